This design comes from an exercise in tuning for small area on the open sky130 flow, not from production work. Where RTL was checked, it was by simulation tests only, not by an equivalence proof against the original. The runs stand in the order in which they began. Some may have run side by side, so a run need not build on the results above it, and the first need not be the original design. Not every run is shown, and edits may drop behaviour that the tests do not exercise. No functional check of the RTL was part of runs 2, 9 and 10. In runs 14 to 16 the design's own scripts or RTL, not TritonCTS, make the clock network. The clock port is modelled as an ideal driver, which makes a skipped or thinned clock tree look cheaper than it is; a real chip needs a root buffer or a tree. No activity file was given, so power comes from the tool's default toggle rates.

[flow/run.sh]
#!/bin/bash
# synth_recipe.tcl (not shown) runs the flow's synth.tcl, then flattens the netlist and writes it again
# the make line also repeats each setting of config.mk as NAME=value (left out here)
make -C /OpenROAD-flow-scripts/flow DESIGN_CONFIG=/design/flow/config.mk WORK_HOME=/design/flow/orfs CLKGATE_MAP_FILE= SYNTH_SCRIPT=/design/flow/synth_recipe.tcl finish
[flow/constraint.sdc]
create_clock -name core_clock -period 6.0 [get_ports {clock}]
set_input_delay 1.2000 -clock core_clock [delete_from_list [all_inputs] [get_ports {clock}]]
set_output_delay 1.2000 -clock core_clock [all_outputs]
set_load 0.01 [all_outputs]
[flow/config.mk]
export PLATFORM = sky130hd
export DESIGN_NAME = clock_ctrl
export DESIGN_NICKNAME = clock_ctrl
export VERILOG_FILES = /design/flow/design.v
export SDC_FILE = /design/flow/constraint.sdc
export NUM_CORES = 4
export LEC_CHECK = 0
export CAP_MARGIN = 20
export CORE_MARGIN = 2
export CORE_UTILIZATION = 40
export SLEW_MARGIN = 20
[flow/design.v]
`timescale 1ns/1ps
`default_nettype none
package dps_pkg;
  localparam int NUM_DPS   = 4;   
  localparam int NUM_SENSE = 7;   
  localparam int PHASE_W         = 8;      
  localparam int STEP_W          = 11;     
  localparam int STEPS_PER_CYCLE = 1400;   
  localparam int PHASE_PER_CYCLE = 256;    
  typedef logic [PHASE_W-1:0] vme_phase_t;   
  typedef logic [STEP_W-1:0]  fine_step_t;   
  typedef enum logic [2:0] {
    ST_WAIT_MAIN = 3'd0,   
    ST_WAIT_DPS  = 3'd1,   
    ST_IDLE      = 3'd2,   
    ST_STEP      = 3'd3,   
    ST_WAIT_DONE = 3'd4,   
    ST_UNFIRE    = 3'd5    
  } dps_state_t;
  function automatic fine_step_t phase_to_step(input vme_phase_t phase);
    logic signed [31:0] scaled;
    scaled = $signed({24'd0, phase}) * STEPS_PER_CYCLE + PHASE_PER_CYCLE / 2;   
    scaled = scaled / PHASE_PER_CYCLE;                                          
    phase_to_step = scaled[STEP_W-1:0];
  endfunction
endpackage
`default_nettype wire
`timescale 1ns/1ps
`default_nettype none
module reset_lock_ctrl (
  input  logic clock,
  input  logic rst_n,
  input  logic lock_main,             
  input  logic global_reset_en,       
  output logic global_reset,          
  output logic clock_lock_lost_err,   
  output logic run_en                 
);
  logic startup_done;   
  logic first_lock;     
  assign first_lock = lock_main | startup_done;
  always_ff @(posedge clock or negedge rst_n) begin
    if (!rst_n) begin
      startup_done <= 1'b0;   
      global_reset <= 1'b1;   
    end else begin
      startup_done <= first_lock;                                      
      global_reset <= !first_lock || (!lock_main && global_reset_en);   
    end
  end
  assign clock_lock_lost_err = !global_reset && !lock_main;
  assign run_en = lock_main && !global_reset;   
endmodule
`default_nettype wire
`timescale 1ns/1ps
`default_nettype none
module phase_step_map (
  input  logic                                             clock,
  input  logic                                             rst_n,
  input  logic [dps_pkg::NUM_DPS-1:0]                      busy,        
  input  logic [dps_pkg::NUM_DPS*dps_pkg::PHASE_W-1:0]     dps_phase,   
  output logic [dps_pkg::NUM_DPS*dps_pkg::STEP_W-1:0]      target       
);
  genvar ch;
  generate
    for (ch = 0; ch < dps_pkg::NUM_DPS; ch++) begin : g_chan
      dps_pkg::fine_step_t step_lut;   
      assign step_lut = dps_pkg::phase_to_step(dps_phase[ch*dps_pkg::PHASE_W +: dps_pkg::PHASE_W]);
      always_ff @(posedge clock or negedge rst_n) begin
        if (!rst_n) begin
          target[ch*dps_pkg::STEP_W +: dps_pkg::STEP_W] <= '0;   
        end else if (!busy[ch]) begin
          target[ch*dps_pkg::STEP_W +: dps_pkg::STEP_W] <= step_lut;
        end
      end
    end
  endgenerate
endmodule
`default_nettype wire
`timescale 1ns/1ps
`default_nettype none
module phaser (
  input  logic                clock,
  input  logic                rst_n,
  input  logic                run_en,     
  input  logic                dps_lock,   
  input  logic                psdone,     
  input  logic                fire,       
  input  logic                clear,      
  input  dps_pkg::fine_step_t target,     
  output logic                busy,       
  output logic                psen,       
  output logic                psincdec,   
  output logic [2:0]          sm_vec      
);
  dps_pkg::dps_state_t state;      
  dps_pkg::fine_step_t position;   
  logic       go_up;      
  assign go_up = target > position;
  always_ff @(posedge clock or negedge rst_n) begin
    if (!rst_n) begin
      state    <= dps_pkg::ST_WAIT_MAIN;
      position <= '0;
      busy     <= 1'b0;
      psen     <= 1'b0;
      psincdec <= 1'b0;
    end else begin
      psen <= 1'b0;   
      if (!run_en) begin
        state <= dps_pkg::ST_WAIT_MAIN;   
        busy  <= 1'b0;
      end else if (clear) begin
        state    <= dps_pkg::ST_WAIT_DPS;   
        position <= '0;            
        busy     <= 1'b0;
      end else begin
        case (state)
          dps_pkg::ST_WAIT_MAIN: begin
            state <= dps_pkg::ST_WAIT_DPS;   
          end
          dps_pkg::ST_WAIT_DPS: begin
            if (dps_lock) begin
              state <= dps_pkg::ST_IDLE;
            end
          end
          dps_pkg::ST_IDLE: begin
            if (fire) begin
              state <= dps_pkg::ST_STEP;
              busy  <= 1'b1;   
            end
          end
          dps_pkg::ST_STEP: begin
            if (position == target) begin
              state <= dps_pkg::ST_UNFIRE;   
            end else begin
              psen     <= 1'b1;
              psincdec <= go_up;
              state    <= dps_pkg::ST_WAIT_DONE;
              if (go_up) begin
                position <= position + 11'd1;
              end else begin
                position <= position - 11'd1;
              end
            end
          end
          dps_pkg::ST_WAIT_DONE: begin
            if (psdone) begin
              state <= dps_pkg::ST_STEP;   
            end
          end
          dps_pkg::ST_UNFIRE: begin
            if (!fire) begin
              state <= dps_pkg::ST_IDLE;
              busy  <= 1'b0;   
            end
          end
          default: begin
            state <= dps_pkg::ST_WAIT_MAIN;   
          end
        endcase
      end
    end
  end
  assign sm_vec = state;
endmodule
`default_nettype wire
`timescale 1ns/1ps
`default_nettype none
module clock_sense (
  input  logic                          clock,
  input  logic                          rst_n,
  input  logic [dps_pkg::NUM_SENSE-1:0] sense_in,   
  output logic [dps_pkg::NUM_SENSE-1:0] sense_ok    
);
  logic [dps_pkg::NUM_SENSE-1:0] rise_q;   
  logic [dps_pkg::NUM_SENSE-1:0] fall_q;   
  always_ff @(posedge clock or negedge rst_n) begin
    if (!rst_n) begin
      rise_q <= '0;
    end else begin
      rise_q <= sense_in;
    end
  end
  always_ff @(negedge clock or negedge rst_n) begin
    if (!rst_n) begin
      fall_q <= '0;
    end else begin
      fall_q <= sense_in;
    end
  end
  assign sense_ok = rise_q ^ fall_q;
endmodule
`default_nettype wire
`timescale 1ns/1ps
`default_nettype none
module clock_ctrl (
  input  logic        clock,
  input  logic        rst_n,
  input  logic        lock_main,             
  input  logic        global_reset_en,       
  input  logic [3:0]  dps_fire,              
  input  logic [3:0]  dps_reset,             
  input  logic [3:0]  dps_lock,              
  input  logic [3:0]  psdone,                
  input  logic [31:0] dps_phase,             
  input  logic [6:0]  clock_sense_in,        
  output logic        global_reset,
  output logic        clock_lock_lost_err,
  output logic [3:0]  dps_busy,              
  output logic [3:0]  psen,                  
  output logic [3:0]  psincdec,              
  output logic [11:0] dps_sm_vec,            
  output logic [6:0]  clock_sense_ok         
);
  logic                        run_en;   
  logic [dps_pkg::NUM_DPS*dps_pkg::STEP_W-1:0]   target;   
  reset_lock_ctrl u_reset_lock_ctrl (
    .clock               (clock),
    .rst_n               (rst_n),
    .lock_main           (lock_main),
    .global_reset_en     (global_reset_en),
    .global_reset        (global_reset),
    .clock_lock_lost_err (clock_lock_lost_err),
    .run_en              (run_en)
  );
  phase_step_map u_phase_step_map (
    .clock     (clock),
    .rst_n     (rst_n),
    .busy      (dps_busy),
    .dps_phase (dps_phase),
    .target    (target)
  );
  genvar i;
  generate
    for (i = 0; i < dps_pkg::NUM_DPS; i++) begin : g_dps
      phaser u_phaser (
        .clock    (clock),
        .rst_n    (rst_n),
        .run_en   (run_en),
        .dps_lock (dps_lock[i]),
        .psdone   (psdone[i]),
        .fire     (dps_fire[i]),
        .clear    (dps_reset[i]),
        .target   (target[i*dps_pkg::STEP_W +: dps_pkg::STEP_W]),
        .busy     (dps_busy[i]),
        .psen     (psen[i]),
        .psincdec (psincdec[i]),
        .sm_vec   (dps_sm_vec[i*3 +: 3])
      );
    end
  endgenerate
  clock_sense u_clock_sense (
    .clock    (clock),
    .rst_n    (rst_n),
    .sense_in (clock_sense_in),
    .sense_ok (clock_sense_ok)
  );
endmodule
`default_nettype wire
==> results of run 1 <==
-- metal layers --
| metal | vias to the layer above | track usage, % | part of all wire (%) | wire length, µm |
|---|---|---|---|---|
| met2 | 73 | 28.3 | 49 | 14500 |
| li1 | 5661 | - | - | - |
| met4 | 0 | 3.03 | 0.70 | 207 |
| met1 | 5292 | 21.3 | 48 | 14000 |
| met5 | - | 0 | 0 | 0 |
| met3 | 12 | 2.48 | 2.6 | 759 |
-- kinds of logic after synthesis --
logic type / share of synthesized area [%]
flip-flops: 22.3
adder cells (fa/ha/maj): 34.2
XOR/XNOR: 7.07
AO/OA/AOI/OAI: 14.0
buffers and inverters: 8.47
AND/OR/NAND/NOR: 12.8
multiplexers: 1.11
-- metrics by stage --
| step | TNS, ns | area [µm²] |
|---|---|---|
| 2_1_floorplan | 0 | 14400 |
| 3_3_place_gp | 0 | 15900 |
| 3_5_place_dp | -0.0232 | 15900 |
| 4_1_cts | 0 | 16500 |
| 5_1_grt | 0 | 16500 |
| 6_report | 0 | 16500 |
-- synthesized netlist by cell type, drive strengths merged (12+ instances only) --
cell	number	area, µm²
a21o	35	263
a21oi	75	379
buf	12	90.1
clkbuf	34	128
dfrtp	120	3000
fa	88	1760
ha	252	3150
inv	266	998
nand2	134	503
nand3	22	110
nand4	15	93.8
nor2	74	278
nor2b	18	113
nor3	42	210
o21ai	115	579
o31ai	13	97.6
xnor2	53	464
xor2	63	552
-- flip-flops by register name (all words and copies together), names as in the netlist --
name,cells
g_dps.u_phaser.busy,4
g_dps.u_phaser.position,44
g_dps.u_phaser.psen,4
g_dps.u_phaser.psincdec,4
g_dps.u_phaser.state,12
u_clock_sense.fall_q,7
u_clock_sense.rise_q,7
u_phase_step_map.target,44
u_reset_lock_ctrl.global_reset,1
u_reset_lock_ctrl.startup_done,1
-- final cells by class --
type | instances | share of cell area [%]
Multi-Input combinational cell | 1173 | 60.1
Tap cell | 461 | 3.49
Antenna cell | 1 | 0.0151
Timing Repair Buffer | 126 | 7.11
Sequential cell | 128 | 19.4
Clock inverter | 9 | 0.938
Inverter | 266 | 6.04
Clock buffer | 23 | 2.89
-- cells in the final DEF, fill, tap and decap left out, types with 4 or more instances in the layout --
master,netlist,routed
buf_4,12,35
bufinv_16,0,4
and3_1,11,11
nor2_1,74,74
nor2b_1,18,18
nor3_1,42,42
a21oi_1,74,74
and2_1,7,7
or3_1,6,6
a211oi_1,6,6
mux2_2,7,7
xnor2_1,53,53
o41ai_1,8,8
clkdlybuf4s50_1,0,90
or2_2,4,4
a31oi_1,6,6
o21ai_0,112,111
xor2_1,63,63
nand4_1,15,15
mux2i_1,8,8
o31ai_1,13,13
a21o_1,35,35
nand2b_1,11,11
o21bai_1,5,5
nor4_1,7,7
inv_1,266,266
ha_1,252,252
clkbuf_16,0,17
dfrtp_1,120,120
fa_1,88,88
nand2_1,134,134
nand3b_1,9,9
nand3_1,22,22
dfrtn_1,7,7
and4_1,4,4
o211ai_1,5,5
a22oi_1,4,4
o21a_1,11,11
nor3b_1,6,6
-- power breakdown --
part / switching [mW] / internal [mW]
registers: 0.136 / 1.10
clock network: 0.388 / 0.729
logic: 2.49 / 2.10
-- worst min-delay path by stage --
| stage | endpoint | slack, ns | startpoint | cells past startpoint |
|---|---|---|---|---|
| after floorplan | u_reset_lock_ctrl.global_reset | 0.37 | u_reset_lock_ctrl.startup_done | 1 |
| after global placement | u_reset_lock_ctrl.global_reset | 0.39 | u_reset_lock_ctrl.startup_done | 1 |
| after detailed placement | u_reset_lock_ctrl.global_reset | 0.39 | u_reset_lock_ctrl.startup_done | 1 |
| after CTS | u_reset_lock_ctrl.global_reset | 0.40 | u_reset_lock_ctrl.startup_done | 1 |
| after global routing | u_reset_lock_ctrl.global_reset | 0.44 | u_reset_lock_ctrl.startup_done | 1 |
| final | u_reset_lock_ctrl.global_reset | 0.41 | u_reset_lock_ctrl.startup_done | 1 |
==> qor.csv, run 1 <==
metric;value;unit
finalPower;6.94;mW
multi_input_area;9940;µm²
drt_pass1_iterations;6;
drtIter0Drc;370;
vdd_drop_max;0.190;mV
die_h;193;µm
root_buffer;clkbuf_16;
wl;29.4;mm
grt_use_total;16.2;%
start_util;40.5;%
area_growth;15.1;%
drv_slew;0;
power_leakage;7.98;nW
worstSetupStartpoint;u_clock_sense.fall_q[4];
clock_latency;0.42;ns
ant_nets;0;
dpl.hpwl;24.4;mm
cts.sinks;128;
yosysSeqAreaShare;22.3;%
r2r_slack;2.00;ns
layout-drive-gt1-share;4.87;%
io_pins;92;
die_x;193;µm
relSlewSlack;33.7;%
endpoint;clock_sense_ok[4];
path_max_fanout;1;
crit_buf_inv;1;
dpl_worst_slack;-0.0232;ns
grt_pass1_wl;51.4;mm
synthesis.area;14400;µm²
cts_setup_buffers;0;
fillCellCount;3480;
cp_top_family;buffers and inverters;
final_cell_count_no_fill;2187;
numCtsBuffers;17;
slowest_delay;0.64;ns
fin_nets;2111;
dp_cells;2154;
setup_viol;0;
die_area;37400;µm²
path_cells;xor2_1, clkdlybuf4s50_1;
grt_max_degree;48;
cts_hold_buf;0;
grt_pass1_vias;11000;
grt-ovfl-total;0;
hold_class;flop to flop;
p_per_area;420;nW/µm²
io_buffers;91;
core_area;35500;µm²
avgSynthCellArea;8.90;µm²
antenna_found_initial;1;
fin_worst_skew;0.0112;ns
crit_slowest_cell;clkdlybuf4s50_1;
r2r_cells;16;
clock_path_buffers;2;
startpoint_type;flop;
crit_arrival;4.68;ns
yosys_most_used_dff;dfrtp_1;
htreeDepth;4;
ys_ff_latch;128;
synth_edf_count;0;
viasPerCell;5.05;
register_area;3200;µm²
r2r-start;g_dps[2].u_phaser.position[4];
syn_nets;2012;
yosysWarnings;4;
ys_types;67;
end_kind;primary output;
ctsResizeCount;0;
status;no timing/DRC/antenna violations;
cts_tree;built;
routed-via-count;11000;
tightest_slew;0.987;ns
postLayoutCoreUtil;46.6;%
rows;69;
r2r_end;g_dps[2].u_phaser.position[9];
syn_inst;1613;
hold_viol_final;0;
wl_per_cell;13.5;µm
fin_ws;0.119;ns
required;4.80;ns
detail_route.drc_violations;0;
worstSetupPathType;flop to primary output;
gp_congestion;0.827;
path_clk_slew;0.06;ns
async_flop_share;100;%
path_depth;2;
rsz0062_at_grt;no;
whs;0.406;ns
max-cap-violations;0;
==> run 2: changes to the inputs <==
--- a/flow/design.v
+++ b/flow/design.v
@@ -59,18 +59,14 @@
   input  logic                                             rst_n,
   input  logic [dps_pkg::NUM_DPS-1:0]                      busy,        
   input  logic [dps_pkg::NUM_DPS*dps_pkg::PHASE_W-1:0]     dps_phase,   
-  output logic [dps_pkg::NUM_DPS*dps_pkg::STEP_W-1:0]      target       
+  output logic [dps_pkg::NUM_DPS*dps_pkg::PHASE_W-1:0]     target       
 );
   genvar ch;
   generate
     for (ch = 0; ch < dps_pkg::NUM_DPS; ch++) begin : g_chan
-      dps_pkg::fine_step_t step_lut;   
-      assign step_lut = dps_pkg::phase_to_step(dps_phase[ch*dps_pkg::PHASE_W +: dps_pkg::PHASE_W]);
-      always_ff @(posedge clock or negedge rst_n) begin
-        if (!rst_n) begin
-          target[ch*dps_pkg::STEP_W +: dps_pkg::STEP_W] <= '0;   
-        end else if (!busy[ch]) begin
-          target[ch*dps_pkg::STEP_W +: dps_pkg::STEP_W] <= step_lut;
+      always_ff @(posedge clock) begin
+        if (!busy[ch]) begin
+          target[ch*dps_pkg::PHASE_W +: dps_pkg::PHASE_W] <= dps_phase[ch*dps_pkg::PHASE_W +: dps_pkg::PHASE_W];
         end
       end
     end
@@ -80,88 +76,89 @@
 `timescale 1ns/1ps
 `default_nettype none
 module phaser (
-  input  logic                clock,
-  input  logic                rst_n,
-  input  logic                run_en,     
-  input  logic                dps_lock,   
-  input  logic                psdone,     
-  input  logic                fire,       
-  input  logic                clear,      
-  input  dps_pkg::fine_step_t target,     
-  output logic                busy,       
-  output logic                psen,       
-  output logic                psincdec,   
-  output logic [2:0]          sm_vec      
-);
-  dps_pkg::dps_state_t state;      
-  dps_pkg::fine_step_t position;   
-  logic       go_up;      
-  assign go_up = target > position;
+  input  logic                 clock,
+  input  logic                 rst_n,
+  input  logic                 run_en,     
+  input  logic                 dps_lock,   
+  input  logic                 psdone,     
+  input  logic                 fire,       
+  input  logic                 clear,      
+  input  dps_pkg::vme_phase_t  target,     
+  output logic                 busy,       
+  output logic                 psen,       
+  output logic                 psincdec,   
+  output logic [2:0]           sm_vec      
+);
+  logic [2:0] state;
+  logic [7:0] idx;    
+  logic [2:0] off;    
+  logic go_up;
+  logic arrived;
+  logic off_zero;
+  logic gap5;         
+  logic gap5_prev;    
+  logic [4:0] im1;
+  logic wrap;         
+  logic [7:0] tog;    
+  logic [2:0] off_up;
+  logic [2:0] off_dn;
+  assign gap5      = ~(idx[0] ^ (idx[4] & (|idx[3:0])));
+  assign im1       = idx[4:0] - 5'd1;
+  assign gap5_prev = ~(im1[0] ^ (im1[4] & (|im1[3:0])));
+  assign off_zero = ~(|off);
+  assign go_up    = target > idx;
+  assign arrived  = (target == idx) && off_zero;
+  assign off_up = (off == 3'b110 && gap5) ? 3'b000 : {off[1:0], ~off[2]};
+  assign off_dn = off_zero ? {1'b1, gap5_prev, 1'b0} : {~off[0], off[2:1]};
+  assign wrap = go_up ? ((off == 3'b100) || (off == 3'b110 && gap5)) : off_zero;
+  always_comb begin
+    tog[0] = 1'b1;
+    for (int b = 1; b < 8; b++) begin
+      tog[b] = tog[b-1] & (idx[b-1] == go_up);
+    end
+  end
+  assign busy   = state[2] | (state[1] & state[0]);
+  assign sm_vec = state;
   always_ff @(posedge clock or negedge rst_n) begin
     if (!rst_n) begin
       state    <= dps_pkg::ST_WAIT_MAIN;
-      position <= '0;
-      busy     <= 1'b0;
+      idx      <= '0;
+      off      <= '0;
       psen     <= 1'b0;
       psincdec <= 1'b0;
     end else begin
-      psen <= 1'b0;   
+      psen <= 1'b0;
       if (!run_en) begin
-        state <= dps_pkg::ST_WAIT_MAIN;   
-        busy  <= 1'b0;
+        state <= dps_pkg::ST_WAIT_MAIN;
       end else if (clear) begin
-        state    <= dps_pkg::ST_WAIT_DPS;   
-        position <= '0;            
-        busy     <= 1'b0;
+        state <= dps_pkg::ST_WAIT_DPS;
+        idx   <= '0;
+        off   <= '0;
       end else begin
         case (state)
-          dps_pkg::ST_WAIT_MAIN: begin
-            state <= dps_pkg::ST_WAIT_DPS;   
-          end
-          dps_pkg::ST_WAIT_DPS: begin
-            if (dps_lock) begin
-              state <= dps_pkg::ST_IDLE;
-            end
-          end
-          dps_pkg::ST_IDLE: begin
-            if (fire) begin
-              state <= dps_pkg::ST_STEP;
-              busy  <= 1'b1;   
-            end
-          end
+          dps_pkg::ST_WAIT_MAIN: state <= dps_pkg::ST_WAIT_DPS;
+          dps_pkg::ST_WAIT_DPS:  if (dps_lock) state <= dps_pkg::ST_IDLE;
+          dps_pkg::ST_IDLE:      if (fire) state <= dps_pkg::ST_STEP;
           dps_pkg::ST_STEP: begin
-            if (position == target) begin
-              state <= dps_pkg::ST_UNFIRE;   
+            if (arrived) begin
+              state <= dps_pkg::ST_UNFIRE;
             end else begin
               psen     <= 1'b1;
               psincdec <= go_up;
               state    <= dps_pkg::ST_WAIT_DONE;
-              if (go_up) begin
-                position <= position + 11'd1;
-              end else begin
-                position <= position - 11'd1;
+              off      <= go_up ? off_up : off_dn;
+              if (wrap) begin
+                idx <= idx ^ tog;
               end
             end
           end
-          dps_pkg::ST_WAIT_DONE: begin
-            if (psdone) begin
-              state <= dps_pkg::ST_STEP;   
-            end
-          end
-          dps_pkg::ST_UNFIRE: begin
-            if (!fire) begin
-              state <= dps_pkg::ST_IDLE;
-              busy  <= 1'b0;   
-            end
-          end
-          default: begin
-            state <= dps_pkg::ST_WAIT_MAIN;   
-          end
+          dps_pkg::ST_WAIT_DONE: if (psdone) state <= dps_pkg::ST_STEP;
+          dps_pkg::ST_UNFIRE:    if (!fire) state <= dps_pkg::ST_IDLE;
+          default:               state <= dps_pkg::ST_WAIT_MAIN;
         endcase
       end
     end
   end
-  assign sm_vec = state;
 endmodule
 `default_nettype wire
 `timescale 1ns/1ps
@@ -213,7 +210,7 @@
   output logic [6:0]  clock_sense_ok         
 );
   logic                        run_en;   
-  logic [dps_pkg::NUM_DPS*dps_pkg::STEP_W-1:0]   target;   
+  logic [dps_pkg::NUM_DPS*dps_pkg::PHASE_W-1:0]  target;   
   reset_lock_ctrl u_reset_lock_ctrl (
     .clock               (clock),
     .rst_n               (rst_n),
@@ -241,7 +238,7 @@
         .psdone   (psdone[i]),
         .fire     (dps_fire[i]),
         .clear    (dps_reset[i]),
-        .target   (target[i*dps_pkg::STEP_W +: dps_pkg::STEP_W]),
+        .target   (target[i*dps_pkg::PHASE_W +: dps_pkg::PHASE_W]),
         .busy     (dps_busy[i]),
         .psen     (psen[i]),
         .psincdec (psincdec[i]),
==> qor.csv, run 2 <==
metric;value;unit
status;no timing/DRC/antenna violations;
ant_nets;0;
final_cell_mix;90 x clkdlybuf4s50_1, 72 x dfrtp_1, 56 x a21oi_1;
end_kind;primary output;
seq_power_share;44.4;%
grt_pass1_vias;5199;
numCtsBuffers;9;
ctsResizeCount;0;
io_buffers;91;
yosysWarnings;4;
clock_latency;0.36;ns
setup_viol;0;
routed-via-count;5340;
rsz0062_at_grt;no;
startpoint_type;flop;
fin_worst_skew;0.00796;ns
synth_largest_area_cell;dfrtp_1;
required;4.80;ns
fin_nets;843;
yosysSeqAreaShare;44.7;%
async_flop_share;71.4;%
synthesis.area;6630;µm²
num_antenna_cells;0;
dpl_worst_slack;0.652;ns
synth_edf_count;32;
cts_setup_buffers;0;
synth_comb_area_leader;compound AO/OA/AOI/OAI gates;
grt_use_total;17.1;%
hold_class;flop to flop;
drt_pass1_iterations;6;
clock_path_buffers;2;
max-cap-violations;0;
gp_congestion;0.816;
root_buffer;clkbuf_16;
path_clk_slew;0.08;ns
synth.top_cell.area_share;27.2;%
drv_slew;0;
detail_route.drc_violations;0;
yosys_most_used_dff;dfrtp_1;
dpl.hpwl;10.8;mm
wl_per_cell;14.9;µm
grt_pass1_wl;24.7;mm
avgSynthCellArea;9.70;µm²
fin_tns_setup;0;ns
grt_max_degree;64;
area_growth;19.7;%
rows;47;
ys_ff_latch;112;
cts.sinks;112;
core_area;16400;µm²
crit_arrival;4.53;ns
layout_commonest_cell;clkdlybuf4s50_1;
hold_viol_final;0;
pwr-share-comb;26.6;%
antenna_found_initial;0;
drtIter0Drc;409;
wl;14.6;mm
cts_tree;built;
swShare;32.9;%
synthTopCellsByCount;72 x dfrtp_1, 56 x a21oi_1, 54 x nor2_1, 48 x nand2_1, 47 x inv_1;
die_h;133;µm
die_area;17600;µm²
vdd_drop_max;0.140;mV
htreeDepth;3;
p_sw;0.677;mW
top_regs;g_dps.u_phaser.idx: 32 flops, u_phase_step_map.target: 32 flops;
syn_nets;774;
layout-drive-gt1-share;7.66;%
intPower;1.38;mW
start_util;40.4;%
syn_inst;683;
ys_types;85;
yosys-top-cells-area;dfrtp_1 27%, edfxtp_1 15%, ha_1 6.0%;
cts_hold_buf;0;
pwr-share-clk;28.9;%
io_pins;92;
synth_mux_area_share;3.74;%
synthAdderAreaFrac;6.04;%
grt-ovfl-total;0;
path_max_fanout;1;
p_per_area;260;nW/µm²
relSlewSlack;35.5;%
fin_ws;0.270;ns
yosys.area_share.simple;17.8;%
die_x;133;µm
synth_xor_xnor_area_share;3.04;%
synth_most_common_cell;dfrtp_1;
synth_compound_area_share;18.8;%
viasPerCell;5.47;
tightest_slew;0.967;ns
worstSetupPathType;flop to primary output;
power_leakage;3.17;nW
## run 2: cell count changes in the layout (fill, tap and decap cells not counted), sizes merged, moves of 31 or more
cell,previous run,this run
inv,266,51
buf,36,5
dfrtp,120,72
nand2,134,49
ha,252,32
edfxtp,0,32
xnor2,53,13
o21ai,115,46
fa,88,0
xor2,63,10
## run 2: through the flow
step | util, % | power, mW | hold slack (ns) | cells | instance area, µm²
global route | 48.3 | 2.18 | 0.434 | 977 | 7930
detailed placement | 46.5 | 1.47 | 0.392 | 961 | 7630
CTS | 48.3 | 2.08 | 0.401 | 977 | 7920
global placement | 46.5 | 1.45 | 0.389 | 961 | 7630
finish | 48.3 | 2.06 | 0.397 | 977 | 7930
floorplan | - | 1.31 | 0.372 | 683 | 6630
## run 2: power groups by stage
stage               clock network (mW)  registers [mW]  logic, mW
global placement                     0           0.927      0.525
detailed placement                   0           0.930      0.545
global route                     0.642           0.926      0.617
floorplan                            0           0.901      0.410
finish                           0.597           0.916      0.549
CTS                              0.617           0.915      0.549
## run 2: logic make-up (layout without fill, tap and decap cells)
logic type      Yosys count  after routing
fa+ha+maj                32             32
simple gates            222            222
buf+inv                  85            159
flops                   112            112
compound gates          186            186
mux                      23             23
xor+xnor                 23             23
## run 2: routing by layer
layer | vias up | part of all wire [%] | global-route usage [%] | routed length (µm)
li1 | 2621 | - | - | -
met4 | 0 | 1.8 | 6.51 | 269
met2 | 125 | 50 | 29.4 | 7310
met1 | 2577 | 44 | 21.9 | 6390
met5 | - | 0 | 0 | 0
met3 | 17 | 4.2 | 2.41 | 612
## run 2: final cells by class
| type | count | area (µm²) |
|---|---|---|
| clock buffer | 9 | 225 |
| sequential | 112 | 2960 |
| multi-input combinational | 486 | 3280 |
| tap | 220 | 275 |
| fill | 1487 | 8480 |
| inverter | 48 | 180 |
| clock inverter | 7 | 63.8 |
| timing repair buffer | 95 | 938 |
## run 2: path summary, 6_finish.rpt
check / endpoint / start / slack (ns) / cells past startpoint
max: clock_sense_ok[2] / u_clock_sense.fall_q[2] / 0.27 / 2
min: u_reset_lock_ctrl.global_reset / u_reset_lock_ctrl.startup_done / 0.40 / 1
max reg2reg: g_dps[1].u_phaser.idx[3] / g_dps[1].u_phaser.idx[4] / 2.82 / 8
min reg2reg: u_reset_lock_ctrl.global_reset / u_reset_lock_ctrl.startup_done / 0.40 / 1
max in group asynchronous: u_clock_sense.fall_q[3] / rst_n / 2.19 / 1
min in group asynchronous: g_dps[3].u_phaser.off[0] / rst_n / 0.69 / 1
## run 2: worst max-delay path, cell delays in order, from the launching register on
cell and delay [ns]:
dfrtn_1 0.40, xor2_1 0.18, clkdlybuf4s50_1 0.59
==> run 3: changes to the inputs <==
--- a/flow/design.v
+++ b/flow/design.v
@@ -106,8 +106,18 @@
   assign im1       = idx[4:0] - 5'd1;
   assign gap5_prev = ~(im1[0] ^ (im1[4] & (|im1[3:0])));
   assign off_zero = ~(|off);
-  assign go_up    = target > idx;
-  assign arrived  = (target == idx) && off_zero;
+  logic [8:0] cu;
+  logic [8:0] cd;
+  always_comb begin
+    cu[0] = 1'b0;
+    cd[0] = ~off_zero;
+    for (int b = 0; b < 8; b++) begin
+      cu[b+1] = (target[b] & ~idx[b]) | (cu[b] & (target[b] | ~idx[b]));
+      cd[b+1] = (idx[b] & ~target[b]) | (cd[b] & (idx[b] | ~target[b]));
+    end
+  end
+  assign go_up    = cu[8];
+  assign arrived  = ~cu[8] & ~cd[8];
   assign off_up = (off == 3'b110 && gap5) ? 3'b000 : {off[1:0], ~off[2]};
   assign off_dn = off_zero ? {1'b1, gap5_prev, 1'b0} : {~off[0], off[2:1]};
   assign wrap = go_up ? ((off == 3'b100) || (off == 3'b110 && gap5)) : off_zero;
==> qor.csv, run 3 <==
metric;value;unit
status;no timing/DRC/antenna violations;
synth.top_cell.area_share;28.0;%
fillCellCount;1482;
path_max_fanout;1;
yosysWarnings;4;
startpoint_type;flop;
synthesis.area;6430;µm²
dpl_worst_slack;0.721;ns
path_clk_slew;0.08;ns
power_leakage;3.06;nW
final_cell_count_no_fill;968;
r2r_end;g_dps[1].u_phaser.idx[5];
grt_use_total;17.2;%
ys_ff_latch;112;
setup_viol;0;
required;4.80;ns
io_pins;92;
routed-via-count;5335;
synth_edf_count;32;
slowest_delay;0.55;ns
avgSynthCellArea;9.38;µm²
die_area;17100;µm²
io_buffers;91;
rsz0062_at_grt;no;
endpoint;clock_sense_ok[4];
root_buffer;clkbuf_16;
crit_buf_inv;1;
vdd_drop_max;0.135;mV
relSlewSlack;42.8;%
num_antenna_cells;0;
clock_path_buffers;2;
top_regs;g_dps.u_phaser.idx: 32 flops, u_phase_step_map.target: 32 flops;
dp_cells;952;
antenna_found_initial;0;
wl_per_cell;14.8;µm
crit_arrival;4.44;ns
die_x;131;µm
hold_class;flop to flop;
hold_viol_final;0;
ant_nets;0;
core_area;15800;µm²
cts.sinks;112;
viasPerCell;5.51;
layout_commonest_cell;clkdlybuf4s50_1;
async_flop_share;71.4;%
worstSetupPathType;flop to primary output;
area_growth;20.5;%
syn_inst;685;
end_kind;primary output;
drt_pass1_iterations;5;
crit_slowest_cell;clkdlybuf4s50_1;
r2r-start;g_dps[1].u_phaser.idx[0];
rows;46;
path_depth;2;
detail_route.drc_violations;0;
die_h;131;µm
syn_nets;744;
cts_hold_buf;0;
path_cells;xor2_1, clkdlybuf4s50_1;
grt_pass1_wl;23.7;mm
fin_worst_skew;0.00861;ns
drtIter0Drc;375;
p_per_area;256;nW/µm²
synthTopCellsByCount;72 x dfrtp_1, 60 x nand2_1, 51 x a21oi_1, 45 x nor2_1, 38 x o21ai_0;
layout-drive-gt1-share;6.52;%
cts_tree;built;
grt_pass1_vias;5021;
r2r_cells;9;
fin_ws;0.363;ns
gp_congestion;0.857;
dpl.hpwl;10.5;mm
fin_tns_setup;0;ns
ys_types;82;
worstSetupStartpoint;u_clock_sense.fall_q[4];
cp_top_family;buffers and inverters;
fin_nets;806;
synth_largest_area_cell;dfrtp_1;
yosys_most_used_dff;dfrtp_1;
r2r_slack;2.68;ns
grt_max_degree;57;
ctsResizeCount;0;
wl;14.4;mm
final_cell_mix;90 x clkdlybuf4s50_1, 72 x dfrtp_1, 60 x nand2_1;
grt-ovfl-total;0;
drv_slew;0;
yosysSeqAreaShare;46.1;%
numCtsBuffers;9;
synth_most_common_cell;dfrtp_1;
yosys-top-cells-area;dfrtp_1 28%, edfxtp_1 15%, a21oi_1 4.0%;
start_util;40.7;%
htreeDepth;3;
clock_latency;0.35;ns
tightest_slew;0.858;ns
cts_setup_buffers;0;
max-cap-violations;0;
-- run 3: routing by layer --
| layer | part of all wire, % | track usage [%] | vias up |
|---|---|---|---|
| li1 | - | - | 2604 |
| met1 | 47 | 23.3 | 2586 |
| met2 | 47 | 28.5 | 130 |
| met3 | 4.0 | 2.81 | 15 |
| met4 | 1.2 | 5.44 | 0 |
| met5 | 0 | 0 | - |
-- run 3: cells by family after synthesis --
kind of cell,synth area share (%)
buffers and inverters,5.67
adder cells (fa/ha/maj),1.13
XOR/XNOR,4.36
AO/OA/AOI/OAI,20.7
AND/OR/NAND/NOR,19.6
flip-flops,46.1
multiplexers,2.41
-- run 3: area by class of cell --
class	count	area [µm²]	share of cell area (%)
Clock buffer	13	304	3.93
Clock inverter	3	26.3	0.339
Inverter	36	135	1.74
Multi-Input combinational cell	492	3100	40.0
Sequential cell	112	2960	38.3
Tap cell	216	270	3.49
Timing Repair Buffer	96	946	12.2
-- run 3: how the worst min path moves through the flow --
stage | endpoint | slack [ns] | cells after the start | from
global placement | u_reset_lock_ctrl.global_reset | 0.39 | 1 | u_reset_lock_ctrl.startup_done
global route | u_reset_lock_ctrl.global_reset | 0.42 | 1 | u_reset_lock_ctrl.startup_done
CTS | u_reset_lock_ctrl.global_reset | 0.40 | 1 | u_reset_lock_ctrl.startup_done
detailed placement | u_reset_lock_ctrl.global_reset | 0.39 | 1 | u_reset_lock_ctrl.startup_done
finish | u_reset_lock_ctrl.global_reset | 0.40 | 1 | u_reset_lock_ctrl.startup_done
floorplan | u_reset_lock_ctrl.global_reset | 0.37 | 1 | u_reset_lock_ctrl.startup_done
-- run 3: report_power, final --
| part | leakage, nW | internal (mW) | switching [mW] |
|---|---|---|---|
| Clock | 0.162 | 0.361 | 0.282 |
| Combinational | 1.53 | 0.191 | 0.203 |
| Sequential | 1.37 | 0.850 | 0.0984 |
| Total | 3.06 | 1.40 | 0.583 |
-- run 3: through the flow --
step,instance area [µm²],utilization (%),power [mW],hold slack [ns]
after global placement,7420,47.0,1.34,0.386
after global routing,7750,49.1,2.10,0.416
after CTS,7750,49.1,2.01,0.401
final,7750,49.1,1.99,0.403
after floorplan,6430,-,1.21,0.372
after detailed placement,7420,47.0,1.36,0.390
==> run 4: changes to the inputs <==
--- a/flow/config.mk
+++ b/flow/config.mk
@@ -8,4 +8,5 @@
 export CAP_MARGIN = 20
 export CORE_MARGIN = 2
 export CORE_UTILIZATION = 40
+export CTS_BUF_LIST = sky130_fd_sc_hd__clkbuf_8
 export SLEW_MARGIN = 20
==> qor.csv, run 4 <==
metric;value;unit
status;no timing/DRC/antenna violations;
synth_edf_count;32;
die_x;131;µm
r2r_end;g_dps[1].u_phaser.idx[5];
gp_congestion;0.857;
dpl.hpwl;10.5;mm
drt_pass1_iterations;5;
synth_largest_area_cell;dfrtp_1;
die_h;131;µm
dp_cells;952;
rows;46;
synth_most_common_cell;dfrtp_1;
async_flop_share;71.4;%
final_cell_mix;90 x clkdlybuf4s50_1, 72 x dfrtp_1, 60 x nand2_1;
cts_tree;built;
grt-ovfl-total;0;
cts.sinks;112;
min_delay_worst_endpoint;u_reset_lock_ctrl.global_reset;
root_buffer;clkbuf_8;
crit_slowest_cell;clkdlybuf4s50_1;
worst_hold_path.num_cells;1;
hold_viol_final;0;
fin_worst_skew;0.0101;ns
clock_path_buffers;2;
grt_pass1_wl;23.7;mm
start_util;40.7;%
yosysSeqAreaShare;46.1;%
cts_setup_buffers;0;
startpoint_type;flop;
fin_tns_setup;0;ns
synthTopCellsByCount;72 x dfrtp_1, 60 x nand2_1, 51 x a21oi_1, 45 x nor2_1, 38 x o21ai_0;
fin_ws;0.348;ns
synth.top_cell.area_share;28.0;%
avgSynthCellArea;9.38;µm²
tightest_slew;0.875;ns
num_antenna_cells;0;
vdd_drop_max;0.110;mV
htreeDepth;3;
postLayoutCoreUtil;48.6;%
end_kind;primary output;
synth_xor_xnor_area_share;4.36;%
yosys_most_used_dff;dfrtp_1;
viasPerCell;5.52;
layout-drive-gt1-share;6.52;%
synthAdderAreaFrac;1.13;%
grt_pass1_vias;4995;
yosys-top-cells-area;dfrtp_1 28%, edfxtp_1 15%, a21oi_1 4.0%;
synth_comb_area_leader;compound AO/OA/AOI/OAI gates;
layout_commonest_cell;clkdlybuf4s50_1;
r2r_slack;2.65;ns
p_per_area;246;nW/µm²
final_cell_count_no_fill;968;
ctsResizeCount;0;
ant_nets;0;
ys_types;82;
synth_mux_area_share;2.41;%
cts_hold_buf;0;
detail_route.drc_violations;0;
slowest_delay;0.55;ns
r2r_cells;9;
syn_nets;744;
die_area;17100;µm²
crit_arrival;4.45;ns
grt_use_total;17.3;%
r2r-start;g_dps[1].u_phaser.idx[0];
setup_viol;0;
relSlewSlack;41.7;%
max-cap-violations;0;
grt_max_degree;57;
area_growth;19.2;%
ys_ff_latch;112;
rsz0062_at_grt;no;
hp-start;u_reset_lock_ctrl.startup_done;
synth_compound_area_share;20.7;%
routed-via-count;5345;
path_clk_slew;0.11;ns
power_leakage;3.02;nW
path_cells;xor2_1, clkdlybuf4s50_1;
synthesis.area;6430;µm²
path_max_fanout;1;
antenna_found_initial;0;
dpl_worst_slack;0.721;ns
numCtsBuffers;9;
required;4.80;ns
drtIter0Drc;367;
hold_class;flop to flop;
wl_per_cell;14.9;µm
yosys.area_share.simple;19.6;%
fin_nets;806;
io_buffers;91;
worstSetupPathType;flop to primary output;
yosysWarnings;4;
clock_latency;0.39;ns
finalPower;1.89;mW
io_pins;92;
drv_slew;0;
top_regs;g_dps.u_phaser.idx: 32 flops, u_phase_step_map.target: 32 flops;
syn_inst;685;
wl;14.4;mm
core_area;15800;µm²
run 4: kinds of logic after synthesis:
| logic type | Yosys count |
|---|---|
| AND/OR/NAND/NOR | 242 |
| AO/OA/AOI/OAI | 196 |
| flip-flops | 112 |
| buffers and inverters | 81 |
| XOR/XNOR | 32 |
| multiplexers | 15 |
| adder cells (fa/ha/maj) | 7 |
run 4: how the worst max path moves through the flow:
| stage | endpoint | slack [ns] | startpoint | depth (start not counted) |
|---|---|---|---|---|
| after floorplan | clock_sense_ok[0] | 1.19 | u_clock_sense.fall_q[0] | 1 |
| after global placement | clock_sense_ok[3] | 0.72 | u_clock_sense.fall_q[3] | 2 |
| after detailed placement | clock_sense_ok[4] | 0.72 | u_clock_sense.fall_q[4] | 2 |
| after CTS | clock_sense_ok[4] | 0.32 | u_clock_sense.fall_q[4] | 2 |
| after global routing | clock_sense_ok[4] | 0.24 | u_clock_sense.fall_q[4] | 2 |
| final | clock_sense_ok[4] | 0.35 | u_clock_sense.fall_q[4] | 2 |
run 4: per-layer routing:
metal  routed length, µm  part of all wire, %  GRT usage [%]
met2                6710                   47           28.2
met4                 236                  1.6           6.20
met1                6750                   47           23.5
met5                   0                    0              0
met3                 685                  4.8           2.81
run 4: area by class of cell:
| cell class | count | area [µm²] |
|---|---|---|
| well taps | 216 | 270 |
| repair buffers | 96 | 946 |
| flip-flops and latches | 112 | 2960 |
| fillers | 1494 | 8110 |
| multi-input cells | 492 | 3100 |
| inverters | 36 | 135 |
| clock inverters | 7 | 120 |
| clock buffers | 9 | 124 |
run 4: through the flow:
| stage | instance area (µm²) | hold WS [ns] |
|---|---|---|
| after floorplan | 6430 | 0.372 |
| after global placement | 7420 | 0.386 |
| after detailed placement | 7420 | 0.390 |
| after CTS | 7660 | 0.407 |
| after global routing | 7660 | 0.422 |
| final | 7660 | 0.407 |
run 4: power breakdown:
part	internal [mW]	switching, mW
logic	0.191	0.203
clock network	0.279	0.267
registers	0.850	0.0982
run 4: worst max-delay path, delay by kind of cell, from the launching register on:
family,cells,cell delay (ns)
buffers and inverters,1,0.55
XOR/XNOR,1,0.14
flip-flops,1,0.41
==> run 5: changes to the inputs <==
==> flow/flow/run.sh (new file) <==
#!/bin/bash
# Standard layout, with plain buf_1 port buffers and a power-recovery (downsizing) pass after
# global routing. Each tool's output goes to its own log in this folder; ORFS keeps per-step logs
# under orfs/logs.
set -euo pipefail
bash standard.sh \
  "BUFFER_PORTS_ARGS=-buffer_cell sky130_fd_sc_hd__buf_1" \
  "RECOVER_POWER=100" \
  finish > standard_flow.log 2>&1
==> flow/standard.sh (new file) <==
#!/bin/bash
# synth_recipe.tcl (not shown) runs the flow's synth.tcl, then flattens the netlist and writes it again
# the make line also repeats each setting of config.mk as NAME=value (left out here)
make -C /OpenROAD-flow-scripts/flow DESIGN_CONFIG=/design/flow/config.mk WORK_HOME=/design/flow/orfs CLKGATE_MAP_FILE= SYNTH_SCRIPT=/design/flow/synth_recipe.tcl "${@:-finish}"
removed: flow/run.sh
==> qor.csv, run 5 <==
metric;value;unit
synth_xor_xnor_area_share;4.36;%
antenna_found_initial;0;
ant_nets;0;
synth_edf_count;32;
yosysWarnings;4;
grt.busiest_layer;met2;
crit_arrival;4.08;ns
grt_util_met3;2.61;%
fin_nets;806;
async_flop_share;71.4;%
fin_area;6940;µm²
wl;14.1;mm
cts_hold_buf;0;
fin_worst_skew;0.00988;ns
drtIter0Drc;420;
synthesis.area;6430;µm²
detail_route.drc_violations;0;
ys_ff_latch;112;
syn_inst;685;
so_faults;max-capacitance violations, max-slew violations;
grt_max_degree;53;
required;4.80;ns
viasPerCell;5.45;
yosys_most_used_dff;dfrtp_1;
cts.sinks;112;
path_max_fanout;1;
clock_path_buffers;2;
drt_pass1_iterations;5;
postLayoutCoreUtil;44.0;%
die_x;131;µm
grt_pass1_vias;4993;
worstSetupPathType;flop to primary output;
ys_types;82;
core_area;15800;µm²
gp_congestion;0.847;
cts_tree;built;
synth_most_common_cell;dfrtp_1;
start_util;40.7;%
htreeDepth;3;
synth_compound_area_share;20.7;%
final_cell_count_no_fill;968;
wl_per_cell;14.5;µm
hold_viol_final;0;
status;failed layout checks;
place_area;6850;µm²
die_area;17100;µm²
die_h;131;µm
root_buffer;clkbuf_8;
ctsResizeCount;0;
path_clk_slew;0.11;ns
synthAdderAreaFrac;1.13;%
numCtsBuffers;9;
fin_tns_setup;0;ns
hold_class;flop to flop;
drv_slew;69;
rows;46;
setup_viol;0;
synthTopCellsByCount;72 x dfrtp_1, 60 x nand2_1, 51 x a21oi_1, 45 x nor2_1, 38 x o21ai_0;
max-cap-violations;2;
syn_nets;744;
synth_largest_area_cell;dfrtp_1;
final_cell_mix;89 x buf_1, 72 x dfrtp_1, 60 x nand2_1;
io_pins;92;
synth_comb_area_leader;compound AO/OA/AOI/OAI gates;
synth.top_cell.area_share;28.0;%
grt_use_total;17.2;%
dpl.hpwl;10.3;mm
avgSynthCellArea;9.38;µm²
end_kind;primary output;
area_growth;7.98;%
rsz0062_at_grt;no;
num_antenna_cells;0;
yosys-top-cells-area;dfrtp_1 28%, edfxtp_1 15%, a21oi_1 4.0%;
relSlewSlack;-88.9;%
synth_mux_area_share;2.41;%
tightest_slew;2.83;ns
layout-drive-gt1-share;4.52;%
io_buffers;91;
fin_ws;0.724;ns
top_regs;g_dps.u_phaser.idx: 32 flops, u_phase_step_map.target: 32 flops;
vdd_drop_max;0.103;mV
routed-via-count;5280;
power_leakage;2.72;nW
grt_pass1_wl;23.5;mm
finalPower;1.71;mW
cts_setup_buffers;0;
startpoint_type;flop;
dp_cells;952;
yosys.area_share.simple;19.6;%
layout_commonest_cell;buf_1;
grtUsageMet2;28.2;%
grt.met1_usage;23.2;%
clock_latency;0.39;ns
dpl_worst_slack;1.10;ns
whs;0.443;ns
yosysSeqAreaShare;46.1;%
p_per_area;247;nW/µm²
grt-ovfl-total;0;
-- run 5: cell type report --
class	instances	area [µm²]
inverters	36	135
flip-flops and latches	112	2960
well taps	216	270
fillers	1565	8830
clock inverters	7	47.5
clock buffers	9	124
multi-input cells	492	3030
repair buffers	96	364
-- run 5: critical path: stages, from the launching register on --
cell and delay (ns):
dfrtn_1 0.41, xor2_1 0.13, buf_1 0.17
-- run 5: logic make-up (layout without fill, tap and decap cells) --
kind of cell,after synthesis,after routing
adders and majority gates,7,7
AOI/OAI and AO/OA,196,196
and+or+nand+nor,242,242
DFF,112,112
xor gates and xnor gates,32,32
muxes,15,15
buffers and inverters,81,148
-- run 5: per-layer routing --
layer  part of all wire [%]  routed length (µm)
met5                      0                   0
met4                    1.3                 180
met3                    4.5                 638
met2                     47                6610
met1                     47                6650
-- run 5: final timing paths --
kind                                                     start                        endpoint  slack (ns)  cells past startpoint
worst max-delay path                   u_clock_sense.fall_q[3]               clock_sense_ok[3]        0.72                      2
worst min-delay path            u_reset_lock_ctrl.startup_done  u_reset_lock_ctrl.global_reset        0.44                      1
worst max register to register        g_dps[1].u_phaser.idx[0]        g_dps[1].u_phaser.idx[5]        1.18                      9
worst min register to register  u_reset_lock_ctrl.startup_done  u_reset_lock_ctrl.global_reset        0.44                      1
max in group asynchronous                                rst_n         u_clock_sense.fall_q[0]        1.09                      1
min in group asynchronous                                rst_n  u_reset_lock_ctrl.startup_done        1.13                      1
-- run 5: power by group --
| part | switching [mW] | leakage [nW] | internal, mW |
|---|---|---|---|
| Clock | 0.269 | 0.0956 | 0.153 |
| Sequential | 0.0977 | 1.37 | 0.850 |
| Combinational | 0.195 | 1.25 | 0.146 |
| Total | 0.562 | 2.72 | 1.15 |
==> run 6: changes to the inputs <==
==> flow/flow/run.sh (replaced) <==
#!/bin/bash
# Standard layout, with plain buf_1 port buffers. The flow's output goes to standard_flow.log in
# this folder; ORFS keeps per-step logs under orfs/logs.
set -euo pipefail
bash standard.sh \
  "BUFFER_PORTS_ARGS=-buffer_cell sky130_fd_sc_hd__buf_1" \
  finish > standard_flow.log 2>&1
==> qor.csv, run 6 <==
metric;value;unit
status;no timing/DRC/antenna violations;
swShare;32.9;%
cts_tree;built;
detail_route.drc_violations;0;
end_kind;primary output;
wl_per_cell;14.5;µm
yosysWarnings;4;
fin_tns_setup;0;ns
drv_slew;0;
start_util;40.7;%
postLayoutCoreUtil;44.5;%
synthesis.area;6430;µm²
viasPerCell;5.46;
crit_slowest_cell;dfrtn_1;
grt_pass1_wl;23.5;mm
relSlewSlack;36.7;%
cts_hold_buf;0;
r2r_slack;2.65;ns
intPower;1.15;mW
dpl.hpwl;10.3;mm
grt-ovfl-total;0;
core_area;15800;µm²
required;4.80;ns
grt_pass1_vias;4993;
grt_use_total;17.2;%
synthTopCellsByCount;72 x dfrtp_1, 60 x nand2_1, 51 x a21oi_1, 45 x nor2_1, 38 x o21ai_0;
clock_path_buffers;2;
path_max_fanout;1;
ys_ff_latch;112;
startpoint_type;flop;
antenna_found_initial;0;
ys_types;82;
hold_viol_final;0;
power_leakage;2.76;nW
drt_pass1_iterations;7;
p_per_area;245;nW/µm²
die_area;17100;µm²
pwr-share-comb;20.4;%
crit_arrival;4.07;ns
num_antenna_cells;0;
layout-drive-gt1-share;6.52;%
fin_ws;0.727;ns
slowest_delay;0.41;ns
seq_power_share;55.2;%
routed-via-count;5283;
path_cells;xor2_1, buf_1;
final_cell_mix;90 x buf_1, 72 x dfrtp_1, 60 x nand2_1;
yosys-top-cells-area;dfrtp_1 28%, edfxtp_1 15%, a21oi_1 4.0%;
wl;14.1;mm
grt_max_degree;53;
cts_setup_buffers;0;
synth.top_cell.area_share;28.0;%
hold_class;flop to flop;
vdd_drop_max;0.103;mV
gp_congestion;0.847;
drtIter0Drc;440;
syn_inst;685;
ant_nets;0;
yosysSeqAreaShare;46.1;%
path_clk_slew;0.11;ns
syn_nets;744;
avgSynthCellArea;9.38;µm²
fin_worst_skew;0.0102;ns
yosys_most_used_dff;dfrtp_1;
pwr-share-clk;24.4;%
dpl_worst_slack;1.10;ns
io_pins;92;
area_growth;9.31;%
clock_latency;0.39;ns
htreeDepth;3;
die_h;131;µm
fin_nets;806;
max-cap-violations;0;
layout_commonest_cell;buf_1;
root_buffer;clkbuf_8;
top_regs;g_dps.u_phaser.idx: 32 flops, u_phase_step_map.target: 32 flops;
tightest_slew;0.950;ns
rsz0062_at_grt;no;
ctsResizeCount;0;
synth_most_common_cell;dfrtp_1;
die_x;131;µm
async_flop_share;71.4;%
setup_viol;0;
numCtsBuffers;9;
worstSetupPathType;flop to primary output;
io_buffers;91;
rows;46;
cts.sinks;112;
synth_edf_count;32;
p_sw;0.565;mW
synth_largest_area_cell;dfrtp_1;
==> run 6: cell counts after synthesis <==
Identical to the previous run, type by type.
==> run 6: stage by stage <==
step	instance area (µm²)	cells	total power, mW	hold slack [ns]
after floorplan	6430	685	1.21	0.372
after global placement	6850	952	1.30	0.391
after global routing	7020	968	1.83	0.469
after detailed placement	6850	952	1.31	0.403
final	7020	968	1.72	0.435
after CTS	7020	968	1.74	0.437
==> run 6: worst max-delay path, delay by kind of cell, from the launching register on <==
family	cells	cell delay (ns)
XOR/XNOR	1	0.14
buffers and inverters	1	0.16
flip-flops	1	0.41
==> run 6: cell families after synthesis <==
| family | count (synthesis) | synth area share [%] |
|---|---|---|
| compound gates | 196 | 20.7 |
| simple gates | 242 | 19.6 |
| fa+ha+maj | 7 | 1.13 |
| buf+inv | 81 | 5.67 |
| flops | 112 | 46.1 |
| mux | 15 | 2.41 |
| xor+xnor | 32 | 4.36 |
==> run 6: metal layers <==
metal | vias up | GRT usage (%) | share of wire [%]
li1 | 2606 | - | -
met1 | 2526 | 23.2 | 48
met2 | 135 | 28.2 | 46
met3 | 16 | 2.61 | 4.6
met4 | 0 | 6.32 | 1.5
met5 | - | 0 | 0
==> run 6: path summary, 6_finish.rpt <==
check | from | to | cells past startpoint
min in group asynchronous | rst_n | u_reset_lock_ctrl.startup_done | 1
max reg2reg | g_dps[0].u_phaser.idx[0] | g_dps[0].u_phaser.idx[6] | 9
max in group asynchronous | rst_n | u_clock_sense.fall_q[0] | 1
max | u_clock_sense.fall_q[2] | clock_sense_ok[2] | 2
min reg2reg | u_reset_lock_ctrl.startup_done | u_reset_lock_ctrl.global_reset | 1
min | u_reset_lock_ctrl.startup_done | u_reset_lock_ctrl.global_reset | 1
==> run 6: final cells by class <==
cell class,instances,area [µm²]
Clock inverter,7,47.5
Multi-Input combinational cell,492,3100
Inverter,36,135
Timing Repair Buffer,96,383
Clock buffer,9,124
Fill cell,1549,8750
Tap cell,216,270
Sequential cell,112,2960
==> run 6: power by group through the flow <==
stage / Clock, mW / Sequential (mW) / Combinational [mW]
floorplan: 0 / 0.918 / 0.292
global placement: 0 / 0.957 / 0.339
detailed placement: 0 / 0.961 / 0.352
CTS: 0.441 / 0.946 / 0.353
global route: 0.470 / 0.962 / 0.400
finish: 0.420 / 0.949 / 0.351
==> run 7: changes to the inputs <==
==> flow/flow/run.sh (replaced) <==
#!/bin/bash
# Standard synthesis, then the combinational logic re-mapped by ABC for area (registers kept
# exactly as the standard synthesis made them), then the standard layout with plain buf_1 port
# buffers. Each tool's output goes to its own log in this folder.
set -euo pipefail
W=$PWD
R=$W/orfs/results/sky130hd/clock_ctrl/base
EXTRA=("BUFFER_PORTS_ARGS=-buffer_cell sky130_fd_sc_hd__buf_1")
LIB=$FLOW_HOME/platforms/sky130hd/lib/sky130_fd_sc_hd__tt_025C_1v80.lib

bash standard.sh "${EXTRA[@]}" "$R/1_2_yosys.v" > standard_synth.log 2>&1
cp "$R/1_2_yosys.v" "$W/synth_standard.v"

SEQ=$(grep -oE 'sky130_fd_sc_hd__(e?s?df|dl)[a-z0-9_]+' "$W/synth_standard.v" | sort -u | tr '\n' ' ')
cat > "$W/resynth.ys" <<EOF
read_liberty -ignore_miss_func $LIB
read_verilog $W/synth_standard.v
hierarchy -top $FLOW_TOP
setattr -mod -set keep_hierarchy 1 $SEQ
flatten
opt_clean -purge
abc -liberty $LIB -dont_use *lpflow* -dont_use *probe* -script $W/flow/area.abc
opt_clean -purge
hilomap -singleton -hicell sky130_fd_sc_hd__conb_1 HI -locell sky130_fd_sc_hd__conb_1 LO
insbuf -buf sky130_fd_sc_hd__buf_4 A X
opt_clean -purge
stat -liberty $LIB
select $FLOW_TOP
write_verilog -selected -noattr -nohex -nodec $W/synth_area.v
EOF
yosys -s "$W/resynth.ys" > resynth.log 2>&1
cp "$W/synth_area.v" "$R/1_2_yosys.v"

bash standard.sh "${EXTRA[@]}" finish > standard_flow.log 2>&1
==> flow/flow/area.abc (new file) <==
strash
&get -n
&st
&dch
&nf -R 1000
&put
topo
stime -c
==> qor.csv, run 7 <==
metric;value;unit
status;no timing/DRC/antenna violations;
fillCellCount;1383;
grt_pass1_wl;21.3;mm
drt_pass1_iterations;4;
dpl.hpwl;9.37;mm
grt-ovfl-total;0;
start_util;40.5;%
grt.met1_usage;21.0;%
power_leakage;2.48;nW
max-cap-violations;0;
finalPower;1.59;mW
detail_route.drc_violations;0;
grt_util_met3;4.51;%
rsz0062_at_grt;no;
die_h;125;µm
register_area;2960;µm²
drv_slew;0;
fin_worst_skew;0.0184;ns
area_growth;11.0;%
cts_tree;built;
path_depth;2;
fin_area;6450;µm²
path_clk_slew;0.11;ns
root_buffer;clkbuf_8;
fin_tns_setup;0;ns
p_per_area;246;nW/µm²
ctsResizeCount;0;
grt_use_total;16.6;%
rows;44;
cts_hold_buf;0;
syn_inst;621;
multi_input_area;2570;µm²
final_cell_mix;90 x buf_1, 72 x dfrtp_1, 71 x nor2_1;
io_pins;92;
crit_arrival;4.09;ns
die_x;125;µm
crit_buf_inv;1;
ant_nets;0;
slowest_delay;0.42;ns
fin_nets;766;
avgSynthCellArea;9.37;µm²
syn_nets;680;
top_regs;g_dps.u_phaser.idx: 32 flops, u_phase_step_map.target: 32 flops;
drtIter0Drc;335;
die_area;15500;µm²
startpoint_type;flop;
wl;12.9;mm
path_cells;xor2_1, buf_1;
viasPerCell;5.36;
grt_max_degree;50;
hold_viol_final;0;
grtUsageMet2;28.1;%
yosysWarnings;4;
grt_pass1_vias;4565;
r2r_slack;2.08;ns
path_max_fanout;1;
layout_commonest_cell;buf_1;
io_buffers;91;
r2r_end;g_dps[1].u_phaser.idx[7];
clock_latency;0.39;ns
required;4.80;ns
wl_per_cell;14.4;µm
hold_class;flop to flop;
cp_top_family;flip-flops;
place_area;6270;µm²
tightest_slew;0.781;ns
endpoint;clock_sense_ok[3];
routed-via-count;4807;
setup_viol;0;
grt.busiest_layer;met2;
layout-drive-gt1-share;2.95;%
antenna_found_initial;0;
numCtsBuffers;9;
worstSetupPathType;flop to primary output;
vdd_drop_max;0.112;mV
cts.sinks;112;
htreeDepth;3;
clock_path_buffers;2;
gp_congestion;0.843;
worstSetupStartpoint;u_clock_sense.fall_q[3];
cts_setup_buffers;0;
r2r_cells;14;
whs;0.406;ns
relSlewSlack;47.6;%
core_area;14400;µm²
r2r-start;g_dps[1].u_phaser.idx[0];
crit_slowest_cell;dfrtn_1;
num_antenna_cells;0;
end_kind;primary output;
synthesis.area;5820;µm²
-- run 7: how the worst min path moves through the flow --
stage          depth (start not counted)  slack (ns)                            from                              to
3_5_place_dp                           1        0.39  u_reset_lock_ctrl.startup_done  u_reset_lock_ctrl.global_reset
5_1_grt                                1        0.45  u_reset_lock_ctrl.startup_done  u_reset_lock_ctrl.global_reset
2_1_floorplan                          1        0.37  u_reset_lock_ctrl.startup_done  u_reset_lock_ctrl.global_reset
6_report                               1        0.41  u_reset_lock_ctrl.startup_done  u_reset_lock_ctrl.global_reset
3_3_place_gp                           1        0.39  u_reset_lock_ctrl.startup_done  u_reset_lock_ctrl.global_reset
4_1_cts                                1        0.41  u_reset_lock_ctrl.startup_done  u_reset_lock_ctrl.global_reset
-- run 7: final cells by class --
type                    instances  area share [%]
clock inverters                 5           0.485
well taps                     184            3.57
flip-flops and latches        112            45.9
inverters                      35            2.04
multi-input cells             454            39.8
repair buffers                 95            5.82
clock buffers                  11            2.35
-- run 7: power by group --
group,total (mW),leakage (nW),switching [mW],internal [mW]
registers,0.920,1.38,0.0794,0.840
clock network,0.436,0.101,0.262,0.174
logic,0.235,1.00,0.134,0.101
total,1.59,2.48,0.475,1.12
-- run 7: worst register-to-register path, delay by kind of cell, from the launching register on --
kind	cells	cell delay, ns
AO/OA/AOI/OAI	7	2.06
flip-flops	1	0.52
AND/OR/NAND/NOR	7	1.23
-- run 7: per-layer routing --
layer	vias to the layer above	wire, µm	part of all wire [%]
met1	2294	5920	46
met2	99	6280	49
met5	-	0	0
met3	15	560	4.3
met4	0	153	1.2
li1	2399	-	-
-- run 7: through the flow --
stage	worst slack, ns	util [%]	std cells
final	0.709	44.9	896
after global routing	0.653	44.9	896
after CTS	0.677	44.9	896
after detailed placement	1.08	43.7	880
after global placement	1.12	43.7	880
after floorplan	1.19	-	621
==> run 8: changes to the inputs <==
==> flow/flow/run.sh (replaced) <==
#!/bin/bash
# Standard synthesis, then the combinational logic re-mapped by ABC for area with a few scripts
# (flow/*.abc), keeping the smallest result; registers stay exactly as the standard synthesis
# made them. Then the standard layout with plain buf_1 port buffers. Each tool's output goes to
# its own log in this folder.
set -euo pipefail
W=$PWD
R=$W/orfs/results/sky130hd/clock_ctrl/base
EXTRA=("BUFFER_PORTS_ARGS=-buffer_cell sky130_fd_sc_hd__buf_1")
LIB=$FLOW_HOME/platforms/sky130hd/lib/sky130_fd_sc_hd__tt_025C_1v80.lib

bash standard.sh "${EXTRA[@]}" "$R/1_2_yosys.v" > standard_synth.log 2>&1
cp "$R/1_2_yosys.v" "$W/synth_standard.v"

SEQ=$(grep -oE 'sky130_fd_sc_hd__(e?s?df|dl)[a-z0-9_]+' "$W/synth_standard.v" | sort -u | tr '\n' ' ')
for S in "$W"/flow/*.abc; do
  N=$(basename "$S" .abc)
  cat > "$W/resynth_$N.ys" <<EOF
read_liberty -ignore_miss_func $LIB
read_verilog $W/synth_standard.v
hierarchy -top $FLOW_TOP
setattr -mod -set keep_hierarchy 1 $SEQ
flatten
opt_clean -purge
abc -liberty $LIB -dont_use *lpflow* -dont_use *probe* -script $S
opt_clean -purge
hilomap -singleton -hicell sky130_fd_sc_hd__conb_1 HI -locell sky130_fd_sc_hd__conb_1 LO
insbuf -buf sky130_fd_sc_hd__buf_4 A X
opt_clean -purge
select $FLOW_TOP
tee -o $W/resynth_$N.stat stat -liberty $LIB
write_verilog -selected -noattr -nohex -nodec $W/synth_$N.v
EOF
  yosys -s "$W/resynth_$N.ys" > "resynth_$N.log" 2>&1 &
done
wait
BEST=""; BESTA=""
for S in "$W"/flow/*.abc; do
  N=$(basename "$S" .abc)
  A=$(grep -m1 "Chip area for module" "$W/resynth_$N.stat" | awk '{print $NF}' || true)
  echo "$N $A" >> resynth_areas.log
  if [[ -n "$A" && -s "$W/synth_$N.v" ]]; then
    if [[ -z "$BESTA" ]] || awk "BEGIN{exit !($A < $BESTA)}"; then BEST=$N; BESTA=$A; fi
  fi
done
echo "best $BEST $BESTA" >> resynth_areas.log
cp "$W/synth_$BEST.v" "$R/1_2_yosys.v"

bash standard.sh "${EXTRA[@]}" finish > standard_flow.log 2>&1
==> flow/flow/a.abc (new file) <==
strash
&get -n
&st
&dch
&nf -R 1000
&put
topo
stime -c
==> flow/flow/b.abc (new file) <==
strash
&get -n
&st
&deepsyn -T 60
&dch
&nf -R 1000
&put
topo
stime -c
==> flow/flow/c.abc (new file) <==
strash
&get -n
&st
&deepsyn -T 60 -S 7
&dch
&nf -R 1000
&put
topo
stime -c
==> flow/flow/d.abc (new file) <==
strash
&get -n
&st
&deepsyn -T 60 -S 3
&dch -f
&nf -R 1000 -a
&put
topo
stime -c
removed: flow/flow/area.abc
==> qor.csv, run 8 <==
metric;value;unit
clock_path_buffers;2;
detail_route.drc_violations;0;
wl_per_cell;13.8;µm
fin_area;6030;µm²
path_max_fanout;1;
gp_congestion;0.816;
hold_viol_final;0;
wl;11.2;mm
htreeDepth;3;
root_buffer;clkbuf_8;
p_per_area;230;nW/µm²
numCtsBuffers;9;
drv_slew;0;
path_clk_slew;0.10;ns
path_cells;xor2_1, buf_1;
die_x;120;µm
finalPower;1.38;mW
syn_nets;603;
rsz0062_at_grt;no;
ctsResizeCount;0;
final_cell_count_no_fill;809;
core_area;13200;µm²
drt_pass1_iterations;5;
fin_worst_skew;0.0137;ns
grt_use_total;16.5;%
crit_slowest_cell;dfrtn_1;
worstSetupStartpoint;u_clock_sense.fall_q[2];
avgSynthCellArea;9.93;µm²
syn_inst;544;
hold_class;flop to flop;
endpoint;clock_sense_ok[2];
final_cell_mix;90 x buf_1, 72 x dfrtp_1, 62 x nand2_1;
cts_hold_buf;0;
r2r_end;g_dps[1].u_phaser.idx[6];
relSlewSlack;51.8;%
r2r_cells;17;
tightest_slew;0.718;ns
cts.sinks;112;
whs;0.407;ns
fin_tns_setup;0;ns
die_h;120;µm
synthesis.area;5400;µm²
fin_nets;687;
dpl.hpwl;8.33;mm
slowest_delay;0.41;ns
power_leakage;2.38;nW
crit_arrival;4.12;ns
r2r_slack;2.14;ns
layout-drive-gt1-share;3.16;%
yosysWarnings;4;
status;no timing/DRC/antenna violations;
vdd_drop_max;0.131;mV
cts_setup_buffers;0;
die_area;14400;µm²
r2r-start;g_dps[1].u_phaser.idx[0];
rows;42;
worstSetupPathType;flop to primary output;
end_kind;primary output;
grt-ovfl-total;0;
antenna_found_initial;0;
io_pins;92;
routed-via-count;4290;
startpoint_type;flop;
grt_pass1_wl;19.0;mm
clock_latency;0.40;ns
area_growth;11.6;%
layout_commonest_cell;buf_1;
place_area;5830;µm²
start_util;41.0;%
cts_tree;built;
grt_pass1_vias;4102;
dp_cells;793;
setup_viol;0;
grt_max_degree;46;
num_antenna_cells;0;
drtIter0Drc;256;
io_buffers;91;
required;4.80;ns
viasPerCell;5.30;
top_regs;g_dps.u_phaser.idx: 32 flops, u_phase_step_map.target: 32 flops;
max-cap-violations;0;
ant_nets;0;
run 8: worst max-delay path: cells and delay by family (launching register included):
family,cells,cell delay [ns]
XOR/XNOR,1,0.17
buffers and inverters,1,0.17
flip-flops,1,0.41
run 8: worst min-delay path by stage:
stage          cells past startpoint  slack [ns]                            from                        endpoint
2_1_floorplan                      1        0.37  u_reset_lock_ctrl.startup_done  u_reset_lock_ctrl.global_reset
3_3_place_gp                       1        0.39  u_reset_lock_ctrl.startup_done  u_reset_lock_ctrl.global_reset
3_5_place_dp                       1        0.40  u_reset_lock_ctrl.startup_done  u_reset_lock_ctrl.global_reset
4_1_cts                            1        0.41  u_reset_lock_ctrl.startup_done  u_reset_lock_ctrl.global_reset
5_1_grt                            1        0.42  u_reset_lock_ctrl.startup_done  u_reset_lock_ctrl.global_reset
6_report                           1        0.41  u_reset_lock_ctrl.startup_done  u_reset_lock_ctrl.global_reset
run 8: power by group:
group / switching, mW / internal, mW / leakage [nW] / total, mW
clock network: 0.278 / 0.173 / 0.101 / 0.451
logic: 0.0605 / 0.0369 / 0.876 / 0.0974
registers: 0.0217 / 0.815 / 1.40 / 0.837
total: 0.360 / 1.02 / 2.38 / 1.38
run 8: final cells by class:
| type | count | area, µm² |
|---|---|---|
| multi-input combinational | 360 | 2090 |
| inverter | 52 | 195 |
| sequential | 112 | 2960 |
| clock buffer | 10 | 138 |
| fill | 1281 | 7160 |
| tap | 176 | 220 |
| timing repair buffer | 93 | 360 |
| clock inverter | 6 | 57.6 |
run 8: per-stage QoR:
stage	util [%]	worst slack, ns
finish	45.7	0.679
global route	45.7	0.636
CTS	45.7	0.656
detailed placement	44.2	1.09
global placement	44.2	1.11
floorplan	-	1.19
run 8: metal layers:
layer / part of all wire, % / vias to the layer above / global-route usage [%]
li1: - / 2112 / -
met1: 48 / 2070 / 22.2
met2: 46 / 91 / 26.0
met3: 3.6 / 17 / 3.07
met4: 2.1 / 0 / 7.50
met5: 0 / - / 0
==> run 9: changes to the inputs <==
--- a/flow/design.v
+++ b/flow/design.v
@@ -145,11 +145,11 @@
         idx   <= '0;
         off   <= '0;
       end else begin
-        case (state)
-          dps_pkg::ST_WAIT_MAIN: state <= dps_pkg::ST_WAIT_DPS;
-          dps_pkg::ST_WAIT_DPS:  if (dps_lock) state <= dps_pkg::ST_IDLE;
-          dps_pkg::ST_IDLE:      if (fire) state <= dps_pkg::ST_STEP;
-          dps_pkg::ST_STEP: begin
+        casez (state)
+          3'b000: state <= dps_pkg::ST_WAIT_DPS;
+          3'b001: if (dps_lock) state <= dps_pkg::ST_IDLE;
+          3'b010: if (fire) state <= dps_pkg::ST_STEP;
+          3'b011: begin
             if (arrived) begin
               state <= dps_pkg::ST_UNFIRE;
             end else begin
@@ -162,9 +162,8 @@
               end
             end
           end
-          dps_pkg::ST_WAIT_DONE: if (psdone) state <= dps_pkg::ST_STEP;
-          dps_pkg::ST_UNFIRE:    if (!fire) state <= dps_pkg::ST_IDLE;
-          default:               state <= dps_pkg::ST_WAIT_MAIN;
+          3'b1?0: if (psdone) state <= dps_pkg::ST_STEP;
+          3'b1?1: if (!fire) state <= dps_pkg::ST_IDLE;
         endcase
       end
     end
--- a/flow/flow/run.sh
+++ b/flow/flow/run.sh
@@ -7,6 +7,10 @@
 W=$PWD
 R=$W/orfs/results/sky130hd/clock_ctrl/base
 EXTRA=("BUFFER_PORTS_ARGS=-buffer_cell sky130_fd_sc_hd__buf_1")
+# Extra make settings, one VAR=value per line
+if [[ -f "$W/flow/make_args.txt" ]]; then
+  while IFS= read -r line; do [[ -n "$line" ]] && EXTRA+=("$line"); done < "$W/flow/make_args.txt"
+fi
 LIB=$FLOW_HOME/platforms/sky130hd/lib/sky130_fd_sc_hd__tt_025C_1v80.lib
 
 bash standard.sh "${EXTRA[@]}" "$R/1_2_yosys.v" > standard_synth.log 2>&1
==> flow/flow/e.abc (new file) <==
strash
&get -n
&st
&deepsyn -T 100 -S 5
&dch -f
&nf -R 1000
&st
&deepsyn -T 60 -S 3
&dch
&nf -R 1000
&put
topo
stime -c
==> flow/flow/make_args.txt (new file) <==
CTS_ARGS=-sink_clustering_enable -repair_clock_nets -sink_clustering_size 20 -sink_clustering_max_diameter 60 -buf_list sky130_fd_sc_hd__clkbuf_8
removed: flow/flow/a.abc
==> qor.csv, run 9 <==
metric;value;unit
clock_latency;0.40;ns
gp_congestion;0.828;
layout-drive-gt1-share;3.53;%
layout_commonest_cell;buf_1;
core_area;13200;µm²
relSlewSlack;37.3;%
cts_setup_buffers;0;
path_cells;xor2_1, buf_1;
wl_per_cell;13.6;µm
grt_max_degree;44;
postLayoutCoreUtil;45.5;%
path_max_fanout;1;
syn_inst;533;
die_x;120;µm
dpl.hpwl;8.12;mm
pwr-share-clk;31.4;%
slowest_delay;0.43;ns
grt_use_total;15.9;%
grt_pass1_vias;4177;
wl;10.9;mm
required;4.80;ns
routed-via-count;4142;
hold_viol_final;0;
crit_arrival;4.09;ns
startpoint_type;flop;
finalPower;1.40;mW
io_buffers;91;
end_kind;primary output;
start_util;40.7;%
avgSynthCellArea;10.1;µm²
fin_ws;0.709;ns
crit_slowest_cell;dfrtn_1;
synthesis.area;5370;µm²
root_buffer;clkbuf_8;
fin_tns_setup;0;ns
cts_tree;built;
grt-ovfl-total;0;
swShare;26.2;%
ctsResizeCount;0;
setup_viol;0;
p_sw;0.368;mW
drt_pass1_iterations;4;
fin_worst_skew;0.0184;ns
tightest_slew;0.941;ns
crit_buf_inv;1;
final_cell_mix;90 x buf_1, 72 x dfrtp_1, 46 x clkinv_1;
vdd_drop_max;0.159;mV
dpl_worst_slack;1.10;ns
power_leakage;2.39;nW
p_per_area;234;nW/µm²
grt_pass1_wl;18.4;mm
worstSetupPathType;flop to primary output;
yosysWarnings;4;
seq_power_share;60.2;%
num_antenna_cells;0;
die_area;14400;µm²
htreeDepth;3;
max-cap-violations;0;
rows;42;
status;no timing/DRC/antenna violations;
fillCellCount;1277;
syn_nets;592;
cts.sinks;112;
area_growth;11.8;%
hold_class;flop to flop;
pwr-share-comb;8.4;%
die_h;120;µm
drtIter0Drc;215;
r2r_slack;2.09;ns
rsz0062_at_grt;no;
dp_cells;784;
intPower;1.03;mW
numCtsBuffers;9;
fin_nets;678;
ant_nets;0;
final_cell_count_no_fill;800;
clock_path_buffers;2;
cp_top_family;flip-flops;
top_regs;g_dps.u_phaser.idx: 32 flops, u_phase_step_map.target: 32 flops;
viasPerCell;5.18;
io_pins;92;
drv_slew;0;
path_clk_slew;0.10;ns
cts_hold_buf;0;
antenna_found_initial;0;
detail_route.drc_violations;0;
## run 9: cell types whose count changed in the layout (fill, tap and decap cells not counted), moves of 5 or more
cell      before  now
clkinv_1      52   46
nor4_1         3   11
or3_1         10    4
nand2_1       62   42
nor2b_1        5   10
o31ai_1        5    0
o22ai_1       11    5
o21ai_0       33   42
## run 9: layout make-up
type,instances,area (µm²),share of cell area [%]
inverter,46,173,2.88
clock buffer,10,138,2.29
tap,176,220,3.67
sequential,112,2960,49.4
multi-input combinational,355,2080,34.7
timing repair buffer,95,375,6.25
clock inverter,6,48.8,0.813
## run 9: power groups by stage
stage | Clock (mW) | Sequential, mW | Combinational [mW]
3_3_place_gp | 0 | 0.858 | 0.118
2_1_floorplan | 0 | 0.853 | 0.0788
4_1_cts | 0.461 | 0.844 | 0.121
6_report | 0.440 | 0.844 | 0.118
3_5_place_dp | 0 | 0.860 | 0.120
5_1_grt | 0.492 | 0.849 | 0.135
## run 9: per-layer routing
layer  GRT usage, %  vias up  routed length, µm
li1               -     2086                  -
met1           19.3     1975               4960
met2           27.8       69               5340
met3           4.13       12                404
met4           4.93        0                148
met5              0        -                  0
## run 9: final timing paths
path | from | endpoint | cells after the start
setup / recovery | u_clock_sense.fall_q[5] | clock_sense_ok[5] | 2
hold / removal | u_reset_lock_ctrl.startup_done | u_reset_lock_ctrl.global_reset | 1
setup reg to reg | g_dps[2].u_phaser.idx[6] | g_dps[2].u_phaser.idx[7] | 14
hold reg to reg | u_reset_lock_ctrl.startup_done | u_reset_lock_ctrl.global_reset | 1
max in group asynchronous | rst_n | u_clock_sense.fall_q[6] | 1
min in group asynchronous | rst_n | u_clock_sense.rise_q[1] | 1
## run 9: worst reg2reg max path, stage by stage, from the launching register on
cell and delay (ns):
dfrtp_1 0.44, a22oi_1 0.23, o221ai_1 0.18, a221oi_1 0.31
o21ai_0 0.15, o221ai_1 0.09, a21oi_1 0.12, nand2_1 0.11
o311ai_0 0.16, nor3_1 0.35, nor2_1 0.15, a211o_1 0.40
a2111oi_1 0.75, and3_1 0.28, nor3_1 0.05
## run 9: metrics by stage
step,hold WS (ns),cell area (µm²)
2_1_floorplan,0.372,5370
3_3_place_gp,0.383,5820
3_5_place_dp,0.419,5820
4_1_cts,0.422,6000
5_1_grt,0.447,6000
6_report,0.417,6000
==> run 10: changes to the inputs <==
==> flow/flow/make_args.txt (replaced) <==
CTS_ARGS=-sink_clustering_enable -repair_clock_nets -sink_clustering_size 30 -sink_clustering_max_diameter 80 -buf_list sky130_fd_sc_hd__clkbuf_16
==> qor.csv, run 10 <==
metric;value;unit
p_sw;0.384;mW
syn_inst;533;
detail_route.drc_violations;0;
area_growth;13.5;%
vdd_drop_max;0.160;mV
fin_nets;678;
crit_slowest_cell;dfrtn_1;
synthesis.area;5370;µm²
drv_slew;0;
slowest_delay;0.42;ns
final_cell_count_no_fill;800;
routed-via-count;4123;
status;no timing/DRC/antenna violations;
grt-ovfl-total;0;
cts_hold_buf;0;
relSlewSlack;37.4;%
root_buffer;clkbuf_16;
rows;42;
final_cell_mix;90 x buf_1, 72 x dfrtp_1, 46 x clkinv_1;
numCtsBuffers;9;
required;4.80;ns
die_h;120;µm
ant_nets;0;
die_area;14400;µm²
io_pins;92;
path_cells;xor2_1, buf_1;
cts.sinks;112;
htreeDepth;3;
core_area;13200;µm²
path_max_fanout;1;
grt_pass1_wl;18.5;mm
cts_setup_buffers;0;
fin_worst_skew;0.0136;ns
p_per_area;252;nW/µm²
num_antenna_cells;0;
antenna_found_initial;0;
pwr-share-clk;37.4;%
die_x;120;µm
syn_nets;592;
power_leakage;2.43;nW
crit_arrival;4.07;ns
worst_hold_path.num_cells;1;
start_util;40.7;%
hold_viol_final;0;
intPower;1.15;mW
grt_max_degree;44;
avgSynthCellArea;10.1;µm²
wl_per_cell;13.6;µm
swShare;25.0;%
fin_tns_setup;0;ns
max-cap-violations;0;
r2r_cells;14;
clock_path_buffers;2;
pwr-share-comb;7.7;%
cts_tree;built;
gp_congestion;0.828;
path_clk_slew;0.07;ns
top_regs;g_dps.u_phaser.idx: 32 flops, u_phase_step_map.target: 32 flops;
drtIter0Drc;252;
io_buffers;91;
dp_cells;784;
layout-drive-gt1-share;3.53;%
ctsResizeCount;0;
end_kind;primary output;
worstSetupPathType;flop to primary output;
seq_power_share;54.9;%
tightest_slew;0.938;ns
hold_class;flop to flop;
startpoint_type;flop;
layout_commonest_cell;buf_1;
grt_use_total;15.9;%
viasPerCell;5.15;
drt_pass1_iterations;4;
yosysWarnings;4;
rsz0062_at_grt;no;
grt_pass1_vias;4191;
setup_viol;0;
clock_latency;0.36;ns
dpl.hpwl;8.12;mm
wl;10.9;mm
-- run 10: cell count changes in the layout (fill, tap and decap cells not counted), sizes merged --
cell and change:
clkbuf -1, inv +1
-- run 10: layout make-up --
type                            count  area (µm²)
Inverter                           46         173
Timing Repair Buffer               95         375
Clock buffer                        9         225
Tap cell                          176         220
Sequential cell                   112        2960
Fill cell                        1269        7100
Multi-Input combinational cell    355        2080
Clock inverter                      7        52.6
-- run 10: path summary, 6_finish.rpt --
| path | from | endpoint | slack [ns] |
|---|---|---|---|
| max in group asynchronous | rst_n | u_clock_sense.fall_q[6] | 1.90 |
| setup / recovery | u_clock_sense.fall_q[5] | clock_sense_ok[5] | 0.73 |
| setup reg to reg | g_dps[2].u_phaser.idx[6] | g_dps[2].u_phaser.idx[7] | 2.10 |
| min in group asynchronous | rst_n | u_clock_sense.rise_q[1] | 0.83 |
| hold / removal | u_reset_lock_ctrl.startup_done | u_reset_lock_ctrl.global_reset | 0.41 |
| hold reg to reg | u_reset_lock_ctrl.startup_done | u_reset_lock_ctrl.global_reset | 0.41 |
-- run 10: critical path: cells and delay by family, from the launching register on --
family	cells	cell delay, ns
xor+xnor	1	0.13
buf+inv	1	0.16
flops	1	0.42
-- run 10: per-stage QoR --
stage	setup WS [ns]	util [%]	power [mW]	hold WS, ns	area, µm²
2_1_floorplan	1.19	-	0.932	0.372	5370
3_3_place_gp	1.12	44.1	0.976	0.383	5820
3_5_place_dp	1.10	44.1	0.980	0.419	5820
4_1_cts	0.713	46.2	1.56	0.420	6090
5_1_grt	0.662	46.2	1.61	0.445	6090
6_report	0.730	46.2	1.54	0.415	6090
-- run 10: power by group through the flow --
stage               clock network (mW)  registers (mW)  logic, mW
finish                           0.575           0.844      0.118
global route                     0.627           0.849      0.135
CTS                              0.595           0.844      0.121
detailed placement                   0           0.860      0.120
global placement                     0           0.858      0.118
floorplan                            0           0.853     0.0788
-- run 10: metal layers --
metal / up-vias / global-route usage (%) / part of all wire [%] / wire [µm]
met2: 63 / 27.8 / 49 / 5370
met4: 0 / 5.51 / 1.3 / 141
met1: 1962 / 19.3 / 46 / 5000
met5: - / 0 / 0 / 0
li1: 2087 / - / - / -
met3: 11 / 3.71 / 3.4 / 366
==> run 11: changes to the inputs <==
--- a/flow/design.v
+++ b/flow/design.v
@@ -128,16 +128,15 @@
     end
   end
   assign busy   = state[2] | (state[1] & state[0]);
-  assign sm_vec = state;
+  assign psen   = state[2] & state[1];
+  assign sm_vec = {state[2], state[1] & ~state[2], state[0]};
   always_ff @(posedge clock or negedge rst_n) begin
     if (!rst_n) begin
       state    <= dps_pkg::ST_WAIT_MAIN;
       idx      <= '0;
       off      <= '0;
-      psen     <= 1'b0;
       psincdec <= 1'b0;
     end else begin
-      psen <= 1'b0;
       if (!run_en) begin
         state <= dps_pkg::ST_WAIT_MAIN;
       end else if (clear) begin
@@ -153,16 +152,15 @@
             if (arrived) begin
               state <= dps_pkg::ST_UNFIRE;
             end else begin
-              psen     <= 1'b1;
               psincdec <= go_up;
-              state    <= dps_pkg::ST_WAIT_DONE;
+              state    <= 3'd6;   
               off      <= go_up ? off_up : off_dn;
               if (wrap) begin
                 idx <= idx ^ tog;
               end
             end
           end
-          3'b1?0: if (psdone) state <= dps_pkg::ST_STEP;
+          3'b1?0: state <= psdone ? dps_pkg::ST_STEP : dps_pkg::ST_WAIT_DONE;
           3'b1?1: if (!fire) state <= dps_pkg::ST_IDLE;
         endcase
       end
==> flow/flow/f.abc (new file) <==
strash
&get -n
&st
&deepsyn -T 60 -S 7
&dch
&nf -R 1000
&put
mfs3 -a
&get -n
&st
&dch
&nf -R 1000
&put
topo
stime -c
removed: flow/flow/b.abc
removed: flow/flow/c.abc
removed: flow/flow/make_args.txt
==> qor.csv, run 11 <==
metric;value;unit
status;no timing/DRC/antenna violations;
yosysWarnings;4;
grt_pass1_vias;4041;
cts_setup_buffers;0;
start_util;41.3;%
die_area;14100;µm²
root_buffer;clkbuf_8;
io_buffers;91;
path_clk_slew;0.10;ns
core_area;12700;µm²
fin_tns_setup;0;ns
grt-ovfl-total;0;
gp_congestion;0.838;
htreeDepth;3;
wl_per_cell;13.7;µm
startpoint_type;flop;
cts_hold_buf;0;
rsz0062_at_grt;no;
fin_area;5950;µm²
hold_class;flop to flop;
whs;0.406;ns
layout-drive-gt1-share;3.35;%
ant_nets;0;
cts_tree;built;
area_growth;13.2;%
drv_slew;0;
path_cells;xor2_1, buf_1;
max-cap-violations;0;
clock_latency;0.38;ns
grt_pass1_wl;18.6;mm
cts.sinks;108;
fin_nets;680;
worstSetupPathType;flop to primary output;
rows;41;
routed-via-count;4237;
place_area;5750;µm²
die_x;119;µm
postLayoutCoreUtil;46.8;%
ctsResizeCount;0;
relSlewSlack;47.5;%
path_max_fanout;1;
numCtsBuffers;9;
viasPerCell;5.31;
io_pins;92;
layout_commonest_cell;buf_1;
crit_buf_inv;1;
drt_pass1_iterations;5;
fin_worst_skew;0.00814;ns
end_kind;primary output;
num_antenna_cells;0;
setup_viol;0;
clock_path_buffers;2;
wl;10.9;mm
required;4.80;ns
finalPower;1.37;mW
vdd_drop_max;0.103;mV
final_cell_mix;90 x buf_1, 68 x dfrtp_1, 52 x clkinv_1;
grt_use_total;16.0;%
hold_viol_final;0;
dpl.hpwl;8.13;mm
power_leakage;2.36;nW
drtIter0Drc;253;
crit_arrival;4.07;ns
tightest_slew;0.788;ns
crit_slowest_cell;dfrtn_1;
detail_route.drc_violations;0;
antenna_found_initial;0;
syn_nets;587;
avgSynthCellArea;9.96;µm²
die_h;119;µm
grt_max_degree;59;
cp_top_family;flip-flops;
syn_inst;528;
slowest_delay;0.41;ns
top_regs;g_dps.u_phaser.idx: 32 flops, u_phase_step_map.target: 32 flops;
synthesis.area;5260;µm²
p_per_area;231;nW/µm²
[run 11: cell types whose count changed in the layout (fill, tap and decap cells not counted), sizes merged, moves of 5 or more]
cell / change
clkinv: +8
a211oi: +6
nor3: +6
nor4: -6
o21ai: -6
and2: +5
nor2: -5
[run 11: final timing paths]
| check | from | endpoint | slack (ns) | cells past startpoint |
|---|---|---|---|---|
| worst min register to register | u_reset_lock_ctrl.startup_done | u_reset_lock_ctrl.global_reset | 0.41 | 1 |
| worst min-delay path | u_reset_lock_ctrl.startup_done | u_reset_lock_ctrl.global_reset | 0.41 | 1 |
| worst max-delay path | u_clock_sense.fall_q[5] | clock_sense_ok[5] | 0.73 | 2 |
| worst max register to register | g_dps[2].u_phaser.idx[4] | g_dps[2].u_phaser.idx[7] | 1.94 | 16 |
| max in group asynchronous | rst_n | u_clock_sense.fall_q[4] | 2.14 | 1 |
| min in group asynchronous | rst_n | u_clock_sense.rise_q[0] | 0.70 | 1 |
[run 11: where the power goes]
part / total (mW) / internal (mW) / switching (mW) / leakage (nW)
Clock: 0.451 / 0.196 / 0.254 / 0.105
Combinational: 0.111 / 0.0427 / 0.0678 / 0.909
Sequential: 0.812 / 0.789 / 0.0228 / 1.34
Total: 1.37 / 1.03 / 0.345 / 2.36
[run 11: cell type report]
cell class | count | area [µm²]
multi-input cells | 356 | 2110
well taps | 172 | 215
fillers | 1267 | 6770
flip-flops and latches | 108 | 2860
repair buffers | 94 | 368
clock buffers | 9 | 124
inverters | 52 | 195
clock inverters | 7 | 75.1
[run 11: routing by layer]
| metal | wire length (µm) | vias up | track usage, % |
|---|---|---|---|
| li1 | - | 2101 | - |
| met1 | 5080 | 2030 | 20.9 |
| met2 | 5160 | 90 | 25.9 |
| met3 | 441 | 16 | 3.23 |
| met4 | 217 | 0 | 6.92 |
| met5 | 0 | - | 0 |
[run 11: stage by stage]
step	worst slack (ns)	instances
CTS	0.708	798
detailed placement	1.11	782
floorplan	1.19	528
global route	0.662	798
global placement	1.13	782
finish	0.731	798
==> run 12: changes to the inputs <==
--- a/flow/flow/run.sh
+++ b/flow/flow/run.sh
@@ -25,6 +25,7 @@
 hierarchy -top $FLOW_TOP
 setattr -mod -set keep_hierarchy 1 $SEQ
 flatten
+blackbox $SEQ
 opt_clean -purge
 abc -liberty $LIB -dont_use *lpflow* -dont_use *probe* -script $S
 opt_clean -purge
==> flow/flow/make_args.txt (new file) <==
CTS_ARGS=-sink_clustering_enable -repair_clock_nets -dont_use_dummy_load -buf_list sky130_fd_sc_hd__clkbuf_8
--- a/flow/config.mk
+++ b/flow/config.mk
@@ -7,6 +7,6 @@
 export LEC_CHECK = 0
 export CAP_MARGIN = 20
 export CORE_MARGIN = 2
-export CORE_UTILIZATION = 40
+export CORE_UTILIZATION = 65
 export CTS_BUF_LIST = sky130_fd_sc_hd__clkbuf_8
 export SLEW_MARGIN = 20
==> qor.csv, run 12 <==
metric;value;unit
root_buffer;clkbuf_8;
io_pins;92;
synthesis.area;5260;µm²
end_kind;primary output;
grt-ovfl-total;0;
clock_path_buffers;2;
viasPerCell;5.89;
required;4.80;ns
detail_route.drc_violations;0;
pwr-share-comb;8.8;%
slowest_delay;0.40;ns
cts_hold_buf;0;
core_area;7770;µm²
p_sw;0.300;mW
path_max_fanout;1;
rows;32;
grt_pass1_wl;18.0;mm
p_per_area;219;nW/µm²
grt_use_total;25.8;%
cts_setup_buffers;0;
syn_nets;587;
drt_pass1_iterations;7;
place_area;5660;µm²
final_cell_mix;90 x buf_1, 68 x dfrtp_1, 52 x clkinv_1;
grt_max_degree;33;
hold_class;flop to flop;
die_x;93.9;µm
clock_latency;0.36;ns
syn_inst;528;
ctsResizeCount;0;
fin_tns_setup;0;ns
tightest_slew;0.844;ns
fin_nets;680;
layout-drive-gt1-share;2.26;%
wl;10.7;mm
io_buffers;91;
fin_worst_skew;0.0180;ns
power_leakage;2.32;nW
routed-via-count;4248;
seq_power_share;64.0;%
r2r_cells;16;
area_growth;10.1;%
yosysWarnings;4;
layout_commonest_cell;buf_1;
pwr-share-clk;27.1;%
crit_arrival;4.06;ns
r2r-start;g_dps[2].u_phaser.idx[4];
fin_area;5790;µm²
cts.sinks;108;
r2r_end;g_dps[2].u_phaser.idx[7];
path_clk_slew;0.10;ns
top_regs;g_dps.u_phaser.idx: 32 flops, u_phase_step_map.target: 32 flops;
die_area;8830;µm²
rsz0062_at_grt;no;
max-cap-violations;0;
startpoint_type;flop;
postLayoutCoreUtil;74.5;%
vdd_drop_max;0.135;mV
setup_viol;0;
worstSetupPathType;flop to primary output;
cts_tree;built;
worst_hold_path.num_cells;1;
relSlewSlack;43.7;%
drtIter0Drc;202;
grt_pass1_vias;4057;
antenna_found_initial;0;
dpl.hpwl;8.07;mm
intPower;0.967;mW
wl_per_cell;14.8;µm
num_antenna_cells;0;
numCtsBuffers;9;
die_h;93.9;µm
avgSynthCellArea;9.96;µm²
status;no timing/DRC/antenna violations;
ant_nets;0;
swShare;23.7;%
start_util;67.7;%
r2r_slack;1.73;ns
finalPower;1.27;mW
gp_congestion;0.861;
hold_viol_final;0;
htreeDepth;3;
min_delay_worst_endpoint;u_reset_lock_ctrl.global_reset;
hp-start;u_reset_lock_ctrl.startup_done;
path_cells;xor2_1, buf_1;
drv_slew;0;
crit_slowest_cell;dfrtn_1;
-- run 12: cell type report --
type                    count  area [µm²]
inverters                  52         195
well taps                 102         128
repair buffers             94         368
fillers                   563        1980
clock buffers               9         124
multi-input cells         356        2110
flip-flops and latches    108        2860
-- run 12: worst max path at each step --
stage	startpoint	depth (start not counted)	end
finish	u_clock_sense.fall_q[6]	2	clock_sense_ok[6]
global route	u_clock_sense.fall_q[6]	2	clock_sense_ok[6]
CTS	u_clock_sense.fall_q[6]	2	clock_sense_ok[6]
detailed placement	u_clock_sense.fall_q[6]	2	clock_sense_ok[6]
global placement	u_clock_sense.fall_q[1]	2	clock_sense_ok[1]
floorplan	u_clock_sense.fall_q[0]	1	clock_sense_ok[0]
-- run 12: metal layers --
metal  track usage [%]  part of all wire, %  wire [µm]
met5                 0                    0          0
met4              6.16                  1.3        138
met3              5.54                  5.5        590
met2              43.8                   49       5200
met1              34.2                   44       4740
-- run 12: power by group through the flow --
stage	registers [mW]	logic [mW]	clock network [mW]
after CTS	0.812	0.113	0.352
after global routing	0.815	0.126	0.380
final	0.812	0.112	0.344
after floorplan	0.821	0.0697	0
after detailed placement	0.827	0.112	0
after global placement	0.825	0.107	0
-- run 12: per-stage QoR --
stage	std cells	hold slack (ns)	worst slack [ns]
2_1_floorplan	528	0.372	1.19
3_3_place_gp	712	0.384	1.12
3_5_place_dp	712	0.398	1.09
4_1_cts	721	0.409	0.717
5_1_grt	721	0.427	0.659
6_report	721	0.408	0.739
-- run 12: worst max-delay path: cells and delay by family, from the launching register on --
family    cells  cell delay [ns]
xor+xnor      1             0.15
buf+inv       1             0.17
flops         1             0.40
==> run 13: changes to the inputs <==
--- a/flow/config.mk
+++ b/flow/config.mk
@@ -7,6 +7,6 @@
 export LEC_CHECK = 0
 export CAP_MARGIN = 20
 export CORE_MARGIN = 2
-export CORE_UTILIZATION = 65
+export CORE_UTILIZATION = 40
 export CTS_BUF_LIST = sky130_fd_sc_hd__clkbuf_8
 export SLEW_MARGIN = 20
==> qor.csv, run 13 <==
metric;value;unit
gp_congestion;0.838;
power_leakage;2.32;nW
relSlewSlack;47.2;%
die_x;119;µm
top_regs;g_dps.u_phaser.idx: 32 flops, u_phase_step_map.target: 32 flops;
antenna_found_initial;0;
viasPerCell;5.34;
avgSynthCellArea;9.96;µm²
hold_viol_final;0;
rsz0062_at_grt;no;
drt_pass1_iterations;4;
worst_hold_path.num_cells;1;
wl_met3;456;µm
layout_commonest_cell;buf_1;
max-cap-violations;0;
grt_pass1_wl;18.5;mm
p_per_area;217;nW/µm²
cts_tree;built;
required;4.80;ns
syn_inst;528;
clock_path_buffers;2;
root_buffer;clkbuf_8;
tightest_slew;0.792;ns
die_h;119;µm
syn_nets;587;
final_cell_mix;90 x buf_1, 68 x dfrtp_1, 52 x clkinv_1;
fin_nets;680;
hold_class;flop to flop;
grt_pass1_vias;4017;
cts_hold_buf;0;
wl;10.9;mm
r2r_cells;16;
drtIter0Drc;297;
wl_met2;5.16;mm
vdd_drop_max;0.0984;mV
grt_use_total;16.0;%
fin_worst_skew;0.0237;ns
ctsResizeCount;0;
end_kind;primary output;
htreeDepth;3;
setup_viol;0;
fin_tns_setup;0;ns
worstSetupStartpoint;u_clock_sense.fall_q[5];
dpl.hpwl;8.13;mm
layout-drive-gt1-share;2.26;%
drv_slew;0;
cts.sinks;108;
highest_layer;met4;
wl_per_cell;13.7;µm
hp-start;u_reset_lock_ctrl.startup_done;
rows;41;
detail_route.drc_violations;0;
synthesis.area;5260;µm²
drt-met1-wl;5.03;mm
r2r-start;g_dps[2].u_phaser.idx[4];
die_area;14100;µm²
io_pins;92;
grt_max_degree;59;
whs;0.405;ns
path_max_fanout;1;
grt-ovfl-total;0;
crit_arrival;4.08;ns
status;no timing/DRC/antenna violations;
ant_nets;0;
path_clk_slew;0.09;ns
area_growth;11.7;%
numCtsBuffers;9;
startpoint_type;flop;
start_util;41.3;%
core_area;12700;µm²
routed-via-count;4220;
num_antenna_cells;0;
io_buffers;91;
clock_latency;0.38;ns
cts_setup_buffers;0;
worstSetupPathType;flop to primary output;
yosysWarnings;4;
-- run 13: final timing paths --
check,slack (ns),endpoint
setup / recovery,0.72,clock_sense_ok[5]
hold / removal,0.41,u_reset_lock_ctrl.global_reset
setup reg to reg,1.95,g_dps[2].u_phaser.idx[7]
hold reg to reg,0.41,u_reset_lock_ctrl.global_reset
max in group asynchronous,2.14,u_clock_sense.fall_q[1]
min in group asynchronous,0.70,u_clock_sense.rise_q[0]
-- run 13: per-layer routing --
metal	GRT usage, %	vias up
met5	0	-
met4	7.07	0
met3	3.23	16
met2	25.8	94
met1	20.9	2020
li1	-	2090
-- run 13: area by class of cell --
cell class	count	area [µm²]
Clock buffer	9	124
Fill cell	1271	6850
Inverter	52	195
Multi-Input combinational cell	356	2110
Sequential cell	108	2860
Tap cell	172	215
Timing Repair Buffer	94	368
-- run 13: where the power goes --
part / internal, mW / switching (mW) / total (mW)
clock: 0.135 / 0.216 / 0.351
combinational: 0.0427 / 0.0677 / 0.110
sequential: 0.789 / 0.0228 / 0.812
total: 0.967 / 0.307 / 1.27
-- run 13: through the flow --
step	total power [mW]	cell area, µm²	worst slack, ns	instances	utilization, %
finish	1.27	5880	0.723	791	46.2
detailed placement	0.939	5750	1.11	782	45.2
floorplan	0.891	5260	1.19	528	-
CTS	1.30	5880	0.706	791	46.2
global placement	0.937	5750	1.13	782	45.2
global route	1.34	5880	0.663	791	46.2
-- run 13: critical path: stages (launching register included) --
cell	delay [ns]
dfrtn_1	0.41
xor2_1	0.14
buf_1	0.17
==> run 14: changes to the inputs <==
--- a/flow/flow/run.sh
+++ b/flow/flow/run.sh
@@ -6,7 +6,10 @@
 set -euo pipefail
 W=$PWD
 R=$W/orfs/results/sky130hd/clock_ctrl/base
-EXTRA=("BUFFER_PORTS_ARGS=-buffer_cell sky130_fd_sc_hd__buf_1")
+EXTRA=("BUFFER_PORTS_ARGS=-buffer_cell sky130_fd_sc_hd__buf_1"
+       "PRE_CTS_TCL=$W/flow/manual_cts.tcl"
+       "MANUAL_CTS_BUF=sky130_fd_sc_hd__clkbuf_16"
+       "MANUAL_CTS_LEAVES=4")
 # Extra make settings, one VAR=value per line
 if [[ -f "$W/flow/make_args.txt" ]]; then
   while IFS= read -r line; do [[ -n "$line" ]] && EXTRA+=("$line"); done < "$W/flow/make_args.txt"
==> flow/flow/manual_cts.tcl (new file) <==
# Clock tree built directly: the clock port drives a few leaf buffers, each placed at the
# centre of a cluster of flip-flops and driving that cluster's clock pins. Every flip-flop
# sits behind exactly one buffer. Replaces clock_tree_synthesis for this small design.
proc clock_tree_synthesis { args } {
  set db [ord::get_db]
  set block [ord::get_db_block]
  set nleaf [expr { [info exists ::env(MANUAL_CTS_LEAVES)] ? $::env(MANUAL_CTS_LEAVES) : 4 }]
  set bufname [expr { [info exists ::env(MANUAL_CTS_BUF)] ? $::env(MANUAL_CTS_BUF) : "sky130_fd_sc_hd__clkbuf_8" }]
  set master [$db findMaster $bufname]
  set clk_port [$block findBTerm clock]
  set clk_net [$clk_port getNet]
  set sinks {}
  set xs {}
  set ys {}
  foreach it [$clk_net getITerms] {
    set inst [$it getInst]
    set bb [$inst getBBox]
    lappend sinks $it
    lappend xs [expr { ([$bb xMin] + [$bb xMax]) / 2.0 }]
    lappend ys [expr { ([$bb yMin] + [$bb yMax]) / 2.0 }]
  }
  set n [llength $sinks]
  # Balanced k-means: seed centres by sorting on angle around the centroid, then iterate
  set cx 0.0; set cy 0.0
  foreach x $xs y $ys { set cx [expr { $cx + $x }]; set cy [expr { $cy + $y }] }
  set cx [expr { $cx / $n }]; set cy [expr { $cy / $n }]
  set order {}
  for { set i 0 } { $i < $n } { incr i } {
    lappend order [list $i [expr { atan2([lindex $ys $i] - $cy, [lindex $xs $i] - $cx) }]]
  }
  set order [lsort -real -index 1 $order]
  set assign [lrepeat $n 0]
  set per [expr { int(ceil(double($n) / $nleaf)) }]
  set k 0
  foreach o $order {
    lset assign [lindex $o 0] [expr { $k / $per }]
    incr k
  }
  for { set iter 0 } { $iter < 20 } { incr iter } {
    set mx [lrepeat $nleaf 0.0]; set my [lrepeat $nleaf 0.0]; set mc [lrepeat $nleaf 0]
    for { set i 0 } { $i < $n } { incr i } {
      set a [lindex $assign $i]
      lset mx $a [expr { [lindex $mx $a] + [lindex $xs $i] }]
      lset my $a [expr { [lindex $my $a] + [lindex $ys $i] }]
      lset mc $a [expr { [lindex $mc $a] + 1 }]
    }
    for { set a 0 } { $a < $nleaf } { incr a } {
      if { [lindex $mc $a] > 0 } {
        lset mx $a [expr { [lindex $mx $a] / [lindex $mc $a] }]
        lset my $a [expr { [lindex $my $a] / [lindex $mc $a] }]
      }
    }
    # Capacity-limited assignment: nearest centre with room, sinks taken by distance
    set cand {}
    for { set i 0 } { $i < $n } { incr i } {
      for { set a 0 } { $a < $nleaf } { incr a } {
        set d [expr { abs([lindex $xs $i] - [lindex $mx $a]) + abs([lindex $ys $i] - [lindex $my $a]) }]
        lappend cand [list $i $a $d]
      }
    }
    set cand [lsort -real -index 2 $cand]
    set done [lrepeat $n 0]
    set cnt [lrepeat $nleaf 0]
    foreach c $cand {
      lassign $c i a d
      if { [lindex $done $i] || [lindex $cnt $a] >= $per } { continue }
      lset assign $i $a
      lset done $i 1
      lset cnt $a [expr { [lindex $cnt $a] + 1 }]
    }
  }
  for { set a 0 } { $a < $nleaf } { incr a } {
    set inst [odb::dbInst_create $block $master "clkbuf_leaf_$a"]
    set net [odb::dbNet_create $block "clknet_leaf_$a"]
    $net setSigType CLOCK
    [$inst findITerm A] connect $clk_net
    [$inst findITerm X] connect $net
    set w [[$inst getMaster] getWidth]
    set h [[$inst getMaster] getHeight]
    $inst setLocation [expr { int([lindex $mx $a] - $w / 2) }] [expr { int([lindex $my $a] - $h / 2) }]
    $inst setPlacementStatus PLACED
    set leafnet($a) $net
  }
  for { set i 0 } { $i < $n } { incr i } {
    set it [lindex $sinks $i]
    $it disconnect
    $it connect $leafnet([lindex $assign $i])
  }
  $clk_net setSigType CLOCK
  set_propagated_clock [all_clocks]
  puts "manual CTS: $n sinks, $nleaf leaf buffers $bufname, per-leaf [lrepeat 1 $cnt]"
}
removed: flow/flow/d.abc
removed: flow/flow/f.abc
removed: flow/flow/make_args.txt
==> qor.csv, run 14 <==
metric;value;unit
status;no timing/DRC/antenna violations;
syn_inst;528;
num_antenna_cells;0;
end_kind;primary output;
crit_slowest_cell;dfrtn_1;
postLayoutCoreUtil;46.0;%
layout_commonest_cell;buf_1;
r2r_end;g_dps[2].u_phaser.idx[7];
wl_per_cell;13.7;µm
die_h;119;µm
path_max_fanout;1;
cts_setup_buffers;0;
highest_layer;met4;
fin_worst_skew;0.0125;ns
fin_tns_setup;0;ns
drtIter0Drc;268;
crit_arrival;3.88;ns
die_x;119;µm
min_delay_worst_endpoint;u_reset_lock_ctrl.global_reset;
hold_viol_final;0;
grt_use_total;14.9;%
grt_pass1_wl;18.3;mm
relSlewSlack;47.5;%
cp_top_family;flip-flops;
fin_nets;675;
area_growth;11.3;%
whs;0.405;ns
crit_buf_inv;1;
p_per_area;210;nW/µm²
antenna_found_initial;0;
tightest_slew;0.788;ns
fillCellCount;1263;
viasPerCell;5.37;
start_util;41.3;%
slowest_delay;0.41;ns
vdd_drop_max;0.128;mV
fin_ws;0.922;ns
final_cell_mix;90 x buf_1, 68 x dfrtp_1, 52 x clkinv_1;
ant_nets;0;
required;4.80;ns
wl;10.8;mm
layout-drive-gt1-share;1.47;%
worst_hold_path.num_cells;1;
drt_pass1_iterations;4;
core_area;12700;µm²
r2r-start;g_dps[2].u_phaser.idx[4];
rows;41;
synthesis.area;5260;µm²
detail_route.drc_violations;0;
syn_nets;587;
grt_pass1_vias;3994;
setup_viol;0;
max-cap-violations;0;
r2r_slack;1.91;ns
gp_congestion;0.838;
io_pins;92;
worstSetupPathType;flop to primary output;
die_area;14100;µm²
clock_latency;0.17;ns
ctsResizeCount;0;
path_clk_slew;0.10;ns
rsz0062_at_grt;no;
drt-met1-wl;4.98;mm
yosysWarnings;4;
finalPower;1.23;mW
routed-via-count;4218;
hp-start;u_reset_lock_ctrl.startup_done;
power_leakage;2.30;nW
dpl_worst_slack;1.11;ns
drv_slew;0;
register_area;2860;µm²
hold_class;flop to flop;
io_buffers;91;
top_regs;g_dps.u_phaser.idx: 32 flops, u_phase_step_map.target: 32 flops;
grt-ovfl-total;0;
wl_met3;442;µm
grt_max_degree;59;
path_cells;xor2_1, buf_1;
avgSynthCellArea;9.96;µm²
r2r_cells;16;
multi_input_area;2110;µm²
wl_met2;5.24;mm
cts_hold_buf;0;
dpl.hpwl;8.13;mm
startpoint_type;flop;
## run 14: power by group
group	internal [mW]	switching, mW	total [mW]
clock network	0.123	0.184	0.308
registers	0.789	0.0227	0.812
logic	0.0427	0.0677	0.110
## run 14: layer usage
metal	GRT usage, %	vias to the layer above
li1	-	2085
met2	26.2	93
met4	2.01	0
met5	0	-
met3	1.40	9
met1	20.4	2031
## run 14: worst max path at each step
stage                            start  slack (ns)                 to  cells after the start
2_1_floorplan  u_clock_sense.fall_q[0]        1.19  clock_sense_ok[0]                      1
3_3_place_gp   u_clock_sense.fall_q[1]        1.13  clock_sense_ok[1]                      2
3_5_place_dp   u_clock_sense.fall_q[5]        1.11  clock_sense_ok[5]                      2
4_1_cts        u_clock_sense.fall_q[4]        0.91  clock_sense_ok[4]                      2
5_1_grt        u_clock_sense.fall_q[2]        0.86  clock_sense_ok[2]                      2
6_report       u_clock_sense.fall_q[5]        0.92  clock_sense_ok[5]                      2
## run 14: metrics by stage
stage               area, µm²  instances
floorplan                5260        528
global placement         5750        782
detailed placement       5750        782
CTS                      5850        786
global route             5850        786
finish                   5850        786
## run 14: layout make-up
type | instances | area share, %
Buffer | 4 | 1.71
Inverter | 52 | 3.34
Multi-Input combinational cell | 356 | 36.0
Sequential cell | 108 | 48.9
Tap cell | 172 | 3.68
Timing Repair Buffer | 94 | 6.29
==> run 15: changes to the inputs <==
--- a/flow/flow/run.sh
+++ b/flow/flow/run.sh
@@ -1,8 +1,9 @@
 #!/bin/bash
-# Standard synthesis, then the combinational logic re-mapped by ABC for area with a few scripts
-# (flow/*.abc), keeping the smallest result; registers stay exactly as the standard synthesis
-# made them. Then the standard layout with plain buf_1 port buffers. Each tool's output goes to
-# its own log in this folder.
+# Standard synthesis, then the combinational logic re-mapped by ABC for area with the scripts in
+# flow/*.abc, keeping the smallest result; registers stay exactly as the standard synthesis made
+# them. Then the standard layout with plain buf_1 port buffers and the clock tree of
+# flow/manual_cts.tcl: the clock port drives four clkbuf_16, each driving the clock pins of one
+# cluster of flip-flops. Each tool's output goes to its own log in this folder.
 set -euo pipefail
 W=$PWD
 R=$W/orfs/results/sky130hd/clock_ctrl/base
==> qor.csv, run 15 <==
metric;value;unit
final_cell_count_no_fill;786;
tightest_slew;0.788;ns
whs;0.405;ns
min_delay_worst_endpoint;u_reset_lock_ctrl.global_reset;
required;4.80;ns
r2r_slack;1.91;ns
p_per_area;210;nW/µm²
worstSetupPathType;flop to primary output;
area_growth;11.3;%
path_cells;xor2_1, buf_1;
wl_per_cell;13.7;µm
grt-ovfl-total;0;
r2r_end;g_dps[2].u_phaser.idx[7];
io_buffers;91;
hold_class;flop to flop;
final_cell_mix;90 x buf_1, 68 x dfrtp_1, 52 x clkinv_1;
synthesis.area;5260;µm²
rsz0062_at_grt;no;
r2r_cells;16;
path_depth;2;
r2r-start;g_dps[2].u_phaser.idx[4];
routed-via-count;4218;
syn_inst;528;
detail_route.drc_violations;0;
grt_pass1_wl;18.3;mm
finalPower;1.23;mW
core_area;12700;µm²
highest_layer;met4;
path_max_fanout;1;
wl_met3;442;µm
layout_commonest_cell;buf_1;
fin_area;5850;µm²
wl_met2;5.24;mm
dp_cells;782;
grt_use_total;14.9;%
num_antenna_cells;0;
setup_viol;0;
crit_slowest_cell;dfrtn_1;
drv_slew;0;
antenna_found_initial;0;
multi_input_area;2110;µm²
path_clk_slew;0.10;ns
hold_viol_final;0;
fin_tns_setup;0;ns
gp_congestion;0.838;
fin_nets;675;
power_leakage;2.30;nW
fin_worst_skew;0.0125;ns
place_area;5750;µm²
top_regs;g_dps.u_phaser.idx: 32 flops, u_phase_step_map.target: 32 flops;
cts_hold_buf;0;
yosysWarnings;4;
ctsResizeCount;0;
crit_arrival;3.88;ns
die_area;14100;µm²
syn_nets;587;
worst_hold_path.num_cells;1;
register_area;2860;µm²
grt_max_degree;59;
wl;10.8;mm
dpl_worst_slack;1.11;ns
grt_pass1_vias;3994;
end_kind;primary output;
drtIter0Drc;268;
crit_buf_inv;1;
dpl.hpwl;8.13;mm
max-cap-violations;0;
drt_pass1_iterations;4;
slowest_delay;0.41;ns
hp-start;u_reset_lock_ctrl.startup_done;
avgSynthCellArea;9.96;µm²
die_h;119;µm
status;no timing/DRC/antenna violations;
cp_top_family;flip-flops;
startpoint_type;flop;
layout-drive-gt1-share;1.47;%
postLayoutCoreUtil;46.0;%
drt-met1-wl;4.98;mm
clock_latency;0.17;ns
fillCellCount;1263;
start_util;41.3;%
io_pins;92;
fin_ws;0.922;ns
vdd_drop_max;0.128;mV
rows;41;
cts_setup_buffers;0;
relSlewSlack;47.5;%
viasPerCell;5.37;
ant_nets;0;
die_x;119;µm
run 15: report_power, final:
| part | switching [mW] | internal (mW) |
|---|---|---|
| clock network | 0.184 | 0.123 |
| registers | 0.0227 | 0.789 |
| logic | 0.0677 | 0.0427 |
| total | 0.275 | 0.956 |
run 15: cell type report:
class,instances,share of cell area [%]
sequential,108,48.9
multi-input combinational,356,36.0
timing repair buffer,94,6.29
tap,172,3.68
inverter,52,3.34
buffer,4,1.71
run 15: worst max-delay path by stage:
stage	startpoint	slack, ns	endpoint
finish	u_clock_sense.fall_q[5]	0.92	clock_sense_ok[5]
detailed placement	u_clock_sense.fall_q[5]	1.11	clock_sense_ok[5]
global placement	u_clock_sense.fall_q[1]	1.13	clock_sense_ok[1]
global route	u_clock_sense.fall_q[2]	0.86	clock_sense_ok[2]
CTS	u_clock_sense.fall_q[4]	0.91	clock_sense_ok[4]
floorplan	u_clock_sense.fall_q[0]	1.19	clock_sense_ok[0]
run 15: routing by layer:
metal | GRT usage [%] | vias to the layer above
met1 | 20.4 | 2031
met5 | 0 | -
met2 | 26.2 | 93
met4 | 2.01 | 0
met3 | 1.40 | 9
li1 | - | 2085
==> run 16: changes to the inputs <==
--- a/flow/config.mk
+++ b/flow/config.mk
@@ -5,8 +5,8 @@
 export SDC_FILE = /design/flow/constraint.sdc
 export NUM_CORES = 4
 export LEC_CHECK = 0
-export CAP_MARGIN = 20
+export CAP_MARGIN = 0
 export CORE_MARGIN = 2
 export CORE_UTILIZATION = 40
 export CTS_BUF_LIST = sky130_fd_sc_hd__clkbuf_8
-export SLEW_MARGIN = 20
+export SLEW_MARGIN = 0
==> qor.csv, run 16 <==
metric;value;unit
hold_viol_final;0;
p_per_area;210;nW/µm²
finalPower;1.23;mW
die_area;14100;µm²
crit_arrival;3.88;ns
end_kind;primary output;
cts_hold_buf;0;
io_buffers;91;
vdd_drop_max;0.128;mV
fin_worst_skew;0.0125;ns
area_growth;11.3;%
num_antenna_cells;0;
synthesis.area;5260;µm²
status;no timing/DRC/antenna violations;
required;4.80;ns
gp_congestion;0.838;
path_clk_slew;0.10;ns
seq_power_share;66.0;%
layout-drive-gt1-share;1.47;%
wl_per_cell;13.7;µm
register_area;2860;µm²
rows;41;
clock_latency;0.17;ns
hp-start;u_reset_lock_ctrl.startup_done;
min_delay_worst_endpoint;u_reset_lock_ctrl.global_reset;
pwr-share-clk;25.0;%
die_h;119;µm
ant_nets;0;
wl;10.8;mm
syn_inst;528;
path_max_fanout;1;
antenna_found_initial;0;
intPower;0.956;mW
swShare;22.3;%
detail_route.drc_violations;0;
r2r_cells;16;
r2r-start;g_dps[2].u_phaser.idx[4];
setup_viol;0;
start_util;41.3;%
avgSynthCellArea;9.96;µm²
fillCellCount;1263;
dpl.hpwl;8.13;mm
drv_slew;0;
final_cell_mix;90 x buf_1, 68 x dfrtp_1, 52 x clkinv_1;
cts_setup_buffers;0;
postLayoutCoreUtil;46.0;%
hold_class;flop to flop;
max-cap-violations;0;
grt_use_total;14.9;%
die_x;119;µm
multi_input_area;2110;µm²
grt-ovfl-total;0;
fin_area;5850;µm²
startpoint_type;flop;
grt_pass1_wl;18.3;mm
routed-via-count;4218;
grt_pass1_vias;3994;
yosysWarnings;4;
viasPerCell;5.37;
rsz0062_at_grt;no;
pwr-share-comb;9.0;%
r2r_slack;1.91;ns
p_sw;0.275;mW
ctsResizeCount;0;
r2r_end;g_dps[2].u_phaser.idx[7];
io_pins;92;
fin_tns_setup;0;ns
worstSetupStartpoint;u_clock_sense.fall_q[5];
relSlewSlack;47.5;%
whs;0.405;ns
power_leakage;2.30;nW
worstSetupPathType;flop to primary output;
grt_max_degree;59;
core_area;12700;µm²
layout_commonest_cell;buf_1;
top_regs;g_dps.u_phaser.idx: 32 flops, u_phase_step_map.target: 32 flops;
syn_nets;587;
place_area;5750;µm²
drtIter0Drc;268;
drt_pass1_iterations;4;
fin_nets;675;
worst_hold_path.num_cells;1;
tightest_slew;0.788;ns
run 16: how the worst max path moves through the flow:
stage	endpoint	slack, ns	cells past startpoint
after CTS	clock_sense_ok[4]	0.91	2
after detailed placement	clock_sense_ok[5]	1.11	2
final	clock_sense_ok[5]	0.92	2
after global placement	clock_sense_ok[1]	1.13	2
after floorplan	clock_sense_ok[0]	1.19	1
after global routing	clock_sense_ok[2]	0.86	2
run 16: layer usage:
layer  vias up  wire (µm)  GRT usage (%)
li1       2085          -              -
met5         -          0              0
met1      2031       4980           20.4
met2        93       5240           26.2
met3         9        442           1.40
met4         0        117           2.01
run 16: layout make-up:
cell class              count  area share (%)
plain buffers               4            1.71
repair buffers             94            6.29
inverters                  52            3.34
multi-input cells         356            36.0
well taps                 172            3.68
flip-flops and latches    108            48.9
run 16: stage by stage:
stage               cells  worst slack [ns]
global route          786             0.863
detailed placement    782              1.11
global placement      782              1.13
floorplan             528              1.19
finish                786             0.922
CTS                   786             0.910
run 16: power groups by stage:
stage	registers (mW)	clock network, mW	logic, mW
after floorplan	0.821	0	0.0697
after global placement	0.826	0	0.111
after detailed placement	0.827	0	0.112
after CTS	0.812	0.319	0.112
after global routing	0.818	0.345	0.125
final	0.812	0.308	0.110
run 16: worst max-delay path, cell delays in order (launching register included):
cell and delay, ns:
dfrtn_1 0.41, xor2_1 0.14, buf_1 0.17
